What follows belongs to an exercise in optimizing a design on an open flow for a short achievable clock period and few clock cycles; a production flow would make more cautious choices.
In this exercise RTL edits were held to simulation tests only and were not proved equivalent to the original.
The runs stand in the order in which they began. Some may have run side by side, so a run need not build on the results above it, and the first need not be the original design.
The series may have gaps, and a smaller design here may also do less where the tests do not look.

<file path="flow/standard.sh">
#!/bin/bash
# synth_recipe.tcl (not shown) runs the flow's synth.tcl, then flattens the netlist and writes it again
# the make line also repeats each setting of config.mk as NAME=value (left out here)
make -C /OpenROAD-flow-scripts/flow DESIGN_CONFIG=/design/flow/config.mk WORK_HOME=/design/flow/orfs CLKGATE_MAP_FILE= SYNTH_SCRIPT=/design/flow/synth_recipe.tcl "${@:-finish}"
</file>
<file path="flow/constraint.sdc">
create_clock -name core_clock -period 10.0 [get_ports {clk}]
set_input_delay 2.0000 -clock core_clock [delete_from_list [all_inputs] [get_ports {clk}]]
set_output_delay 2.0000 -clock core_clock [all_outputs]
set_load 0.01 [all_outputs]
</file>
<file path="flow/design.v">
package ooo_pkg;
    localparam int XLEN      = 32;
    localparam int NUM_ALUS  = 3;       
    localparam int NUM_LANES = 2;       
    localparam int QDEPTH    = 12;      
    localparam int QW        = 19;      
    localparam logic [3:0] OP_ADD = 4'd0;
    localparam logic [3:0] OP_SUB = 4'd1;
    localparam logic [3:0] OP_AND = 4'd2;
    localparam logic [3:0] OP_OR  = 4'd3;
    localparam logic [3:0] OP_XOR = 4'd4;
    localparam logic [3:0] OP_SLL = 4'd5;
    localparam logic [3:0] OP_SRL = 4'd6;
    localparam logic [3:0] OP_SLT = 4'd7;
    localparam logic [3:0] OP_MUL = 4'd8;
endpackage
module ks_add32 (
    input  logic [31:0] a,
    input  logic [31:0] b,
    output logic [31:0] s,
    output logic        co
);
    logic [31:0] g [6];
    logic [31:0] p [6];
    always_comb begin
        g[0] = a & b;
        p[0] = a ^ b;
        for (int l = 0; l < 5; l++) begin
            for (int i = 0; i < 32; i++) begin
                if (i >= (1 << l)) begin
                    g[l+1][i] = g[l][i] | (p[l][i] & g[l][i - (1 << l)]);
                    p[l+1][i] = p[l][i] & p[l][i - (1 << l)];
                end else begin
                    g[l+1][i] = g[l][i];
                    p[l+1][i] = p[l][i];
                end
            end
        end
        s  = p[0] ^ {g[5][30:0], 1'b0};
        co = g[5][31];
    end
endmodule
module int_alu
#(
    parameter int DATA_WIDTH = 32
) (
    input  logic [7:0]            sel,
    input  logic [DATA_WIDTH-1:0] a,
    input  logic [DATA_WIDTH-1:0] b,
    input  logic [DATA_WIDTH-1:0] a2,
    input  logic [DATA_WIDTH-1:0] b2,
    output logic [DATA_WIDTH-1:0] sum,
    output logic [DATA_WIDTH-1:0] diff,
    output logic [DATA_WIDTH-1:0] rest
);
    localparam int SHAMT_W = $clog2(DATA_WIDTH);
    logic        lt;
    logic [31:0] ndiff, nlt;
    logic        co_add, co_sub;
    ks_add32 i_add (.a(a), .b(b), .s(sum), .co(co_add));
    ks_add32 i_sub (.a(~a), .b(b), .s(ndiff), .co(co_sub));
    assign diff = ~ndiff;
    ks_add32 i_lt (.a({a2[31], ~a2[30:0]}), .b({~b2[31], b2[30:0]}), .s(nlt), .co(lt));
    always_comb begin
        rest = ({DATA_WIDTH{sel[2]}} & (a2 & b2))
             | ({DATA_WIDTH{sel[3]}} & (a2 | b2))
             | ({DATA_WIDTH{sel[4]}} & (a2 ^ b2))
             | ({DATA_WIDTH{sel[5]}} & (a2 << b2[SHAMT_W-1:0]))
             | ({DATA_WIDTH{sel[6]}} & (a2 >> b2[SHAMT_W-1:0]))
             | {{(DATA_WIDTH-1){1'b0}}, sel[7] & lt};
    end
endmodule
module mul_lo32_pipe (
    input  logic        clk,
    input  logic [31:0] a,
    input  logic [31:0] b,
    output logic [31:0] p
);
    logic [32:0] bx;
    logic [15:0] bone, btwo, bneg;
    logic [31:0] bp [16];
    assign bx = {b, 1'b0};
    always_comb begin
        for (int j = 0; j < 16; j++) begin
            bone[j] = bx[2*j+1] ^ bx[2*j];
            btwo[j] = (bx[2*j+2] & ~bx[2*j+1] & ~bx[2*j]) | (~bx[2*j+2] & bx[2*j+1] & bx[2*j]);
            bneg[j] = bx[2*j+2];
            bp[j] = ((({32{bone[j]}} & a) | ({32{btwo[j]}} & {a[30:0], 1'b0})) ^ {32{bneg[j]}}) << (2*j);
        end
    end
    logic s1;
    logic c2;
    logic s3;
    logic c4;
    logic s5;
    logic c6;
    logic s7;
    logic c8;
    logic s9;
    logic c10;
    logic s11;
    logic c12;
    logic s13;
    logic c14;
    logic s15;
    logic c16;
    logic s17;
    logic c18;
    logic s19;
    logic c20;
    logic s21;
    logic c22;
    logic s23;
    logic c24;
    logic s25;
    logic c26;
    logic s27;
    logic c28;
    logic s29;
    logic c30;
    logic s31;
    logic c32;
    logic s33;
    logic s34;
    logic s35;
    logic s36;
    logic s37;
    logic c38;
    logic s39;
    logic c40;
    logic s41;
    logic c42;
    logic s43;
    logic c44;
    logic s45;
    logic c46;
    logic s47;
    logic c48;
    logic s49;
    logic c50;
    logic s51;
    logic c52;
    logic s53;
    logic c54;
    logic s55;
    logic c56;
    logic s57;
    logic c58;
    logic s59;
    logic c60;
    logic s61;
    logic c62;
    logic s63;
    logic c64;
    logic s65;
    logic c66;
    logic s67;
    logic c68;
    logic s69;
    logic c70;
    logic s71;
    logic c72;
    logic s73;
    logic c74;
    logic s75;
    logic c76;
    logic s77;
    logic c78;
    logic s79;
    logic c80;
    logic s81;
    logic c82;
    logic s83;
    logic c84;
    logic s85;
    logic c86;
    logic s87;
    logic c88;
    logic s89;
    logic c90;
    logic s91;
    logic c92;
    logic s93;
    logic c94;
    logic s95;
    logic c96;
    logic s97;
    logic c98;
    logic s99;
    logic c100;
    logic s101;
    logic c102;
    logic s103;
    logic c104;
    logic s105;
    logic c106;
    logic s107;
    logic c108;
    logic s109;
    logic c110;
    logic s111;
    logic c112;
    logic s113;
    logic c114;
    logic s115;
    logic c116;
    logic s117;
    logic c118;
    logic s119;
    logic c120;
    logic s121;
    logic c122;
    logic s123;
    logic c124;
    logic s125;
    logic c126;
    logic s127;
    logic c128;
    logic s129;
    logic c130;
    logic s131;
    logic c132;
    logic s133;
    logic s134;
    logic s135;
    logic s136;
    logic s137;
    logic c138;
    logic s139;
    logic c140;
    logic s141;
    logic c142;
    logic s143;
    logic c144;
    logic s145;
    logic c146;
    logic s147;
    logic c148;
    logic s149;
    logic c150;
    logic s151;
    logic c152;
    logic s153;
    logic c154;
    logic s155;
    logic c156;
    logic s157;
    logic c158;
    logic s159;
    logic c160;
    logic s161;
    logic c162;
    logic s163;
    logic c164;
    logic s165;
    logic c166;
    logic s167;
    logic c168;
    logic s169;
    logic c170;
    logic s171;
    logic c172;
    logic s173;
    logic c174;
    logic s175;
    logic c176;
    logic s177;
    logic c178;
    logic s179;
    logic c180;
    logic s181;
    logic c182;
    logic s183;
    logic c184;
    logic s185;
    logic c186;
    logic s187;
    logic c188;
    logic s189;
    logic c190;
    logic s191;
    logic c192;
    logic s193;
    logic c194;
    logic s195;
    logic c196;
    logic s197;
    logic c198;
    logic s199;
    logic c200;
    logic s201;
    logic c202;
    logic s203;
    logic c204;
    logic s205;
    logic c206;
    logic s207;
    logic c208;
    logic s209;
    logic c210;
    logic s211;
    logic c212;
    logic s213;
    logic c214;
    logic s215;
    logic c216;
    logic s217;
    logic c218;
    logic s219;
    logic c220;
    logic s221;
    logic c222;
    logic s223;
    logic c224;
    logic s225;
    logic c226;
    logic s227;
    logic c228;
    logic s229;
    logic c230;
    logic s231;
    logic c232;
    logic s233;
    logic c234;
    logic s235;
    logic c236;
    logic s237;
    logic c238;
    logic s239;
    logic c240;
    logic s241;
    logic c242;
    logic s243;
    logic c244;
    logic s245;
    logic c246;
    logic s247;
    logic c248;
    logic s249;
    logic c250;
    logic s251;
    logic s252;
    logic s253;
    logic s254;
    logic c255;
    logic s256;
    logic c257;
    logic s258;
    logic c259;
    logic s260;
    logic c261;
    logic s262;
    logic c263;
    logic s264;
    logic c265;
    logic s266;
    logic c267;
    logic s268;
    logic c269;
    logic s270;
    logic c271;
    logic s272;
    logic c273;
    logic s274;
    logic c275;
    logic s276;
    logic c277;
    logic s278;
    logic c279;
    logic s280;
    logic c281;
    logic s282;
    logic c283;
    logic s284;
    logic c285;
    logic s286;
    logic c287;
    logic s288;
    logic c289;
    logic s290;
    logic c291;
    logic s292;
    logic c293;
    logic s294;
    logic c295;
    logic s296;
    logic c297;
    logic s298;
    logic c299;
    logic s300;
    logic c301;
    logic s302;
    logic c303;
    logic s304;
    logic c305;
    logic s306;
    logic c307;
    logic s308;
    logic c309;
    logic s310;
    logic c311;
    logic s312;
    logic c313;
    logic s314;
    logic c315;
    logic s316;
    logic c317;
    logic s318;
    logic c319;
    logic s320;
    logic c321;
    logic s322;
    logic c323;
    logic s324;
    logic c325;
    logic s326;
    logic c327;
    logic s328;
    logic c329;
    logic s330;
    logic c331;
    logic s332;
    logic c333;
    logic s334;
    logic c335;
    logic s336;
    logic c337;
    logic s338;
    logic c339;
    logic s340;
    logic c341;
    logic s342;
    logic c343;
    logic s344;
    logic c345;
    logic s346;
    logic c347;
    logic s348;
    logic c349;
    logic s350;
    logic s351;
    logic s352;
    logic c353;
    logic s354;
    logic c355;
    logic s356;
    logic c357;
    logic s358;
    logic c359;
    logic s360;
    logic c361;
    logic s362;
    logic c363;
    logic s364;
    logic c365;
    logic s366;
    logic c367;
    logic s368;
    logic c369;
    logic s370;
    logic c371;
    logic s372;
    logic c373;
    logic s374;
    logic c375;
    logic s376;
    logic c377;
    logic s378;
    logic c379;
    logic s380;
    logic c381;
    logic s382;
    logic c383;
    logic s384;
    logic c385;
    logic s386;
    logic c387;
    logic s388;
    logic c389;
    logic s390;
    logic c391;
    logic s392;
    logic c393;
    logic s394;
    logic c395;
    logic s396;
    logic c397;
    logic s398;
    logic c399;
    logic s400;
    logic c401;
    logic s402;
    logic c403;
    logic s404;
    logic c405;
    logic s406;
    logic s407;
    logic c408;
    logic s409;
    logic c410;
    logic s411;
    logic c412;
    logic s413;
    logic c414;
    logic s415;
    logic c416;
    logic s417;
    logic c418;
    logic s419;
    logic c420;
    logic s421;
    logic c422;
    logic s423;
    logic c424;
    logic s425;
    logic c426;
    logic s427;
    logic c428;
    logic s429;
    logic c430;
    logic s431;
    logic c432;
    logic s433;
    logic c434;
    logic s435;
    logic c436;
    logic s437;
    logic c438;
    logic s439;
    logic c440;
    logic s441;
    logic c442;
    logic s443;
    logic c444;
    logic s445;
    logic c446;
    logic s447;
    logic c448;
    logic s449;
    logic c450;
    logic s451;
    logic c452;
    logic s453;
    logic c454;
    logic s455;
    logic c456;
    logic s457;
    logic c458;
    logic s459;
    logic c460;
    logic s461;
    logic c462;
    logic s463;
    logic c464;
    logic s465;
    logic r1_bp_0__0_;
    logic r1_bneg_0_;
    logic r1_bp_0__1_;
    logic r1_bp_0__2_;
    logic r1_bp_1__2_;
    logic r1_bneg_1_;
    logic r1_bp_0__3_;
    logic r1_bp_1__3_;
    logic r1_bp_0__4_;
    logic r1_bp_1__4_;
    logic r1_bp_2__4_;
    logic r1_bneg_2_;
    logic r1_bp_0__5_;
    logic r1_bp_1__5_;
    logic r1_bp_2__5_;
    logic r1_bp_0__6_;
    logic r1_bp_1__6_;
    logic r1_bp_2__6_;
    logic r1_bp_3__6_;
    logic r1_bneg_3_;
    logic r1_bp_0__7_;
    logic r1_bp_1__7_;
    logic r1_bp_2__7_;
    logic r1_bp_3__7_;
    logic r1_bp_0__8_;
    logic r1_bp_1__8_;
    logic r1_bp_2__8_;
    logic r1_bp_3__8_;
    logic r1_bp_4__8_;
    logic r1_bneg_4_;
    logic r1_bp_0__9_;
    logic r1_bp_1__9_;
    logic r1_bp_2__9_;
    logic r1_bp_3__9_;
    logic r1_bp_4__9_;
    logic r1_bp_0__10_;
    logic r1_bp_1__10_;
    logic r1_bp_2__10_;
    logic r1_bp_3__10_;
    logic r1_bp_4__10_;
    logic r1_bp_5__10_;
    logic r1_bneg_5_;
    logic r1_bp_0__11_;
    logic r1_bp_1__11_;
    logic r1_bp_2__11_;
    logic r1_bp_3__11_;
    logic r1_bp_4__11_;
    logic r1_bp_5__11_;
    logic r1_bp_0__12_;
    logic r1_bp_1__12_;
    logic r1_bp_2__12_;
    logic r1_bp_3__12_;
    logic r1_bp_4__12_;
    logic r1_bp_5__12_;
    logic r1_bp_6__12_;
    logic r1_bneg_6_;
    logic r1_bp_0__13_;
    logic r1_bp_1__13_;
    logic r1_bp_2__13_;
    logic r1_bp_3__13_;
    logic r1_bp_4__13_;
    logic r1_bp_5__13_;
    logic r1_bp_6__13_;
    logic r1_bp_0__14_;
    logic r1_bp_1__14_;
    logic r1_bp_2__14_;
    logic r1_bp_3__14_;
    logic r1_bp_4__14_;
    logic r1_bp_5__14_;
    logic r1_bp_6__14_;
    logic r1_bp_7__14_;
    logic r1_bneg_7_;
    logic r1_bp_0__15_;
    logic r1_bp_1__15_;
    logic r1_bp_2__15_;
    logic r1_bp_3__15_;
    logic r1_bp_4__15_;
    logic r1_bp_5__15_;
    logic r1_bp_6__15_;
    logic r1_bp_7__15_;
    logic r1_s37;
    logic r1_bp_2__16_;
    logic r1_bp_3__16_;
    logic r1_bp_4__16_;
    logic r1_bp_5__16_;
    logic r1_bp_6__16_;
    logic r1_bp_7__16_;
    logic r1_bp_8__16_;
    logic r1_bneg_8_;
    logic r1_c38;
    logic r1_s39;
    logic r1_bp_2__17_;
    logic r1_bp_3__17_;
    logic r1_bp_4__17_;
    logic r1_bp_5__17_;
    logic r1_bp_6__17_;
    logic r1_bp_7__17_;
    logic r1_bp_8__17_;
    logic r1_c40;
    logic r1_s41;
    logic r1_s43;
    logic r1_bp_5__18_;
    logic r1_bp_6__18_;
    logic r1_bp_7__18_;
    logic r1_bp_8__18_;
    logic r1_bp_9__18_;
    logic r1_bneg_9_;
    logic r1_c42;
    logic r1_c44;
    logic r1_s45;
    logic r1_s47;
    logic r1_bp_5__19_;
    logic r1_bp_6__19_;
    logic r1_bp_7__19_;
    logic r1_bp_8__19_;
    logic r1_bp_9__19_;
    logic r1_c46;
    logic r1_c48;
    logic r1_s49;
    logic r1_s51;
    logic r1_s53;
    logic r1_bp_8__20_;
    logic r1_bp_9__20_;
    logic r1_bp_10__20_;
    logic r1_bneg_10_;
    logic r1_c50;
    logic r1_c52;
    logic r1_c54;
    logic r1_s55;
    logic r1_s57;
    logic r1_s59;
    logic r1_bp_8__21_;
    logic r1_bp_9__21_;
    logic r1_bp_10__21_;
    logic r1_c56;
    logic r1_c58;
    logic r1_c60;
    logic r1_s61;
    logic r1_s63;
    logic r1_s65;
    logic r1_s67;
    logic r1_bp_11__22_;
    logic r1_bneg_11_;
    logic r1_c62;
    logic r1_c64;
    logic r1_c66;
    logic r1_c68;
    logic r1_s69;
    logic r1_s71;
    logic r1_s73;
    logic r1_s75;
    logic r1_bp_11__23_;
    logic r1_c70;
    logic r1_c72;
    logic r1_c74;
    logic r1_c76;
    logic r1_s77;
    logic r1_s79;
    logic r1_s81;
    logic r1_s83;
    logic r1_bneg_12_;
    logic r1_c78;
    logic r1_c80;
    logic r1_c82;
    logic r1_c84;
    logic r1_s85;
    logic r1_s87;
    logic r1_s89;
    logic r1_s91;
    logic r1_bp_12__25_;
    logic r1_c86;
    logic r1_c88;
    logic r1_c90;
    logic r1_c92;
    logic r1_s93;
    logic r1_s95;
    logic r1_s97;
    logic r1_s99;
    logic r1_bneg_13_;
    logic r1_c94;
    logic r1_c96;
    logic r1_c98;
    logic r1_c100;
    logic r1_s101;
    logic r1_s103;
    logic r1_s105;
    logic r1_s107;
    logic r1_bp_13__27_;
    logic r1_c102;
    logic r1_c104;
    logic r1_c106;
    logic r1_c108;
    logic r1_s109;
    logic r1_s111;
    logic r1_s113;
    logic r1_s115;
    logic r1_bneg_14_;
    logic r1_c110;
    logic r1_c112;
    logic r1_c114;
    logic r1_c116;
    logic r1_s117;
    logic r1_s119;
    logic r1_s121;
    logic r1_s123;
    logic r1_bp_14__29_;
    logic r1_c118;
    logic r1_c120;
    logic r1_c122;
    logic r1_c124;
    logic r1_s125;
    logic r1_s127;
    logic r1_s129;
    logic r1_s131;
    logic r1_bneg_15_;
    logic r1_c126;
    logic r1_c128;
    logic r1_c130;
    logic r1_c132;
    logic r1_s133;
    logic r1_s134;
    logic r1_s135;
    logic r1_s136;
    logic r1_bp_15__31_;
    logic r2_r1_bp_0__0_;
    logic r2_r1_bneg_0_;
    logic r2_r1_bp_0__1_;
    logic r2_s407;
    logic r2_r1_bneg_1_;
    logic r2_c408;
    logic r2_s409;
    logic r2_c410;
    logic r2_s411;
    logic r2_c412;
    logic r2_s413;
    logic r2_c414;
    logic r2_s415;
    logic r2_c416;
    logic r2_s417;
    logic r2_c418;
    logic r2_s419;
    logic r2_c420;
    logic r2_s421;
    logic r2_c422;
    logic r2_s423;
    logic r2_c424;
    logic r2_s425;
    logic r2_c426;
    logic r2_s427;
    logic r2_c428;
    logic r2_s429;
    logic r2_c430;
    logic r2_s431;
    logic r2_c432;
    logic r2_s433;
    logic r2_c434;
    logic r2_s435;
    logic r2_c436;
    logic r2_s437;
    logic r2_c438;
    logic r2_s439;
    logic r2_c440;
    logic r2_s441;
    logic r2_c442;
    logic r2_s443;
    logic r2_c444;
    logic r2_s445;
    logic r2_c446;
    logic r2_s447;
    logic r2_c448;
    logic r2_s449;
    logic r2_c450;
    logic r2_s451;
    logic r2_c452;
    logic r2_s453;
    logic r2_c454;
    logic r2_s455;
    logic r2_c456;
    logic r2_s457;
    logic r2_c458;
    logic r2_s459;
    logic r2_c460;
    logic r2_s461;
    logic r2_c462;
    logic r2_s463;
    logic r2_c464;
    logic r2_s465;
    assign s1 = bp[0][24] ^ bp[1][24];
    assign c2 = bp[0][24] & bp[1][24];
    assign s3 = bp[0][25] ^ bp[1][25];
    assign c4 = bp[0][25] & bp[1][25];
    assign s5 = bp[0][26] ^ bp[1][26] ^ bp[2][26];
    assign c6 = (bp[0][26] & bp[1][26]) | (bp[0][26] & bp[2][26]) | (bp[1][26] & bp[2][26]);
    assign s7 = bp[3][26] ^ bp[4][26];
    assign c8 = bp[3][26] & bp[4][26];
    assign s9 = bp[0][27] ^ bp[1][27] ^ bp[2][27];
    assign c10 = (bp[0][27] & bp[1][27]) | (bp[0][27] & bp[2][27]) | (bp[1][27] & bp[2][27]);
    assign s11 = bp[3][27] ^ bp[4][27];
    assign c12 = bp[3][27] & bp[4][27];
    assign s13 = bp[0][28] ^ bp[1][28] ^ bp[2][28];
    assign c14 = (bp[0][28] & bp[1][28]) | (bp[0][28] & bp[2][28]) | (bp[1][28] & bp[2][28]);
    assign s15 = bp[3][28] ^ bp[4][28] ^ bp[5][28];
    assign c16 = (bp[3][28] & bp[4][28]) | (bp[3][28] & bp[5][28]) | (bp[4][28] & bp[5][28]);
    assign s17 = bp[6][28] ^ bp[7][28];
    assign c18 = bp[6][28] & bp[7][28];
    assign s19 = bp[0][29] ^ bp[1][29] ^ bp[2][29];
    assign c20 = (bp[0][29] & bp[1][29]) | (bp[0][29] & bp[2][29]) | (bp[1][29] & bp[2][29]);
    assign s21 = bp[3][29] ^ bp[4][29] ^ bp[5][29];
    assign c22 = (bp[3][29] & bp[4][29]) | (bp[3][29] & bp[5][29]) | (bp[4][29] & bp[5][29]);
    assign s23 = bp[6][29] ^ bp[7][29];
    assign c24 = bp[6][29] & bp[7][29];
    assign s25 = bp[0][30] ^ bp[1][30] ^ bp[2][30];
    assign c26 = (bp[0][30] & bp[1][30]) | (bp[0][30] & bp[2][30]) | (bp[1][30] & bp[2][30]);
    assign s27 = bp[3][30] ^ bp[4][30] ^ bp[5][30];
    assign c28 = (bp[3][30] & bp[4][30]) | (bp[3][30] & bp[5][30]) | (bp[4][30] & bp[5][30]);
    assign s29 = bp[6][30] ^ bp[7][30] ^ bp[8][30];
    assign c30 = (bp[6][30] & bp[7][30]) | (bp[6][30] & bp[8][30]) | (bp[7][30] & bp[8][30]);
    assign s31 = bp[9][30] ^ bp[10][30];
    assign c32 = bp[9][30] & bp[10][30];
    assign s33 = bp[0][31] ^ bp[1][31] ^ bp[2][31];
    assign s34 = bp[3][31] ^ bp[4][31] ^ bp[5][31];
    assign s35 = bp[6][31] ^ bp[7][31] ^ bp[8][31];
    assign s36 = bp[9][31] ^ bp[10][31];
    assign s37 = bp[0][16] ^ bp[1][16];
    assign c38 = bp[0][16] & bp[1][16];
    assign s39 = bp[0][17] ^ bp[1][17];
    assign c40 = bp[0][17] & bp[1][17];
    assign s41 = bp[0][18] ^ bp[1][18] ^ bp[2][18];
    assign c42 = (bp[0][18] & bp[1][18]) | (bp[0][18] & bp[2][18]) | (bp[1][18] & bp[2][18]);
    assign s43 = bp[3][18] ^ bp[4][18];
    assign c44 = bp[3][18] & bp[4][18];
    assign s45 = bp[0][19] ^ bp[1][19] ^ bp[2][19];
    assign c46 = (bp[0][19] & bp[1][19]) | (bp[0][19] & bp[2][19]) | (bp[1][19] & bp[2][19]);
    assign s47 = bp[3][19] ^ bp[4][19];
    assign c48 = bp[3][19] & bp[4][19];
    assign s49 = bp[0][20] ^ bp[1][20] ^ bp[2][20];
    assign c50 = (bp[0][20] & bp[1][20]) | (bp[0][20] & bp[2][20]) | (bp[1][20] & bp[2][20]);
    assign s51 = bp[3][20] ^ bp[4][20] ^ bp[5][20];
    assign c52 = (bp[3][20] & bp[4][20]) | (bp[3][20] & bp[5][20]) | (bp[4][20] & bp[5][20]);
    assign s53 = bp[6][20] ^ bp[7][20];
    assign c54 = bp[6][20] & bp[7][20];
    assign s55 = bp[0][21] ^ bp[1][21] ^ bp[2][21];
    assign c56 = (bp[0][21] & bp[1][21]) | (bp[0][21] & bp[2][21]) | (bp[1][21] & bp[2][21]);
    assign s57 = bp[3][21] ^ bp[4][21] ^ bp[5][21];
    assign c58 = (bp[3][21] & bp[4][21]) | (bp[3][21] & bp[5][21]) | (bp[4][21] & bp[5][21]);
    assign s59 = bp[6][21] ^ bp[7][21];
    assign c60 = bp[6][21] & bp[7][21];
    assign s61 = bp[0][22] ^ bp[1][22] ^ bp[2][22];
    assign c62 = (bp[0][22] & bp[1][22]) | (bp[0][22] & bp[2][22]) | (bp[1][22] & bp[2][22]);
    assign s63 = bp[3][22] ^ bp[4][22] ^ bp[5][22];
    assign c64 = (bp[3][22] & bp[4][22]) | (bp[3][22] & bp[5][22]) | (bp[4][22] & bp[5][22]);
    assign s65 = bp[6][22] ^ bp[7][22] ^ bp[8][22];
    assign c66 = (bp[6][22] & bp[7][22]) | (bp[6][22] & bp[8][22]) | (bp[7][22] & bp[8][22]);
    assign s67 = bp[9][22] ^ bp[10][22];
    assign c68 = bp[9][22] & bp[10][22];
    assign s69 = bp[0][23] ^ bp[1][23] ^ bp[2][23];
    assign c70 = (bp[0][23] & bp[1][23]) | (bp[0][23] & bp[2][23]) | (bp[1][23] & bp[2][23]);
    assign s71 = bp[3][23] ^ bp[4][23] ^ bp[5][23];
    assign c72 = (bp[3][23] & bp[4][23]) | (bp[3][23] & bp[5][23]) | (bp[4][23] & bp[5][23]);
    assign s73 = bp[6][23] ^ bp[7][23] ^ bp[8][23];
    assign c74 = (bp[6][23] & bp[7][23]) | (bp[6][23] & bp[8][23]) | (bp[7][23] & bp[8][23]);
    assign s75 = bp[9][23] ^ bp[10][23];
    assign c76 = bp[9][23] & bp[10][23];
    assign s77 = s1 ^ bp[2][24] ^ bp[3][24];
    assign c78 = (s1 & bp[2][24]) | (s1 & bp[3][24]) | (bp[2][24] & bp[3][24]);
    assign s79 = bp[4][24] ^ bp[5][24] ^ bp[6][24];
    assign c80 = (bp[4][24] & bp[5][24]) | (bp[4][24] & bp[6][24]) | (bp[5][24] & bp[6][24]);
    assign s81 = bp[7][24] ^ bp[8][24] ^ bp[9][24];
    assign c82 = (bp[7][24] & bp[8][24]) | (bp[7][24] & bp[9][24]) | (bp[8][24] & bp[9][24]);
    assign s83 = bp[10][24] ^ bp[11][24] ^ bp[12][24];
    assign c84 = (bp[10][24] & bp[11][24]) | (bp[10][24] & bp[12][24]) | (bp[11][24] & bp[12][24]);
    assign s85 = c2 ^ s3 ^ bp[2][25];
    assign c86 = (c2 & s3) | (c2 & bp[2][25]) | (s3 & bp[2][25]);
    assign s87 = bp[3][25] ^ bp[4][25] ^ bp[5][25];
    assign c88 = (bp[3][25] & bp[4][25]) | (bp[3][25] & bp[5][25]) | (bp[4][25] & bp[5][25]);
    assign s89 = bp[6][25] ^ bp[7][25] ^ bp[8][25];
    assign c90 = (bp[6][25] & bp[7][25]) | (bp[6][25] & bp[8][25]) | (bp[7][25] & bp[8][25]);
    assign s91 = bp[9][25] ^ bp[10][25] ^ bp[11][25];
    assign c92 = (bp[9][25] & bp[10][25]) | (bp[9][25] & bp[11][25]) | (bp[10][25] & bp[11][25]);
    assign s93 = c4 ^ s5 ^ s7;
    assign c94 = (c4 & s5) | (c4 & s7) | (s5 & s7);
    assign s95 = bp[5][26] ^ bp[6][26] ^ bp[7][26];
    assign c96 = (bp[5][26] & bp[6][26]) | (bp[5][26] & bp[7][26]) | (bp[6][26] & bp[7][26]);
    assign s97 = bp[8][26] ^ bp[9][26] ^ bp[10][26];
    assign c98 = (bp[8][26] & bp[9][26]) | (bp[8][26] & bp[10][26]) | (bp[9][26] & bp[10][26]);
    assign s99 = bp[11][26] ^ bp[12][26] ^ bp[13][26];
    assign c100 = (bp[11][26] & bp[12][26]) | (bp[11][26] & bp[13][26]) | (bp[12][26] & bp[13][26]);
    assign s101 = c6 ^ c8 ^ s9;
    assign c102 = (c6 & c8) | (c6 & s9) | (c8 & s9);
    assign s103 = s11 ^ bp[5][27] ^ bp[6][27];
    assign c104 = (s11 & bp[5][27]) | (s11 & bp[6][27]) | (bp[5][27] & bp[6][27]);
    assign s105 = bp[7][27] ^ bp[8][27] ^ bp[9][27];
    assign c106 = (bp[7][27] & bp[8][27]) | (bp[7][27] & bp[9][27]) | (bp[8][27] & bp[9][27]);
    assign s107 = bp[10][27] ^ bp[11][27] ^ bp[12][27];
    assign c108 = (bp[10][27] & bp[11][27]) | (bp[10][27] & bp[12][27]) | (bp[11][27] & bp[12][27]);
    assign s109 = c10 ^ c12 ^ s13;
    assign c110 = (c10 & c12) | (c10 & s13) | (c12 & s13);
    assign s111 = s15 ^ s17 ^ bp[8][28];
    assign c112 = (s15 & s17) | (s15 & bp[8][28]) | (s17 & bp[8][28]);
    assign s113 = bp[9][28] ^ bp[10][28] ^ bp[11][28];
    assign c114 = (bp[9][28] & bp[10][28]) | (bp[9][28] & bp[11][28]) | (bp[10][28] & bp[11][28]);
    assign s115 = bp[12][28] ^ bp[13][28] ^ bp[14][28];
    assign c116 = (bp[12][28] & bp[13][28]) | (bp[12][28] & bp[14][28]) | (bp[13][28] & bp[14][28]);
    assign s117 = c14 ^ c16 ^ c18;
    assign c118 = (c14 & c16) | (c14 & c18) | (c16 & c18);
    assign s119 = s19 ^ s21 ^ s23;
    assign c120 = (s19 & s21) | (s19 & s23) | (s21 & s23);
    assign s121 = bp[8][29] ^ bp[9][29] ^ bp[10][29];
    assign c122 = (bp[8][29] & bp[9][29]) | (bp[8][29] & bp[10][29]) | (bp[9][29] & bp[10][29]);
    assign s123 = bp[11][29] ^ bp[12][29] ^ bp[13][29];
    assign c124 = (bp[11][29] & bp[12][29]) | (bp[11][29] & bp[13][29]) | (bp[12][29] & bp[13][29]);
    assign s125 = c20 ^ c22 ^ c24;
    assign c126 = (c20 & c22) | (c20 & c24) | (c22 & c24);
    assign s127 = s25 ^ s27 ^ s29;
    assign c128 = (s25 & s27) | (s25 & s29) | (s27 & s29);
    assign s129 = s31 ^ bp[11][30] ^ bp[12][30];
    assign c130 = (s31 & bp[11][30]) | (s31 & bp[12][30]) | (bp[11][30] & bp[12][30]);
    assign s131 = bp[13][30] ^ bp[14][30] ^ bp[15][30];
    assign c132 = (bp[13][30] & bp[14][30]) | (bp[13][30] & bp[15][30]) | (bp[14][30] & bp[15][30]);
    assign s133 = c26 ^ c28 ^ c30;
    assign s134 = c32 ^ s33 ^ s34;
    assign s135 = s35 ^ s36 ^ bp[11][31];
    assign s136 = bp[12][31] ^ bp[13][31] ^ bp[14][31];
    assign s137 = r1_bp_0__10_ ^ r1_bp_1__10_;
    assign c138 = r1_bp_0__10_ & r1_bp_1__10_;
    assign s139 = r1_bp_0__11_ ^ r1_bp_1__11_;
    assign c140 = r1_bp_0__11_ & r1_bp_1__11_;
    assign s141 = r1_bp_0__12_ ^ r1_bp_1__12_ ^ r1_bp_2__12_;
    assign c142 = (r1_bp_0__12_ & r1_bp_1__12_) | (r1_bp_0__12_ & r1_bp_2__12_) | (r1_bp_1__12_ & r1_bp_2__12_);
    assign s143 = r1_bp_3__12_ ^ r1_bp_4__12_;
    assign c144 = r1_bp_3__12_ & r1_bp_4__12_;
    assign s145 = r1_bp_0__13_ ^ r1_bp_1__13_ ^ r1_bp_2__13_;
    assign c146 = (r1_bp_0__13_ & r1_bp_1__13_) | (r1_bp_0__13_ & r1_bp_2__13_) | (r1_bp_1__13_ & r1_bp_2__13_);
    assign s147 = r1_bp_3__13_ ^ r1_bp_4__13_;
    assign c148 = r1_bp_3__13_ & r1_bp_4__13_;
    assign s149 = r1_bp_0__14_ ^ r1_bp_1__14_ ^ r1_bp_2__14_;
    assign c150 = (r1_bp_0__14_ & r1_bp_1__14_) | (r1_bp_0__14_ & r1_bp_2__14_) | (r1_bp_1__14_ & r1_bp_2__14_);
    assign s151 = r1_bp_3__14_ ^ r1_bp_4__14_ ^ r1_bp_5__14_;
    assign c152 = (r1_bp_3__14_ & r1_bp_4__14_) | (r1_bp_3__14_ & r1_bp_5__14_) | (r1_bp_4__14_ & r1_bp_5__14_);
    assign s153 = r1_bp_6__14_ ^ r1_bp_7__14_;
    assign c154 = r1_bp_6__14_ & r1_bp_7__14_;
    assign s155 = r1_bp_0__15_ ^ r1_bp_1__15_ ^ r1_bp_2__15_;
    assign c156 = (r1_bp_0__15_ & r1_bp_1__15_) | (r1_bp_0__15_ & r1_bp_2__15_) | (r1_bp_1__15_ & r1_bp_2__15_);
    assign s157 = r1_bp_3__15_ ^ r1_bp_4__15_ ^ r1_bp_5__15_;
    assign c158 = (r1_bp_3__15_ & r1_bp_4__15_) | (r1_bp_3__15_ & r1_bp_5__15_) | (r1_bp_4__15_ & r1_bp_5__15_);
    assign s159 = r1_bp_6__15_ ^ r1_bp_7__15_;
    assign c160 = r1_bp_6__15_ & r1_bp_7__15_;
    assign s161 = r1_s37 ^ r1_bp_2__16_ ^ r1_bp_3__16_;
    assign c162 = (r1_s37 & r1_bp_2__16_) | (r1_s37 & r1_bp_3__16_) | (r1_bp_2__16_ & r1_bp_3__16_);
    assign s163 = r1_bp_4__16_ ^ r1_bp_5__16_ ^ r1_bp_6__16_;
    assign c164 = (r1_bp_4__16_ & r1_bp_5__16_) | (r1_bp_4__16_ & r1_bp_6__16_) | (r1_bp_5__16_ & r1_bp_6__16_);
    assign s165 = r1_bp_7__16_ ^ r1_bp_8__16_ ^ r1_bneg_8_;
    assign c166 = (r1_bp_7__16_ & r1_bp_8__16_) | (r1_bp_7__16_ & r1_bneg_8_) | (r1_bp_8__16_ & r1_bneg_8_);
    assign s167 = r1_c38 ^ r1_s39 ^ r1_bp_2__17_;
    assign c168 = (r1_c38 & r1_s39) | (r1_c38 & r1_bp_2__17_) | (r1_s39 & r1_bp_2__17_);
    assign s169 = r1_bp_3__17_ ^ r1_bp_4__17_ ^ r1_bp_5__17_;
    assign c170 = (r1_bp_3__17_ & r1_bp_4__17_) | (r1_bp_3__17_ & r1_bp_5__17_) | (r1_bp_4__17_ & r1_bp_5__17_);
    assign s171 = r1_bp_6__17_ ^ r1_bp_7__17_ ^ r1_bp_8__17_;
    assign c172 = (r1_bp_6__17_ & r1_bp_7__17_) | (r1_bp_6__17_ & r1_bp_8__17_) | (r1_bp_7__17_ & r1_bp_8__17_);
    assign s173 = r1_c40 ^ r1_s41 ^ r1_s43;
    assign c174 = (r1_c40 & r1_s41) | (r1_c40 & r1_s43) | (r1_s41 & r1_s43);
    assign s175 = r1_bp_5__18_ ^ r1_bp_6__18_ ^ r1_bp_7__18_;
    assign c176 = (r1_bp_5__18_ & r1_bp_6__18_) | (r1_bp_5__18_ & r1_bp_7__18_) | (r1_bp_6__18_ & r1_bp_7__18_);
    assign s177 = r1_bp_8__18_ ^ r1_bp_9__18_ ^ r1_bneg_9_;
    assign c178 = (r1_bp_8__18_ & r1_bp_9__18_) | (r1_bp_8__18_ & r1_bneg_9_) | (r1_bp_9__18_ & r1_bneg_9_);
    assign s179 = r1_c42 ^ r1_c44 ^ r1_s45;
    assign c180 = (r1_c42 & r1_c44) | (r1_c42 & r1_s45) | (r1_c44 & r1_s45);
    assign s181 = r1_s47 ^ r1_bp_5__19_ ^ r1_bp_6__19_;
    assign c182 = (r1_s47 & r1_bp_5__19_) | (r1_s47 & r1_bp_6__19_) | (r1_bp_5__19_ & r1_bp_6__19_);
    assign s183 = r1_bp_7__19_ ^ r1_bp_8__19_ ^ r1_bp_9__19_;
    assign c184 = (r1_bp_7__19_ & r1_bp_8__19_) | (r1_bp_7__19_ & r1_bp_9__19_) | (r1_bp_8__19_ & r1_bp_9__19_);
    assign s185 = r1_c46 ^ r1_c48 ^ r1_s49;
    assign c186 = (r1_c46 & r1_c48) | (r1_c46 & r1_s49) | (r1_c48 & r1_s49);
    assign s187 = r1_s51 ^ r1_s53 ^ r1_bp_8__20_;
    assign c188 = (r1_s51 & r1_s53) | (r1_s51 & r1_bp_8__20_) | (r1_s53 & r1_bp_8__20_);
    assign s189 = r1_bp_9__20_ ^ r1_bp_10__20_ ^ r1_bneg_10_;
    assign c190 = (r1_bp_9__20_ & r1_bp_10__20_) | (r1_bp_9__20_ & r1_bneg_10_) | (r1_bp_10__20_ & r1_bneg_10_);
    assign s191 = r1_c50 ^ r1_c52 ^ r1_c54;
    assign c192 = (r1_c50 & r1_c52) | (r1_c50 & r1_c54) | (r1_c52 & r1_c54);
    assign s193 = r1_s55 ^ r1_s57 ^ r1_s59;
    assign c194 = (r1_s55 & r1_s57) | (r1_s55 & r1_s59) | (r1_s57 & r1_s59);
    assign s195 = r1_bp_8__21_ ^ r1_bp_9__21_ ^ r1_bp_10__21_;
    assign c196 = (r1_bp_8__21_ & r1_bp_9__21_) | (r1_bp_8__21_ & r1_bp_10__21_) | (r1_bp_9__21_ & r1_bp_10__21_);
    assign s197 = r1_c56 ^ r1_c58 ^ r1_c60;
    assign c198 = (r1_c56 & r1_c58) | (r1_c56 & r1_c60) | (r1_c58 & r1_c60);
    assign s199 = r1_s61 ^ r1_s63 ^ r1_s65;
    assign c200 = (r1_s61 & r1_s63) | (r1_s61 & r1_s65) | (r1_s63 & r1_s65);
    assign s201 = r1_s67 ^ r1_bp_11__22_ ^ r1_bneg_11_;
    assign c202 = (r1_s67 & r1_bp_11__22_) | (r1_s67 & r1_bneg_11_) | (r1_bp_11__22_ & r1_bneg_11_);
    assign s203 = r1_c62 ^ r1_c64 ^ r1_c66;
    assign c204 = (r1_c62 & r1_c64) | (r1_c62 & r1_c66) | (r1_c64 & r1_c66);
    assign s205 = r1_c68 ^ r1_s69 ^ r1_s71;
    assign c206 = (r1_c68 & r1_s69) | (r1_c68 & r1_s71) | (r1_s69 & r1_s71);
    assign s207 = r1_s73 ^ r1_s75 ^ r1_bp_11__23_;
    assign c208 = (r1_s73 & r1_s75) | (r1_s73 & r1_bp_11__23_) | (r1_s75 & r1_bp_11__23_);
    assign s209 = r1_c70 ^ r1_c72 ^ r1_c74;
    assign c210 = (r1_c70 & r1_c72) | (r1_c70 & r1_c74) | (r1_c72 & r1_c74);
    assign s211 = r1_c76 ^ r1_s77 ^ r1_s79;
    assign c212 = (r1_c76 & r1_s77) | (r1_c76 & r1_s79) | (r1_s77 & r1_s79);
    assign s213 = r1_s81 ^ r1_s83 ^ r1_bneg_12_;
    assign c214 = (r1_s81 & r1_s83) | (r1_s81 & r1_bneg_12_) | (r1_s83 & r1_bneg_12_);
    assign s215 = r1_c78 ^ r1_c80 ^ r1_c82;
    assign c216 = (r1_c78 & r1_c80) | (r1_c78 & r1_c82) | (r1_c80 & r1_c82);
    assign s217 = r1_c84 ^ r1_s85 ^ r1_s87;
    assign c218 = (r1_c84 & r1_s85) | (r1_c84 & r1_s87) | (r1_s85 & r1_s87);
    assign s219 = r1_s89 ^ r1_s91 ^ r1_bp_12__25_;
    assign c220 = (r1_s89 & r1_s91) | (r1_s89 & r1_bp_12__25_) | (r1_s91 & r1_bp_12__25_);
    assign s221 = r1_c86 ^ r1_c88 ^ r1_c90;
    assign c222 = (r1_c86 & r1_c88) | (r1_c86 & r1_c90) | (r1_c88 & r1_c90);
    assign s223 = r1_c92 ^ r1_s93 ^ r1_s95;
    assign c224 = (r1_c92 & r1_s93) | (r1_c92 & r1_s95) | (r1_s93 & r1_s95);
    assign s225 = r1_s97 ^ r1_s99 ^ r1_bneg_13_;
    assign c226 = (r1_s97 & r1_s99) | (r1_s97 & r1_bneg_13_) | (r1_s99 & r1_bneg_13_);
    assign s227 = r1_c94 ^ r1_c96 ^ r1_c98;
    assign c228 = (r1_c94 & r1_c96) | (r1_c94 & r1_c98) | (r1_c96 & r1_c98);
    assign s229 = r1_c100 ^ r1_s101 ^ r1_s103;
    assign c230 = (r1_c100 & r1_s101) | (r1_c100 & r1_s103) | (r1_s101 & r1_s103);
    assign s231 = r1_s105 ^ r1_s107 ^ r1_bp_13__27_;
    assign c232 = (r1_s105 & r1_s107) | (r1_s105 & r1_bp_13__27_) | (r1_s107 & r1_bp_13__27_);
    assign s233 = r1_c102 ^ r1_c104 ^ r1_c106;
    assign c234 = (r1_c102 & r1_c104) | (r1_c102 & r1_c106) | (r1_c104 & r1_c106);
    assign s235 = r1_c108 ^ r1_s109 ^ r1_s111;
    assign c236 = (r1_c108 & r1_s109) | (r1_c108 & r1_s111) | (r1_s109 & r1_s111);
    assign s237 = r1_s113 ^ r1_s115 ^ r1_bneg_14_;
    assign c238 = (r1_s113 & r1_s115) | (r1_s113 & r1_bneg_14_) | (r1_s115 & r1_bneg_14_);
    assign s239 = r1_c110 ^ r1_c112 ^ r1_c114;
    assign c240 = (r1_c110 & r1_c112) | (r1_c110 & r1_c114) | (r1_c112 & r1_c114);
    assign s241 = r1_c116 ^ r1_s117 ^ r1_s119;
    assign c242 = (r1_c116 & r1_s117) | (r1_c116 & r1_s119) | (r1_s117 & r1_s119);
    assign s243 = r1_s121 ^ r1_s123 ^ r1_bp_14__29_;
    assign c244 = (r1_s121 & r1_s123) | (r1_s121 & r1_bp_14__29_) | (r1_s123 & r1_bp_14__29_);
    assign s245 = r1_c118 ^ r1_c120 ^ r1_c122;
    assign c246 = (r1_c118 & r1_c120) | (r1_c118 & r1_c122) | (r1_c120 & r1_c122);
    assign s247 = r1_c124 ^ r1_s125 ^ r1_s127;
    assign c248 = (r1_c124 & r1_s125) | (r1_c124 & r1_s127) | (r1_s125 & r1_s127);
    assign s249 = r1_s129 ^ r1_s131 ^ r1_bneg_15_;
    assign c250 = (r1_s129 & r1_s131) | (r1_s129 & r1_bneg_15_) | (r1_s131 & r1_bneg_15_);
    assign s251 = r1_c126 ^ r1_c128 ^ r1_c130;
    assign s252 = r1_c132 ^ r1_s133 ^ r1_s134;
    assign s253 = r1_s135 ^ r1_s136 ^ r1_bp_15__31_;
    assign s254 = r1_bp_0__6_ ^ r1_bp_1__6_;
    assign c255 = r1_bp_0__6_ & r1_bp_1__6_;
    assign s256 = r1_bp_0__7_ ^ r1_bp_1__7_;
    assign c257 = r1_bp_0__7_ & r1_bp_1__7_;
    assign s258 = r1_bp_0__8_ ^ r1_bp_1__8_ ^ r1_bp_2__8_;
    assign c259 = (r1_bp_0__8_ & r1_bp_1__8_) | (r1_bp_0__8_ & r1_bp_2__8_) | (r1_bp_1__8_ & r1_bp_2__8_);
    assign s260 = r1_bp_3__8_ ^ r1_bp_4__8_;
    assign c261 = r1_bp_3__8_ & r1_bp_4__8_;
    assign s262 = r1_bp_0__9_ ^ r1_bp_1__9_ ^ r1_bp_2__9_;
    assign c263 = (r1_bp_0__9_ & r1_bp_1__9_) | (r1_bp_0__9_ & r1_bp_2__9_) | (r1_bp_1__9_ & r1_bp_2__9_);
    assign s264 = r1_bp_3__9_ ^ r1_bp_4__9_;
    assign c265 = r1_bp_3__9_ & r1_bp_4__9_;
    assign s266 = s137 ^ r1_bp_2__10_ ^ r1_bp_3__10_;
    assign c267 = (s137 & r1_bp_2__10_) | (s137 & r1_bp_3__10_) | (r1_bp_2__10_ & r1_bp_3__10_);
    assign s268 = r1_bp_4__10_ ^ r1_bp_5__10_ ^ r1_bneg_5_;
    assign c269 = (r1_bp_4__10_ & r1_bp_5__10_) | (r1_bp_4__10_ & r1_bneg_5_) | (r1_bp_5__10_ & r1_bneg_5_);
    assign s270 = c138 ^ s139 ^ r1_bp_2__11_;
    assign c271 = (c138 & s139) | (c138 & r1_bp_2__11_) | (s139 & r1_bp_2__11_);
    assign s272 = r1_bp_3__11_ ^ r1_bp_4__11_ ^ r1_bp_5__11_;
    assign c273 = (r1_bp_3__11_ & r1_bp_4__11_) | (r1_bp_3__11_ & r1_bp_5__11_) | (r1_bp_4__11_ & r1_bp_5__11_);
    assign s274 = c140 ^ s141 ^ s143;
    assign c275 = (c140 & s141) | (c140 & s143) | (s141 & s143);
    assign s276 = r1_bp_5__12_ ^ r1_bp_6__12_ ^ r1_bneg_6_;
    assign c277 = (r1_bp_5__12_ & r1_bp_6__12_) | (r1_bp_5__12_ & r1_bneg_6_) | (r1_bp_6__12_ & r1_bneg_6_);
    assign s278 = c142 ^ c144 ^ s145;
    assign c279 = (c142 & c144) | (c142 & s145) | (c144 & s145);
    assign s280 = s147 ^ r1_bp_5__13_ ^ r1_bp_6__13_;
    assign c281 = (s147 & r1_bp_5__13_) | (s147 & r1_bp_6__13_) | (r1_bp_5__13_ & r1_bp_6__13_);
    assign s282 = c146 ^ c148 ^ s149;
    assign c283 = (c146 & c148) | (c146 & s149) | (c148 & s149);
    assign s284 = s151 ^ s153 ^ r1_bneg_7_;
    assign c285 = (s151 & s153) | (s151 & r1_bneg_7_) | (s153 & r1_bneg_7_);
    assign s286 = c150 ^ c152 ^ c154;
    assign c287 = (c150 & c152) | (c150 & c154) | (c152 & c154);
    assign s288 = s155 ^ s157 ^ s159;
    assign c289 = (s155 & s157) | (s155 & s159) | (s157 & s159);
    assign s290 = c156 ^ c158 ^ c160;
    assign c291 = (c156 & c158) | (c156 & c160) | (c158 & c160);
    assign s292 = s161 ^ s163 ^ s165;
    assign c293 = (s161 & s163) | (s161 & s165) | (s163 & s165);
    assign s294 = c162 ^ c164 ^ c166;
    assign c295 = (c162 & c164) | (c162 & c166) | (c164 & c166);
    assign s296 = s167 ^ s169 ^ s171;
    assign c297 = (s167 & s169) | (s167 & s171) | (s169 & s171);
    assign s298 = c168 ^ c170 ^ c172;
    assign c299 = (c168 & c170) | (c168 & c172) | (c170 & c172);
    assign s300 = s173 ^ s175 ^ s177;
    assign c301 = (s173 & s175) | (s173 & s177) | (s175 & s177);
    assign s302 = c174 ^ c176 ^ c178;
    assign c303 = (c174 & c176) | (c174 & c178) | (c176 & c178);
    assign s304 = s179 ^ s181 ^ s183;
    assign c305 = (s179 & s181) | (s179 & s183) | (s181 & s183);
    assign s306 = c180 ^ c182 ^ c184;
    assign c307 = (c180 & c182) | (c180 & c184) | (c182 & c184);
    assign s308 = s185 ^ s187 ^ s189;
    assign c309 = (s185 & s187) | (s185 & s189) | (s187 & s189);
    assign s310 = c186 ^ c188 ^ c190;
    assign c311 = (c186 & c188) | (c186 & c190) | (c188 & c190);
    assign s312 = s191 ^ s193 ^ s195;
    assign c313 = (s191 & s193) | (s191 & s195) | (s193 & s195);
    assign s314 = c192 ^ c194 ^ c196;
    assign c315 = (c192 & c194) | (c192 & c196) | (c194 & c196);
    assign s316 = s197 ^ s199 ^ s201;
    assign c317 = (s197 & s199) | (s197 & s201) | (s199 & s201);
    assign s318 = c198 ^ c200 ^ c202;
    assign c319 = (c198 & c200) | (c198 & c202) | (c200 & c202);
    assign s320 = s203 ^ s205 ^ s207;
    assign c321 = (s203 & s205) | (s203 & s207) | (s205 & s207);
    assign s322 = c204 ^ c206 ^ c208;
    assign c323 = (c204 & c206) | (c204 & c208) | (c206 & c208);
    assign s324 = s209 ^ s211 ^ s213;
    assign c325 = (s209 & s211) | (s209 & s213) | (s211 & s213);
    assign s326 = c210 ^ c212 ^ c214;
    assign c327 = (c210 & c212) | (c210 & c214) | (c212 & c214);
    assign s328 = s215 ^ s217 ^ s219;
    assign c329 = (s215 & s217) | (s215 & s219) | (s217 & s219);
    assign s330 = c216 ^ c218 ^ c220;
    assign c331 = (c216 & c218) | (c216 & c220) | (c218 & c220);
    assign s332 = s221 ^ s223 ^ s225;
    assign c333 = (s221 & s223) | (s221 & s225) | (s223 & s225);
    assign s334 = c222 ^ c224 ^ c226;
    assign c335 = (c222 & c224) | (c222 & c226) | (c224 & c226);
    assign s336 = s227 ^ s229 ^ s231;
    assign c337 = (s227 & s229) | (s227 & s231) | (s229 & s231);
    assign s338 = c228 ^ c230 ^ c232;
    assign c339 = (c228 & c230) | (c228 & c232) | (c230 & c232);
    assign s340 = s233 ^ s235 ^ s237;
    assign c341 = (s233 & s235) | (s233 & s237) | (s235 & s237);
    assign s342 = c234 ^ c236 ^ c238;
    assign c343 = (c234 & c236) | (c234 & c238) | (c236 & c238);
    assign s344 = s239 ^ s241 ^ s243;
    assign c345 = (s239 & s241) | (s239 & s243) | (s241 & s243);
    assign s346 = c240 ^ c242 ^ c244;
    assign c347 = (c240 & c242) | (c240 & c244) | (c242 & c244);
    assign s348 = s245 ^ s247 ^ s249;
    assign c349 = (s245 & s247) | (s245 & s249) | (s247 & s249);
    assign s350 = c246 ^ c248 ^ c250;
    assign s351 = s251 ^ s252 ^ s253;
    assign s352 = r1_bp_0__4_ ^ r1_bp_1__4_;
    assign c353 = r1_bp_0__4_ & r1_bp_1__4_;
    assign s354 = r1_bp_0__5_ ^ r1_bp_1__5_;
    assign c355 = r1_bp_0__5_ & r1_bp_1__5_;
    assign s356 = s254 ^ r1_bp_2__6_ ^ r1_bp_3__6_;
    assign c357 = (s254 & r1_bp_2__6_) | (s254 & r1_bp_3__6_) | (r1_bp_2__6_ & r1_bp_3__6_);
    assign s358 = c255 ^ s256 ^ r1_bp_2__7_;
    assign c359 = (c255 & s256) | (c255 & r1_bp_2__7_) | (s256 & r1_bp_2__7_);
    assign s360 = c257 ^ s258 ^ s260;
    assign c361 = (c257 & s258) | (c257 & s260) | (s258 & s260);
    assign s362 = c259 ^ c261 ^ s262;
    assign c363 = (c259 & c261) | (c259 & s262) | (c261 & s262);
    assign s364 = c263 ^ c265 ^ s266;
    assign c365 = (c263 & c265) | (c263 & s266) | (c265 & s266);
    assign s366 = c267 ^ c269 ^ s270;
    assign c367 = (c267 & c269) | (c267 & s270) | (c269 & s270);
    assign s368 = c271 ^ c273 ^ s274;
    assign c369 = (c271 & c273) | (c271 & s274) | (c273 & s274);
    assign s370 = c275 ^ c277 ^ s278;
    assign c371 = (c275 & c277) | (c275 & s278) | (c277 & s278);
    assign s372 = c279 ^ c281 ^ s282;
    assign c373 = (c279 & c281) | (c279 & s282) | (c281 & s282);
    assign s374 = c283 ^ c285 ^ s286;
    assign c375 = (c283 & c285) | (c283 & s286) | (c285 & s286);
    assign s376 = c287 ^ c289 ^ s290;
    assign c377 = (c287 & c289) | (c287 & s290) | (c289 & s290);
    assign s378 = c291 ^ c293 ^ s294;
    assign c379 = (c291 & c293) | (c291 & s294) | (c293 & s294);
    assign s380 = c295 ^ c297 ^ s298;
    assign c381 = (c295 & c297) | (c295 & s298) | (c297 & s298);
    assign s382 = c299 ^ c301 ^ s302;
    assign c383 = (c299 & c301) | (c299 & s302) | (c301 & s302);
    assign s384 = c303 ^ c305 ^ s306;
    assign c385 = (c303 & c305) | (c303 & s306) | (c305 & s306);
    assign s386 = c307 ^ c309 ^ s310;
    assign c387 = (c307 & c309) | (c307 & s310) | (c309 & s310);
    assign s388 = c311 ^ c313 ^ s314;
    assign c389 = (c311 & c313) | (c311 & s314) | (c313 & s314);
    assign s390 = c315 ^ c317 ^ s318;
    assign c391 = (c315 & c317) | (c315 & s318) | (c317 & s318);
    assign s392 = c319 ^ c321 ^ s322;
    assign c393 = (c319 & c321) | (c319 & s322) | (c321 & s322);
    assign s394 = c323 ^ c325 ^ s326;
    assign c395 = (c323 & c325) | (c323 & s326) | (c325 & s326);
    assign s396 = c327 ^ c329 ^ s330;
    assign c397 = (c327 & c329) | (c327 & s330) | (c329 & s330);
    assign s398 = c331 ^ c333 ^ s334;
    assign c399 = (c331 & c333) | (c331 & s334) | (c333 & s334);
    assign s400 = c335 ^ c337 ^ s338;
    assign c401 = (c335 & c337) | (c335 & s338) | (c337 & s338);
    assign s402 = c339 ^ c341 ^ s342;
    assign c403 = (c339 & c341) | (c339 & s342) | (c341 & s342);
    assign s404 = c343 ^ c345 ^ s346;
    assign c405 = (c343 & c345) | (c343 & s346) | (c345 & s346);
    assign s406 = c347 ^ c349 ^ s350;
    assign s407 = r1_bp_0__2_ ^ r1_bp_1__2_;
    assign c408 = r1_bp_0__2_ & r1_bp_1__2_;
    assign s409 = r1_bp_0__3_ ^ r1_bp_1__3_;
    assign c410 = r1_bp_0__3_ & r1_bp_1__3_;
    assign s411 = s352 ^ r1_bp_2__4_ ^ r1_bneg_2_;
    assign c412 = (s352 & r1_bp_2__4_) | (s352 & r1_bneg_2_) | (r1_bp_2__4_ & r1_bneg_2_);
    assign s413 = c353 ^ s354 ^ r1_bp_2__5_;
    assign c414 = (c353 & s354) | (c353 & r1_bp_2__5_) | (s354 & r1_bp_2__5_);
    assign s415 = c355 ^ s356 ^ r1_bneg_3_;
    assign c416 = (c355 & s356) | (c355 & r1_bneg_3_) | (s356 & r1_bneg_3_);
    assign s417 = c357 ^ s358 ^ r1_bp_3__7_;
    assign c418 = (c357 & s358) | (c357 & r1_bp_3__7_) | (s358 & r1_bp_3__7_);
    assign s419 = c359 ^ s360 ^ r1_bneg_4_;
    assign c420 = (c359 & s360) | (c359 & r1_bneg_4_) | (s360 & r1_bneg_4_);
    assign s421 = c361 ^ s362 ^ s264;
    assign c422 = (c361 & s362) | (c361 & s264) | (s362 & s264);
    assign s423 = c363 ^ s364 ^ s268;
    assign c424 = (c363 & s364) | (c363 & s268) | (s364 & s268);
    assign s425 = c365 ^ s366 ^ s272;
    assign c426 = (c365 & s366) | (c365 & s272) | (s366 & s272);
    assign s427 = c367 ^ s368 ^ s276;
    assign c428 = (c367 & s368) | (c367 & s276) | (s368 & s276);
    assign s429 = c369 ^ s370 ^ s280;
    assign c430 = (c369 & s370) | (c369 & s280) | (s370 & s280);
    assign s431 = c371 ^ s372 ^ s284;
    assign c432 = (c371 & s372) | (c371 & s284) | (s372 & s284);
    assign s433 = c373 ^ s374 ^ s288;
    assign c434 = (c373 & s374) | (c373 & s288) | (s374 & s288);
    assign s435 = c375 ^ s376 ^ s292;
    assign c436 = (c375 & s376) | (c375 & s292) | (s376 & s292);
    assign s437 = c377 ^ s378 ^ s296;
    assign c438 = (c377 & s378) | (c377 & s296) | (s378 & s296);
    assign s439 = c379 ^ s380 ^ s300;
    assign c440 = (c379 & s380) | (c379 & s300) | (s380 & s300);
    assign s441 = c381 ^ s382 ^ s304;
    assign c442 = (c381 & s382) | (c381 & s304) | (s382 & s304);
    assign s443 = c383 ^ s384 ^ s308;
    assign c444 = (c383 & s384) | (c383 & s308) | (s384 & s308);
    assign s445 = c385 ^ s386 ^ s312;
    assign c446 = (c385 & s386) | (c385 & s312) | (s386 & s312);
    assign s447 = c387 ^ s388 ^ s316;
    assign c448 = (c387 & s388) | (c387 & s316) | (s388 & s316);
    assign s449 = c389 ^ s390 ^ s320;
    assign c450 = (c389 & s390) | (c389 & s320) | (s390 & s320);
    assign s451 = c391 ^ s392 ^ s324;
    assign c452 = (c391 & s392) | (c391 & s324) | (s392 & s324);
    assign s453 = c393 ^ s394 ^ s328;
    assign c454 = (c393 & s394) | (c393 & s328) | (s394 & s328);
    assign s455 = c395 ^ s396 ^ s332;
    assign c456 = (c395 & s396) | (c395 & s332) | (s396 & s332);
    assign s457 = c397 ^ s398 ^ s336;
    assign c458 = (c397 & s398) | (c397 & s336) | (s398 & s336);
    assign s459 = c399 ^ s400 ^ s340;
    assign c460 = (c399 & s400) | (c399 & s340) | (s400 & s340);
    assign s461 = c401 ^ s402 ^ s344;
    assign c462 = (c401 & s402) | (c401 & s344) | (s402 & s344);
    assign s463 = c403 ^ s404 ^ s348;
    assign c464 = (c403 & s404) | (c403 & s348) | (s404 & s348);
    assign s465 = c405 ^ s406 ^ s351;
    always_ff @(posedge clk) begin
        r1_bp_0__0_ <= bp[0][0];
        r1_bneg_0_ <= bneg[0];
        r1_bp_0__1_ <= bp[0][1];
        r1_bp_0__2_ <= bp[0][2];
        r1_bp_1__2_ <= bp[1][2];
        r1_bneg_1_ <= bneg[1];
        r1_bp_0__3_ <= bp[0][3];
        r1_bp_1__3_ <= bp[1][3];
        r1_bp_0__4_ <= bp[0][4];
        r1_bp_1__4_ <= bp[1][4];
        r1_bp_2__4_ <= bp[2][4];
        r1_bneg_2_ <= bneg[2];
        r1_bp_0__5_ <= bp[0][5];
        r1_bp_1__5_ <= bp[1][5];
        r1_bp_2__5_ <= bp[2][5];
        r1_bp_0__6_ <= bp[0][6];
        r1_bp_1__6_ <= bp[1][6];
        r1_bp_2__6_ <= bp[2][6];
        r1_bp_3__6_ <= bp[3][6];
        r1_bneg_3_ <= bneg[3];
        r1_bp_0__7_ <= bp[0][7];
        r1_bp_1__7_ <= bp[1][7];
        r1_bp_2__7_ <= bp[2][7];
        r1_bp_3__7_ <= bp[3][7];
        r1_bp_0__8_ <= bp[0][8];
        r1_bp_1__8_ <= bp[1][8];
        r1_bp_2__8_ <= bp[2][8];
        r1_bp_3__8_ <= bp[3][8];
        r1_bp_4__8_ <= bp[4][8];
        r1_bneg_4_ <= bneg[4];
        r1_bp_0__9_ <= bp[0][9];
        r1_bp_1__9_ <= bp[1][9];
        r1_bp_2__9_ <= bp[2][9];
        r1_bp_3__9_ <= bp[3][9];
        r1_bp_4__9_ <= bp[4][9];
        r1_bp_0__10_ <= bp[0][10];
        r1_bp_1__10_ <= bp[1][10];
        r1_bp_2__10_ <= bp[2][10];
        r1_bp_3__10_ <= bp[3][10];
        r1_bp_4__10_ <= bp[4][10];
        r1_bp_5__10_ <= bp[5][10];
        r1_bneg_5_ <= bneg[5];
        r1_bp_0__11_ <= bp[0][11];
        r1_bp_1__11_ <= bp[1][11];
        r1_bp_2__11_ <= bp[2][11];
        r1_bp_3__11_ <= bp[3][11];
        r1_bp_4__11_ <= bp[4][11];
        r1_bp_5__11_ <= bp[5][11];
        r1_bp_0__12_ <= bp[0][12];
        r1_bp_1__12_ <= bp[1][12];
        r1_bp_2__12_ <= bp[2][12];
        r1_bp_3__12_ <= bp[3][12];
        r1_bp_4__12_ <= bp[4][12];
        r1_bp_5__12_ <= bp[5][12];
        r1_bp_6__12_ <= bp[6][12];
        r1_bneg_6_ <= bneg[6];
        r1_bp_0__13_ <= bp[0][13];
        r1_bp_1__13_ <= bp[1][13];
        r1_bp_2__13_ <= bp[2][13];
        r1_bp_3__13_ <= bp[3][13];
        r1_bp_4__13_ <= bp[4][13];
        r1_bp_5__13_ <= bp[5][13];
        r1_bp_6__13_ <= bp[6][13];
        r1_bp_0__14_ <= bp[0][14];
        r1_bp_1__14_ <= bp[1][14];
        r1_bp_2__14_ <= bp[2][14];
        r1_bp_3__14_ <= bp[3][14];
        r1_bp_4__14_ <= bp[4][14];
        r1_bp_5__14_ <= bp[5][14];
        r1_bp_6__14_ <= bp[6][14];
        r1_bp_7__14_ <= bp[7][14];
        r1_bneg_7_ <= bneg[7];
        r1_bp_0__15_ <= bp[0][15];
        r1_bp_1__15_ <= bp[1][15];
        r1_bp_2__15_ <= bp[2][15];
        r1_bp_3__15_ <= bp[3][15];
        r1_bp_4__15_ <= bp[4][15];
        r1_bp_5__15_ <= bp[5][15];
        r1_bp_6__15_ <= bp[6][15];
        r1_bp_7__15_ <= bp[7][15];
        r1_s37 <= s37;
        r1_bp_2__16_ <= bp[2][16];
        r1_bp_3__16_ <= bp[3][16];
        r1_bp_4__16_ <= bp[4][16];
        r1_bp_5__16_ <= bp[5][16];
        r1_bp_6__16_ <= bp[6][16];
        r1_bp_7__16_ <= bp[7][16];
        r1_bp_8__16_ <= bp[8][16];
        r1_bneg_8_ <= bneg[8];
        r1_c38 <= c38;
        r1_s39 <= s39;
        r1_bp_2__17_ <= bp[2][17];
        r1_bp_3__17_ <= bp[3][17];
        r1_bp_4__17_ <= bp[4][17];
        r1_bp_5__17_ <= bp[5][17];
        r1_bp_6__17_ <= bp[6][17];
        r1_bp_7__17_ <= bp[7][17];
        r1_bp_8__17_ <= bp[8][17];
        r1_c40 <= c40;
        r1_s41 <= s41;
        r1_s43 <= s43;
        r1_bp_5__18_ <= bp[5][18];
        r1_bp_6__18_ <= bp[6][18];
        r1_bp_7__18_ <= bp[7][18];
        r1_bp_8__18_ <= bp[8][18];
        r1_bp_9__18_ <= bp[9][18];
        r1_bneg_9_ <= bneg[9];
        r1_c42 <= c42;
        r1_c44 <= c44;
        r1_s45 <= s45;
        r1_s47 <= s47;
        r1_bp_5__19_ <= bp[5][19];
        r1_bp_6__19_ <= bp[6][19];
        r1_bp_7__19_ <= bp[7][19];
        r1_bp_8__19_ <= bp[8][19];
        r1_bp_9__19_ <= bp[9][19];
        r1_c46 <= c46;
        r1_c48 <= c48;
        r1_s49 <= s49;
        r1_s51 <= s51;
        r1_s53 <= s53;
        r1_bp_8__20_ <= bp[8][20];
        r1_bp_9__20_ <= bp[9][20];
        r1_bp_10__20_ <= bp[10][20];
        r1_bneg_10_ <= bneg[10];
        r1_c50 <= c50;
        r1_c52 <= c52;
        r1_c54 <= c54;
        r1_s55 <= s55;
        r1_s57 <= s57;
        r1_s59 <= s59;
        r1_bp_8__21_ <= bp[8][21];
        r1_bp_9__21_ <= bp[9][21];
        r1_bp_10__21_ <= bp[10][21];
        r1_c56 <= c56;
        r1_c58 <= c58;
        r1_c60 <= c60;
        r1_s61 <= s61;
        r1_s63 <= s63;
        r1_s65 <= s65;
        r1_s67 <= s67;
        r1_bp_11__22_ <= bp[11][22];
        r1_bneg_11_ <= bneg[11];
        r1_c62 <= c62;
        r1_c64 <= c64;
        r1_c66 <= c66;
        r1_c68 <= c68;
        r1_s69 <= s69;
        r1_s71 <= s71;
        r1_s73 <= s73;
        r1_s75 <= s75;
        r1_bp_11__23_ <= bp[11][23];
        r1_c70 <= c70;
        r1_c72 <= c72;
        r1_c74 <= c74;
        r1_c76 <= c76;
        r1_s77 <= s77;
        r1_s79 <= s79;
        r1_s81 <= s81;
        r1_s83 <= s83;
        r1_bneg_12_ <= bneg[12];
        r1_c78 <= c78;
        r1_c80 <= c80;
        r1_c82 <= c82;
        r1_c84 <= c84;
        r1_s85 <= s85;
        r1_s87 <= s87;
        r1_s89 <= s89;
        r1_s91 <= s91;
        r1_bp_12__25_ <= bp[12][25];
        r1_c86 <= c86;
        r1_c88 <= c88;
        r1_c90 <= c90;
        r1_c92 <= c92;
        r1_s93 <= s93;
        r1_s95 <= s95;
        r1_s97 <= s97;
        r1_s99 <= s99;
        r1_bneg_13_ <= bneg[13];
        r1_c94 <= c94;
        r1_c96 <= c96;
        r1_c98 <= c98;
        r1_c100 <= c100;
        r1_s101 <= s101;
        r1_s103 <= s103;
        r1_s105 <= s105;
        r1_s107 <= s107;
        r1_bp_13__27_ <= bp[13][27];
        r1_c102 <= c102;
        r1_c104 <= c104;
        r1_c106 <= c106;
        r1_c108 <= c108;
        r1_s109 <= s109;
        r1_s111 <= s111;
        r1_s113 <= s113;
        r1_s115 <= s115;
        r1_bneg_14_ <= bneg[14];
        r1_c110 <= c110;
        r1_c112 <= c112;
        r1_c114 <= c114;
        r1_c116 <= c116;
        r1_s117 <= s117;
        r1_s119 <= s119;
        r1_s121 <= s121;
        r1_s123 <= s123;
        r1_bp_14__29_ <= bp[14][29];
        r1_c118 <= c118;
        r1_c120 <= c120;
        r1_c122 <= c122;
        r1_c124 <= c124;
        r1_s125 <= s125;
        r1_s127 <= s127;
        r1_s129 <= s129;
        r1_s131 <= s131;
        r1_bneg_15_ <= bneg[15];
        r1_c126 <= c126;
        r1_c128 <= c128;
        r1_c130 <= c130;
        r1_c132 <= c132;
        r1_s133 <= s133;
        r1_s134 <= s134;
        r1_s135 <= s135;
        r1_s136 <= s136;
        r1_bp_15__31_ <= bp[15][31];
        r2_r1_bp_0__0_ <= r1_bp_0__0_;
        r2_r1_bneg_0_ <= r1_bneg_0_;
        r2_r1_bp_0__1_ <= r1_bp_0__1_;
        r2_s407 <= s407;
        r2_r1_bneg_1_ <= r1_bneg_1_;
        r2_c408 <= c408;
        r2_s409 <= s409;
        r2_c410 <= c410;
        r2_s411 <= s411;
        r2_c412 <= c412;
        r2_s413 <= s413;
        r2_c414 <= c414;
        r2_s415 <= s415;
        r2_c416 <= c416;
        r2_s417 <= s417;
        r2_c418 <= c418;
        r2_s419 <= s419;
        r2_c420 <= c420;
        r2_s421 <= s421;
        r2_c422 <= c422;
        r2_s423 <= s423;
        r2_c424 <= c424;
        r2_s425 <= s425;
        r2_c426 <= c426;
        r2_s427 <= s427;
        r2_c428 <= c428;
        r2_s429 <= s429;
        r2_c430 <= c430;
        r2_s431 <= s431;
        r2_c432 <= c432;
        r2_s433 <= s433;
        r2_c434 <= c434;
        r2_s435 <= s435;
        r2_c436 <= c436;
        r2_s437 <= s437;
        r2_c438 <= c438;
        r2_s439 <= s439;
        r2_c440 <= c440;
        r2_s441 <= s441;
        r2_c442 <= c442;
        r2_s443 <= s443;
        r2_c444 <= c444;
        r2_s445 <= s445;
        r2_c446 <= c446;
        r2_s447 <= s447;
        r2_c448 <= c448;
        r2_s449 <= s449;
        r2_c450 <= c450;
        r2_s451 <= s451;
        r2_c452 <= c452;
        r2_s453 <= s453;
        r2_c454 <= c454;
        r2_s455 <= s455;
        r2_c456 <= c456;
        r2_s457 <= s457;
        r2_c458 <= c458;
        r2_s459 <= s459;
        r2_c460 <= c460;
        r2_s461 <= s461;
        r2_c462 <= c462;
        r2_s463 <= s463;
        r2_c464 <= c464;
        r2_s465 <= s465;
    end
    logic [31:0] ra, rb;
    assign ra = {r2_c464, r2_c462, r2_c460, r2_c458, r2_c456, r2_c454, r2_c452, r2_c450, r2_c448, r2_c446, r2_c444, r2_c442, r2_c440, r2_c438, r2_c436, r2_c434, r2_c432, r2_c430, r2_c428, r2_c426, r2_c424, r2_c422, r2_c420, r2_c418, r2_c416, r2_c414, r2_c412, r2_c410, r2_c408, r2_s407, r2_r1_bp_0__1_, r2_r1_bp_0__0_};
    assign rb = {r2_s465, r2_s463, r2_s461, r2_s459, r2_s457, r2_s455, r2_s453, r2_s451, r2_s449, r2_s447, r2_s445, r2_s443, r2_s441, r2_s439, r2_s437, r2_s435, r2_s433, r2_s431, r2_s429, r2_s427, r2_s425, r2_s423, r2_s421, r2_s419, r2_s417, r2_s415, r2_s413, r2_s411, r2_s409, r2_r1_bneg_1_, 1'b0, r2_r1_bneg_0_};
    assign p = ra + rb;
endmodule
module reservation_station
#(
    parameter int DEPTH = 12,           
    parameter int W     = 19
) (
    input  logic         clk,
    input  logic         reset,
    input  logic         in_valid,
    input  logic [W-1:0] in_data,
    output logic         ready,
    input  logic [1:0]   pops,          
    output logic [W-1:0] slot0,
    output logic [W-1:0] slot1,
    output logic         v0,
    output logic         v1
);
    localparam int FD = DEPTH - 2;      
    localparam int PW = $clog2(FD);
    localparam int CW = $clog2(FD + 1);
    logic [W-1:0]  s0, s1;
    logic          sv0, sv1;
    logic [W-1:0]  f [FD];
    logic [PW-1:0] head, tail;
    logic [CW-1:0] fcnt;
    logic          acc;
    logic [PW-1:0] head1;
    logic [W-1:0]  f0, f1;
    assign acc   = in_valid && ready;
    assign head1 = (head == PW'(FD - 1)) ? '0 : head + 1'b1;
    assign f0    = f[head];
    assign f1    = f[head1];
    assign slot0 = s0;
    assign slot1 = s1;
    assign v0    = sv0;
    assign v1    = sv1;
    logic [2:0][W-1:0] o0, o1;          
    logic [2:0]        ov0, ov1;        
    logic [2:0][1:0]   ofc;             
    logic [2:0]        oin;             
    always_comb begin
        o0[0]  = s0;
        o1[0]  = s1;
        ov0[0] = sv0;
        ov1[0] = sv1;
        ofc[0] = 2'd0;
        oin[0] = 1'b0;
        if (!sv0) begin
            o0[0]  = in_data;
            ov0[0] = acc;
            oin[0] = acc;
        end else if (!sv1) begin
            o1[0]  = in_data;
            ov1[0] = acc;
            oin[0] = acc;
        end
        o0[1]  = s1;
        ov0[1] = sv1;
        o1[1]  = f0;
        ov1[1] = 1'b0;
        ofc[1] = 2'd0;
        oin[1] = 1'b0;
        if (!sv1) begin
            o0[1]  = in_data;
            ov0[1] = acc;
            oin[1] = acc;
        end else if (fcnt != '0) begin
            ov1[1] = 1'b1;
            ofc[1] = 2'd1;
        end else begin
            o1[1]  = in_data;
            ov1[1] = acc;
            oin[1] = acc;
        end
        o0[2]  = f0;
        o1[2]  = f1;
        ov0[2] = 1'b1;
        ov1[2] = 1'b1;
        ofc[2] = 2'd2;
        oin[2] = 1'b0;
        if (fcnt == '0) begin
            o0[2]  = in_data;
            ov0[2] = acc;
            ov1[2] = 1'b0;
            ofc[2] = 2'd0;
            oin[2] = acc;
        end else if (fcnt == CW'(1)) begin
            o1[2]  = in_data;
            ov1[2] = acc;
            ofc[2] = 2'd1;
            oin[2] = acc;
        end
    end
    logic [1:0] p;
    logic [1:0] moved;
    logic       in_slot;
    logic       in_fifo;
    logic [CW-1:0] fcnt_next;
    logic [2:0][CW-1:0] ofcnt;
    logic [2:0]         ofull;
    always_comb begin
        for (int k = 0; k < 3; k++) begin
            ofcnt[k] = fcnt - CW'(ofc[k]) + CW'(acc && !oin[k]);
            ofull[k] = ov0[k] && ov1[k] && ofcnt[k] == CW'(FD);
        end
    end
    assign p         = pops[1] ? 2'd2 : pops[0] ? 2'd1 : 2'd0;
    assign moved     = ofc[p];
    assign in_slot   = oin[p];
    assign in_fifo   = acc && !in_slot;
    assign fcnt_next = ofcnt[p];
    always_ff @(posedge clk or negedge reset) begin
        if (!reset) begin
            sv0  <= 1'b0;
            sv1  <= 1'b0;
            fcnt <= '0;
            head <= '0;
            tail <= '0;
        end else begin
            sv0  <= ov0[p];
            sv1  <= ov1[p];
            fcnt <= fcnt_next;
            if (moved == 2'd1)
                head <= head1;
            else if (moved == 2'd2)
                head <= (head1 == PW'(FD - 1)) ? '0 : head1 + 1'b1;
            if (in_fifo)
                tail <= (tail == PW'(FD - 1)) ? '0 : tail + 1'b1;
        end
    end
    always_ff @(posedge clk) begin
        s0 <= o0[p];
        s1 <= o1[p];
    end
    always_ff @(posedge clk) begin
        for (int i = 0; i < FD; i++)
            if (tail == PW'(i) && fcnt != CW'(FD))
                f[i] <= in_data;
    end
    always_ff @(posedge clk)
        ready <= !ofull[p];
endmodule
module register_status
#(
    parameter int DATA_WIDTH = 32
) (
    input  logic                  clk,
    input  logic                  reset,
    input  logic [1:0]            we,
    input  logic [1:0][2:0]       wa,
    input  logic [1:0][DATA_WIDTH-1:0] wd,
    output logic [7:0][DATA_WIDTH-1:0] rv
);
    logic [DATA_WIDTH-1:0] regs [8];
    logic [7:0]            zero;
    always_ff @(posedge clk or negedge reset) begin
        if (!reset) begin
            zero <= '1;
        end else begin
            for (int r = 0; r < 8; r++) begin
                if ((we[0] && wa[0] == 3'(r)) || (we[1] && wa[1] == 3'(r)))
                    zero[r] <= 1'b0;
            end
        end
    end
    always_ff @(posedge clk) begin
        for (int r = 0; r < 8; r++) begin
            if (we[1] && wa[1] == 3'(r))
                regs[r] <= wd[1];
            else if (we[0] && wa[0] == 3'(r))
                regs[r] <= wd[0];
        end
    end
    always_comb begin
        for (int r = 0; r < 8; r++)
            rv[r] = zero[r] ? '0 : regs[r];
    end
endmodule
module tomasulo_core
#(
    parameter int DATA_WIDTH = 32
) (
    input  logic       clk,
    input  logic       reset,
    input  logic       instr_valid,
    input  logic [16:0]  instr,
    input  logic [1:0] unit,
    output logic       instr_ready,
    output logic [113:0] cdb
);
    localparam int NL = ooo_pkg::NUM_LANES;
    logic [1:0]              pops;
    logic [ooo_pkg::QW-1:0]  slot [NL];
    logic [NL-1:0]           slot_v;
    reservation_station #(
        .DEPTH (ooo_pkg::QDEPTH),
        .W     (ooo_pkg::QW)
    ) i_window (
        .clk      (clk),
        .reset    (reset),
        .in_valid (instr_valid),
        .in_data  ({unit, instr}),
        .ready    (instr_ready),
        .pops     (pops),
        .slot0    (slot[0]),
        .slot1    (slot[1]),
        .v0       (slot_v[0]),
        .v1       (slot_v[1])
    );
    logic [NL-1:0]           ex_v;
    logic [NL-1:0][2:0]      ex_rd;
    logic [NL-1:0][1:0]      ex_unit;
    logic [NL-1:0]           ex_mul;
    logic [NL-1:0][7:0]      ex_sel;
    logic [NL-1:0][31:0]     ex_a;
    logic [NL-1:0][31:0]     ex_b;
    logic [NL-1:0][7:0]      ex_fa;
    logic [NL-1:0][7:0]      ex_fb;
    logic [NL-1:0][2:0]      ex_cls;    
    logic [NL-1:0][31:0]     ex_an;
    logic [NL-1:0][31:0]     ex_bn;
    logic [NL-1:0][7:0]      ex_fan;
    logic [NL-1:0][7:0]      ex_fbn;
    logic                    ex_msel;   
    logic [NL-1:0]           r1_v;
    logic [NL-1:0][2:0]      r1_rd;
    logic [NL-1:0][1:0]      r1_unit;
    logic [NL-1:0]           r1_mul;
    logic [NL-1:0][2:0]      r1_cls;
    logic [NL-1:0][31:0]     r1_sum;
    logic [NL-1:0][31:0]     r1_diff;
    logic [NL-1:0][31:0]     r1_rest;
    logic [NL-1:0][31:0]     r1_d;      
    logic [NL-1:0][31:0]     r1_sumn;   
    logic [NL-1:0][31:0]     r1_diffn;
    logic [NL-1:0][31:0]     r1_restn;
    logic [NL-1:0]           r2_v;
    logic [NL-1:0][2:0]      r2_rd;
    logic [NL-1:0][1:0]      r2_unit;
    logic [NL-1:0]           r2_mul;
    logic [NL-1:0][31:0]     r2_d;
    logic [7:0][31:0]        rf_val;
    logic [NL-1:0]           s_imm;
    logic [NL-1:0][3:0]      s_op;
    logic [NL-1:0][2:0]      s_rd;
    logic [NL-1:0][2:0]      s_rs1;
    logic [NL-1:0][2:0]      s_rs2;
    logic [NL-1:0][1:0]      s_unit;
    logic [NL-1:0]           s_mul;
    logic [NL-1:0][7:0]      s_sel;
    logic [NL-1:0][2:0]      s_cls;
    logic [NL-1:0]           rdy_a, rdy_b;
    logic [NL-1:0][7:0]      fwd_a, fwd_b;
    logic [NL-1:0][31:0]     val_a, val_b;
    logic [NL-1:0]           issue;
    always_comb begin
        for (int s = 0; s < NL; s++) begin
            s_imm[s]  = slot[s][16];
            s_op[s]   = slot[s][15:12];
            s_rd[s]   = slot[s][11:9];
            s_rs1[s]  = slot[s][8:6];
            s_rs2[s]  = slot[s][5:3];
            s_unit[s] = slot[s][18:17];
            s_mul[s]  = (s_op[s] == ooo_pkg::OP_MUL);
            s_sel[s]  = '0;
            for (int k = 0; k < 8; k++)
                s_sel[s][k] = (s_op[s] == 4'(k));
            s_cls[s]  = {!(s_sel[s][0] || s_sel[s][1]), s_sel[s][1], s_sel[s][0]};
        end
    end
    logic [7:0]       reg_rdy;
    logic [7:0][7:0]  reg_fwd;
    logic [7:0][31:0] reg_val;
    always_comb begin
        for (int r = 0; r < 8; r++) begin
            reg_rdy[r] = 1'b1;
            reg_fwd[r] = 8'b00000001;
            reg_val[r] = rf_val[r];
            if (ex_v[1] && ex_rd[1] == 3'(r)) begin
                reg_rdy[r] = !ex_mul[1];
                reg_fwd[r] = {1'b0, ex_cls[1], 3'b000, 1'b0};
            end else if (ex_v[0] && ex_rd[0] == 3'(r)) begin
                reg_rdy[r] = !ex_mul[0];
                reg_fwd[r] = {1'b0, 3'b000, ex_cls[0], 1'b0};
            end else if (r1_v[1] && r1_rd[1] == 3'(r)) begin
                reg_rdy[r] = !r1_mul[1];
                reg_val[r] = r1_d[1];
            end else if (r1_v[0] && r1_rd[0] == 3'(r)) begin
                reg_rdy[r] = !r1_mul[0];
                reg_val[r] = r1_d[0];
            end else if (r2_v[1] && r2_rd[1] == 3'(r)) begin
                reg_fwd[r] = r2_mul[1] ? 8'b10000000 : 8'b00000001;
                reg_val[r] = r2_d[1];
            end else if (r2_v[0] && r2_rd[0] == 3'(r)) begin
                reg_fwd[r] = r2_mul[0] ? 8'b10000000 : 8'b00000001;
                reg_val[r] = r2_d[0];
            end
        end
    end
    always_comb begin
        for (int s = 0; s < NL; s++) begin
            rdy_a[s] = reg_rdy[s_rs1[s]];
            fwd_a[s] = reg_fwd[s_rs1[s]];
            val_a[s] = reg_val[s_rs1[s]];
            if (s_imm[s]) begin
                rdy_b[s] = 1'b1;
                fwd_b[s] = 8'b00000001;
                val_b[s] = {{26{slot[s][5]}}, slot[s][5:0]};
            end else begin
                rdy_b[s] = reg_rdy[s_rs2[s]];
                fwd_b[s] = reg_fwd[s_rs2[s]];
                val_b[s] = reg_val[s_rs2[s]];
            end
        end
    end
    logic dep10;
    assign dep10 = (s_rd[0] == s_rs1[1]) || (!s_imm[1] && s_rd[0] == s_rs2[1]);
    assign issue[0] = slot_v[0] && rdy_a[0] && rdy_b[0];
    assign issue[1] = issue[0] && slot_v[1] && rdy_a[1] && rdy_b[1] && !dep10
                   && (s_unit[0] != s_unit[1]) && !(s_mul[0] && s_mul[1]);
    assign pops     = {issue[1], issue[0] && !issue[1]};
    always_ff @(posedge clk or negedge reset) begin
        if (!reset) begin
            ex_v <= '0;
            r1_v <= '0;
            r2_v <= '0;
        end else begin
            ex_v <= issue;
            r1_v <= ex_v;
            r2_v <= r1_v;
        end
    end
    always_ff @(posedge clk) begin
        for (int s = 0; s < NL; s++) begin
            ex_rd[s]   <= s_rd[s];
            ex_unit[s] <= s_unit[s];
            ex_mul[s]  <= s_mul[s];
            ex_sel[s]  <= s_sel[s];
            ex_cls[s]  <= s_cls[s];
            ex_a[s]    <= val_a[s];
            ex_b[s]    <= val_b[s];
            ex_fa[s]   <= fwd_a[s];
            ex_fb[s]   <= fwd_b[s];
            ex_an[s]   <= ~val_a[s];
            ex_bn[s]   <= ~val_b[s];
            ex_fan[s]  <= ~fwd_a[s];
            ex_fbn[s]  <= ~fwd_b[s];
        end
        ex_msel <= s_mul[1] && issue[1];
    end
    logic [31:0]         mul_r;      
    logic [NL-1:0][31:0] a_eff, b_eff, a2_eff, b2_eff, alu_sum, alu_diff, alu_rest;
    logic [31:0]         mul_rn;
    for (genvar l = 0; l < NL; l++) begin : gen_lane
        always_comb begin
            a_eff[l] = ({32{ex_fa[l][0]}} & ex_a[l])
                     | ({32{ex_fa[l][1]}} & r1_sum[0]) | ({32{ex_fa[l][2]}} & r1_diff[0])
                     | ({32{ex_fa[l][3]}} & r1_rest[0])
                     | ({32{ex_fa[l][4]}} & r1_sum[1]) | ({32{ex_fa[l][5]}} & r1_diff[1])
                     | ({32{ex_fa[l][6]}} & r1_rest[1])
                     | ({32{ex_fa[l][7]}} & mul_r);
            b_eff[l] = ({32{ex_fb[l][0]}} & ex_b[l])
                     | ({32{ex_fb[l][1]}} & r1_sum[0]) | ({32{ex_fb[l][2]}} & r1_diff[0])
                     | ({32{ex_fb[l][3]}} & r1_rest[0])
                     | ({32{ex_fb[l][4]}} & r1_sum[1]) | ({32{ex_fb[l][5]}} & r1_diff[1])
                     | ({32{ex_fb[l][6]}} & r1_rest[1])
                     | ({32{ex_fb[l][7]}} & mul_r);
            a2_eff[l] = ~(({32{!ex_fan[l][0]}} & ex_an[l])
                     | ({32{!ex_fan[l][1]}} & r1_sumn[0]) | ({32{!ex_fan[l][2]}} & r1_diffn[0])
                     | ({32{!ex_fan[l][3]}} & r1_restn[0])
                     | ({32{!ex_fan[l][4]}} & r1_sumn[1]) | ({32{!ex_fan[l][5]}} & r1_diffn[1])
                     | ({32{!ex_fan[l][6]}} & r1_restn[1])
                     | ({32{!ex_fan[l][7]}} & mul_rn));
            b2_eff[l] = ~(({32{!ex_fbn[l][0]}} & ex_bn[l])
                     | ({32{!ex_fbn[l][1]}} & r1_sumn[0]) | ({32{!ex_fbn[l][2]}} & r1_diffn[0])
                     | ({32{!ex_fbn[l][3]}} & r1_restn[0])
                     | ({32{!ex_fbn[l][4]}} & r1_sumn[1]) | ({32{!ex_fbn[l][5]}} & r1_diffn[1])
                     | ({32{!ex_fbn[l][6]}} & r1_restn[1])
                     | ({32{!ex_fbn[l][7]}} & mul_rn));
        end
        int_alu #(
            .DATA_WIDTH (DATA_WIDTH)
        ) i_int_alu (
            .sel (ex_sel[l]),
            .a   (a_eff[l]),
            .b   (b_eff[l]),
            .a2  (a2_eff[l]),
            .b2  (b2_eff[l]),
            .sum  (alu_sum[l]),
            .diff (alu_diff[l]),
            .rest (alu_rest[l])
        );
    end
    logic [31:0] mul_p;
    always_ff @(posedge clk) begin
        mul_r  <= mul_p;
        mul_rn <= ~mul_p;
    end
    mul_lo32_pipe i_mul (
        .clk (clk),
        .a   (ex_msel ? a_eff[1] : a_eff[0]),
        .b   (ex_msel ? b_eff[1] : b_eff[0]),
        .p   (mul_p)
    );
    always_ff @(posedge clk) begin
        for (int s = 0; s < NL; s++) begin
            r1_rd[s]   <= ex_rd[s];
            r1_unit[s] <= ex_unit[s];
            r1_mul[s]  <= ex_mul[s];
            r1_cls[s]  <= ex_cls[s];
            r1_sum[s]  <= alu_sum[s];
            r1_diff[s] <= alu_diff[s];
            r1_rest[s] <= alu_rest[s];
            r1_sumn[s]  <= ~alu_sum[s];
            r1_diffn[s] <= ~alu_diff[s];
            r1_restn[s] <= ~alu_rest[s];
            r2_rd[s]   <= r1_rd[s];
            r2_unit[s] <= r1_unit[s];
            r2_mul[s]  <= r1_mul[s];
            r2_d[s]    <= r1_d[s];
        end
    end
    always_comb begin
        for (int s = 0; s < NL; s++)
            r1_d[s] = ({32{r1_cls[s][0]}} & r1_sum[s])
                    | ({32{r1_cls[s][1]}} & r1_diff[s])
                    | ({32{r1_cls[s][2]}} & r1_rest[s]);
    end
    logic [NL-1:0][31:0] fin_d;
    always_comb begin
        for (int s = 0; s < NL; s++)
            fin_d[s] = r2_mul[s] ? mul_p : r2_d[s];
    end
    register_status #(
        .DATA_WIDTH (DATA_WIDTH)
    ) i_regfile (
        .clk   (clk),
        .reset (reset),
        .we    (r2_v),
        .wa    (r2_rd),
        .wd    (fin_d),
        .rv    (rf_val)
    );
    logic [2:0]        cdb_v;
    logic [2:0][2:0]   cdb_dst;
    logic [2:0][31:0]  cdb_d;
    always_ff @(posedge clk) begin
        for (int k = 0; k < 3; k++)
            cdb_v[k] <= (r2_v[0] && r2_unit[0] == 2'(k)) || (r2_v[1] && r2_unit[1] == 2'(k));
    end
    always_ff @(posedge clk) begin
        for (int k = 0; k < 3; k++) begin
            if (r2_v[1] && r2_unit[1] == 2'(k)) begin
                cdb_dst[k] <= r2_rd[1];
                cdb_d[k]   <= fin_d[1];
            end else begin
                cdb_dst[k] <= r2_rd[0];
                cdb_d[k]   <= fin_d[0];
            end
        end
    end
    for (genvar k = 0; k < 3; k++) begin : gen_cdb
        assign cdb[38*k +: 38] = {cdb_v[k], 2'(k), cdb_dst[k], cdb_d[k]};
    end
endmodule
</file>
<file path="flow/flow/run.sh">
#!/bin/bash
# Own flow: the standard layout (standard synthesis included), with timing
# repair aiming below the constraint's period: repair_timing works until every
# path has this much setup slack at the design's 10 ns clock (or gives up).
# The SDC, clock and everything else are the standard flow's own.
set -euo pipefail
MARGIN=${MARGIN:-6.3}
bash standard.sh SETUP_SLACK_MARGIN=$MARGIN finish > flow_standard.log 2>&1
</file>
<file path="flow/config.mk">
export PLATFORM = sky130hd
export DESIGN_NAME = tomasulo_core
export DESIGN_NICKNAME = tomasulo_core
export VERILOG_FILES = /design/flow/design.v
export SDC_FILE = /design/flow/constraint.sdc
export NUM_CORES = 4
export LEC_CHECK = 0
export ABC_AREA = 1
export ABC_CLOCK_PERIOD_IN_PS = 3000
export CAP_MARGIN = 30
export CORE_MARGIN = 2
export CORE_UTILIZATION = 30
export PLACE_DENSITY = 0.45
export SETUP_SLACK_MARGIN = 5
export SLEW_MARGIN = 30
</file>
==> reports/results.ini, run 1 <==
[status]
status = finished clean

[sta]
tns_ns = 0
rsz0062_at_grt = true
max_freq_mhz = 262
setup-violations-final = 0
hold_viol_final = 0
slew_headroom_pct = 25.7
fin_crit_sh_pct = 38.2
finClkSkew_ns = 0.132
drv_slew = 0
worstMarginPinSlew_ns = 1.10
layout_min_cycle_time_ns = 3.82
worst_slack_ns = 6.18

[synthesis]
synth_edf_count = 484
synth_area_per_cell_um2 = 6.80
synth_top_area_cell = dfxtp_1
synth_warnings = 12
ys_async_sr_fraction_pct = 1.56
synth_seq_cells = 1797
ys.flop_type = dfxtp_1
yosys.area.top_type_share_pct = 20.7
syn_inst = 18300
syn_area_mm2 = 0.124
ys_top_cells_by_area = dfxtp_1, nand2_1, edfxtp_1, o21ai_0, inv_1
synth_cell_types = 78
ys_seq_area_share_pct = 33.0

[critical_path]
ff2ff_path_depth = 9
worstSetupEndpointType = flop
arrival_ns = 4.64
path_buf_inv = 2
path_cells = nand2_1, nand4_1, nor4_4, buf_4, o21ai_1, inv_2, o22ai_1, xor2_1, fa_1
crit_slowest_cell = dfxtp_1
cp-start-kind = flop
crit_family = compound AO/OA/AOI/OAI gates
path_class = reg -> reg
cp.depth = 9
cp_data_required_time_ns = 10.82
crit_fanout = 23
slowest_delay_ns = 0.83

[finish]
fin_util_pct = 36.1
final_cell_mix = nand2_1, inv_1, o21ai_0, dfxtp_1, nor2_1
synthToLayoutAreaGrowth_pct = 20.1
multiInputGateArea_mm2 = 0.0749
final_common_cell = nand2_1
finalInstanceArea_mm2 = 0.149
drive_gt1_share_pct = 12.9
nets = 18800
fill_cells = 44100
seq_area_mm2 = 0.0411

[floorplanning]
initial_core_util_pct = 30.1
num_rows = 236
fp.dieH_um = 647
core_mm2 = 0.413
die_area_mm2 = 0.419
pin_count = 137
die_x_um = 647

[route]
via_per_inst = 5.93
wl_per_cell_um = 35.8
drt_iter0_markers = 22100
first_pass_iters = 13
remaining_drc_errors = 0
vias = 142000
detail-route-antenna-nets = 0
wl_um = 857000

[placed_design]
hpwl_um = 630000
dpl-instance-area_mm2 = 0.131
gp_congestion = 1.07
dp_slack_ns = 4.68
numPortBuffers = 130

[clock_tree]
hold_buffers = 0
clkSlewWorstSetupHoldPaths_ns = 0.06
htree_num_levels = 4
clk_latency_ns = 1.06
clkSinkCount = 1797
cts_tree = built
clockBufferDepth = 4
cts_root_buffer = clkbuf_16
numCtsBuffers = 224

[global_route]
grt_pass1_vias = 126000
grt_max_degree = 152
grt.total_usage_pct = 39.0
grt_pass1_wl_um = 1130000
grt_overflow = 0
antenna_found_initial = 104

[hold_path]
hold-path-cell-count = 0
min_path_type = reg -> reg

[run]
cap_violations = 0

-- routing by layer --
layer	track usage (%)	wire (um)	vias up
met5	0	438	-
met4	24.6	67100	62
met3	13.5	113000	2351
met2	53.6	331000	10400
met1	51.5	345000	68400
li1	-	-	60800
-- area by class of cell --
| type | count | share of cell area [%] |
|---|---|---|
| antenna | 51 | 0.0856 |
| clock buffer | 293 | 4.28 |
| clock inverter | 124 | 1.08 |
| inverter | 2115 | 5.67 |
| multi-input combinational | 13200 | 50.2 |
| sequential | 1797 | 27.6 |
| tap | 5474 | 4.60 |
| timing repair buffer | 916 | 6.45 |
| timing repair inverter | 3 | 0.0126 |
-- state kept, by name (all words and copies together) (netlist names), 64 cells and up, named ones only --
register	count
r1_diffn	64
r2_d	64
cdb_d	96
r1_restn	64
i_window.f	190
ex_a	64
r1_rest	64
ex_bn	64
i_regfile.regs	256
ex_b	64
ex_an	64
-- kinds of logic (layout without fill, tap and decap cells) --
group                      Yosys count  after routing  synth area share [%]
DFF                               1797           1797                  33.0
AOI/OAI and AO/OA                 4814           4814                  22.3
and+or+nand+nor                   7292           7302                  23.8
xor gates and xnor gates           421            421                  2.98
buffers and inverters             3313           3451                  10.5
muxes                               15             15                 0.121
adders and majority gates          596            596                  7.23
other                                2             57               0.00605
-- cells in the mapped netlist (85+ instances only) --
master and number:
o22ai_1 737, ha_1 394, edfxtp_1 484, xor2_1 393
o211ai_1 297, dfxtp_1 1285, a21oi_1 1012, nand4_1 85
nand3_1 957, fa_1 202, buf_2 307, nand2_1 4845
o21ai_0 1914, buf_1 126, nor4_1 85, inv_2 87
o21ai_1 274, nor2_1 1069, a221oi_1 203, clkbuf_1 724
nor3_1 121, inv_1 1999
-- worst paths after layout --
kind	from	end	slack, ns
hold reg to reg	i_mul.r1_bneg_0_	i_mul.r2_r1_bneg_0_	0.33
hold / removal	i_mul.r1_bneg_0_	i_mul.r2_r1_bneg_0_	0.33
max in group asynchronous	reset	r2_v[1]	8.43
setup / recovery	r1_rest[40]	i_mul.r1_s81	6.18
min in group asynchronous	reset	i_window.head[1]	1.11
setup reg to reg	r1_rest[40]	i_mul.r1_s81	6.18
-- metrics by stage --
stage                     hold slack (ns)  instances
after floorplan                     0.310      18300
after global placement              0.312      23100
after detailed placement            0.314      23100
after CTS                           0.329      23700
after global routing                0.334      23900
final                               0.327      23900
-- timing repair --
item,CTS,global route
resized for setup,1106,612
gates cloned,33,15
pin swaps,101,121
setup buffers,203,130
setup endpoints to repair,1023,530
Testbench counts, summed over its fixed seeds: cycles 4,850.
Power of run 1 is not shown: default switching activity piles up to over one toggle a cycle in this logic, so the estimate is an artifact.
==> run 2, diff against run 1 <==
==> flow/run.sh (new file) <==
#!/bin/bash
# synth_recipe.tcl (not shown) runs the flow's synth.tcl, then flattens the netlist and writes it again
# the make line also repeats each setting of config.mk as NAME=value (left out here)
make -C /OpenROAD-flow-scripts/flow DESIGN_CONFIG=/design/flow/config.mk WORK_HOME=/design/flow/orfs CLKGATE_MAP_FILE= SYNTH_SCRIPT=/design/flow/synth_recipe.tcl finish
removed: flow/flow/run.sh
removed: flow/standard.sh
==> run 2 against run 1 <==
  * Sequential share of layout area up 1.8 points
  * Flip-flop and latch count unchanged
  * Setup slack worse by 1.2 ns
  * Critical path depth up 15
  * Area after synthesis unchanged
  * Register-to-register slack worse by 1.2 ns
  * Still clean
  * Utilization down 2.3 points
  * Synthesized cell count unchanged
  * Routed wire length down 2.6%
==> reports/results.ini, run 2 <==
[synthesis]
synthTopCellsByCount = nand2_1, inv_1, o21ai_0
ys.flop_type = dfxtp_1
ys_async_sr_fraction_pct = 1.56  ; unchanged
synth_top_area_cell = dfxtp_1
ys_seq_area_share_pct = 33.0  ; unchanged
synth_cell_types = 78  ; unchanged
synth_edf_count = 484  ; unchanged
synth_area_per_cell_um2 = 6.80  ; unchanged
ys_top_cells_by_area = dfxtp_1, nand2_1, edfxtp_1, o21ai_0, inv_1
syn_inst = 18300  ; unchanged
synth_seq_cells = 1797  ; unchanged
post-synth-top-count-cell = nand2_1
synth_warnings = 12  ; unchanged
yosys.area.top_type_share_pct = 20.7  ; unchanged
syn_area_mm2 = 0.124  ; unchanged

[finish]
synthToLayoutAreaGrowth_pct = 12.5
final_cell_mix = nand2_1, inv_1, o21ai_0, dfxtp_1, nor2_1
drive_gt1_share_pct = 6.73  ; -6.2 points
top_register = i_regfile.regs
largestRegisters = i_regfile.regs x256, i_window.f x190, cdb_d x96
largest_reg_flops = 256  ; unchanged
final_common_cell = nand2_1
nets = 18500  ; -1.9%

[clock_tree]
clk_latency_ns = 1.05  ; about the same
clockBufferDepth = 4  ; unchanged
cts_tree = built
htree_num_levels = 4  ; unchanged
clkSlewWorstSetupHoldPaths_ns = 0.06  ; about the same
cts_root_buffer = clkbuf_16
clkSinkCount = 1797  ; unchanged
numCtsBuffers = 224  ; unchanged

[global_route]
antenna_found_initial = 99  ; -4.8%
grt_max_degree = 152  ; unchanged
grt.total_usage_pct = 38.3  ; -0.75 points
grt_pass1_vias = 124000  ; -1.9%
grt_pass1_wl_um = 1110000  ; -1.8%
grt_overflow = 0  ; unchanged

[sta]
setup-violations-final = 0  ; unchanged
rsz0062_at_grt = true
fin_crit_sh_pct = 49.8  ; +12 points
drv_slew = 0  ; unchanged
finClkSkew_ns = 0.129  ; -0.00275 ns
worstMarginPinSlew_ns = 1.21  ; +0.105 ns
hold_viol_final = 0  ; unchanged
tns_ns = 0  ; unchanged
layout_min_cycle_time_ns = 4.98  ; +1.16 ns
slew_headroom_pct = 18.6  ; -7.1 points
max_freq_mhz = 201  ; -23%

[floorplanning]
num_rows = 236  ; unchanged
initial_core_util_pct = 30.1  ; unchanged
fp.dieH_um = 647  ; unchanged
core_mm2 = 0.413  ; unchanged
die_area_mm2 = 0.419  ; unchanged
die_x_um = 647  ; unchanged
pin_count = 137  ; unchanged

[critical_path]
worstSetupEndpointType = flop
path_cells = buf_4, inv_1, nand2_1, o21ai_0, nor2_1, nand3_2, buf_4, clkinv_2, ha_1, inv_1, nor2_1, nor2_1, nor2_1, nor2_1, nor2_1, o21ai_0, nand2_1, nand2_1, nand2_1, nand2_1, nand2_1, nand4_1, a21boi_0, nand3b_1
arrival_ns = 5.76  ; +1.12 ns
reg2reg_to = r1_rest[0]
ff2ff_path_depth = 24  ; +15
cp-start-kind = flop
path_class = reg -> reg
crit_slowest_cell = inv_1
cp_data_required_time_ns = 10.77  ; -0.05 ns
cp.depth = 24  ; +15
r2r_start = ex_fbn[3]
path_buf_inv = 5  ; +3
setup.worst_path.end = r1_rest[0]
slowest_delay_ns = 0.70  ; -0.13 ns
crit_family = buffers and inverters
crit_fanout = 35  ; +52%
critPathLaunch = ex_fbn[3]
reg2reg_slack_ns = 5.02  ; -1.16 ns

[route]
detail-route-antenna-nets = 0  ; unchanged
vias = 139000  ; -2.0%
routed.top_layer = met5
wl_met1_um = 344000  ; -0.25%
via_per_inst = 5.91  ; -0.44%
first_pass_iters = 10  ; -3
remaining_drc_errors = 0  ; unchanged
dr_wl_met3_um = 106000  ; -6.1%
drt_iter0_markers = 22300  ; +0.91%
wl_met2_um = 326000  ; -1.6%
wl_um = 835000  ; -2.6%
wl_per_cell_um = 35.4  ; -1.0%

[status]
status = finished clean

[placed_design]
numPortBuffers = 130  ; unchanged
hpwl_um = 630000  ; unchanged
gp_congestion = 1.07  ; unchanged

[run]
cap_violations = 0  ; unchanged

[hold_path]
min_path_type = reg -> reg

-- run 2: worst min-delay path by stage --
stage / from / endpoint / slack, ns / cells past startpoint
detailed placement: i_mul.r1_bneg_0_ / i_mul.r2_r1_bneg_0_ / 0.31 / 0
finish: ex_unit[1] / r1_unit[1] / 0.33 / 0
global placement: i_mul.r1_bp_0__0_ / i_mul.r2_r1_bp_0__0_ / 0.31 / 0
global route: i_mul.r1_bneg_0_ / i_mul.r2_r1_bneg_0_ / 0.33 / 0
CTS: i_mul.r1_bneg_0_ / i_mul.r2_r1_bneg_0_ / 0.33 / 0
floorplan: i_mul.r1_bneg_0_ / i_mul.r2_r1_bneg_0_ / 0.31 / 0
-- run 2: stage by stage --
step | setup slack, ns | hold WS, ns | instances | util, % | cell area (um^2)
after detailed placement | 4.68 | 0.314 | 23100 | 31.8 | 131000
after floorplan | 6.45 | 0.310 | 18300 | - | 124000
after global routing | 4.83 | 0.334 | 23500 | 33.8 | 139000
final | 5.02 | 0.328 | 23600 | 33.8 | 140000
after global placement | 4.60 | 0.312 | 23100 | 31.7 | 131000
after CTS | 5.00 | 0.329 | 23500 | 33.7 | 139000
-- run 2: layer usage --
metal	vias up	GRT usage [%]
li1	60000	-
met1	67000	51.5
met2	10100	53.1
met3	2005	12.5
met4	54	21.6
met5	-	0
-- run 2: timing repair --
item	in CTS	in global routing
setup buffers	1	14
pin swaps	0	1
hold buffers	0	0
gates cloned	0	1
setup endpoints to repair	53	61
gates resized for setup	12	40
-- run 2: final cells by class --
class	count	area, um^2
Fill cell	44800	273000
Multi-Input combinational cell	13100	70900
Sequential cell	1797	41000
Inverter	2115	8010
Tap cell	5474	6850
Clock buffer	293	6380
Timing Repair Buffer	567	4730
Clock inverter	124	1610
Antenna cell	42	105
Timing Repair inverter	1	5.00
-- run 2: cell families (layout without fill, tap and decap cells) --
logic type / count (synthesis) / count (layout) / share of synthesized area (%)
DFF: 1797 / 1797 / 33.0
adders and majority gates: 596 / 596 / 7.23
buffers and inverters: 3313 / 3100 / 10.5
xor gates and xnor gates: 421 / 421 / 2.98
muxes: 15 / 15 / 0.121
AOI/OAI and AO/OA: 4814 / 4814 / 22.3
and+or+nand+nor: 7292 / 7292 / 23.8
other: 2 / 48 / 0.00605
Power of run 2 is left out for the same reason.

afterwards: timing with drivers on the ports:
The flow's constraints put no driver on any port. The routed layouts listed below were extracted and timed again, unchanged, in two steps. Step 1 (the two cells are an assumption about what drives the block):
set clk [get_ports {clk}]
set_driving_cell -lib_cell sky130_fd_sc_hd__clkbuf_16 $clk
set_driving_cell -lib_cell sky130_fd_sc_hd__buf_2 [delete_from_list [all_inputs] $clk]
Step 2 times the ports against the registers' clock, not the clock port: input delays grow and output delays shrink by t, the midpoint of the rising clock arrivals with the driver on. Three values: ideal ports, drivers, drivers and shift; two values: the first two.
| run | t, ns | setup WS [ns] | latest minus earliest clock arrival (ns) | slew at the worst register clock pin (ns) |
|---|---|---|---|---|
| run 1 | 1.127 | 6.178 / 6.178 / 5.579 | 0.133 / 0.132 | 0.09 / 0.09 |
| run 2 | 1.121 | 5.015 / 5.015 / 5.015 | 0.130 / 0.130 | 0.09 / 0.09 |
After both steps every run listed still meets setup and hold. The setup slack of run 1, which loses most, moves by 0.000 ns with the drivers and by -0.599 ns with both steps.
